Background: an optimization exercise with open tools, aiming at small area. Do not read the settings as production practice.
Function was checked by simulation only, so behaviour that the tests miss may differ from the original.
Order is by start time. A run may have started before the one above it ended, and the first run may already hold edits.
Not every run is shown, and edits may drop behaviour that the tests do not exercise.

## flow/design.v

```verilog
package scope_pkg;
    typedef enum logic [2:0] {
        ST_FILL    = 3'd0,
        ST_ARMED   = 3'd1,
        ST_POST    = 3'd2,
        ST_READOUT = 3'd3,
        ST_DONE    = 3'd4
    } cap_state_e;
    localparam logic [63:0] HEADER_WORD = {64{1'b1}};
endpackage
module capture_ram #(
    parameter int DATA_W = 12,
    parameter int DEPTH  = 256
) (
    input  logic              clk_i,
    input  logic              shift_i,
    input  logic [DATA_W-1:0] data_i,
    output logic [DATA_W-1:0] data_o
);
    logic [DATA_W-1:0] mem [DEPTH];
    always_ff @(posedge clk_i) begin
        if (shift_i) begin
            mem[0] <= data_i;
            for (int i = 1; i < DEPTH; i++) mem[i] <= mem[i-1];
        end
    end
    assign data_o = mem[DEPTH-1];
endmodule
module capture_buffer #(
    parameter int DATA_W   = 12,
    parameter int DEPTH    = 256,
    parameter int PRE_TRIG = 64
) (
    input  logic              i_clk,
    input  logic              i_RESET,
    input  logic              i_response_valid,
    input  logic [DATA_W-1:0] i_sample_data,
    input  logic              i_trigger,
    output logic [DATA_W-1:0] o_data,
    output logic              o_valid,
    output logic              o_last,
    input  logic              i_ready,
    output logic              o_TRANSFER_DONE,
    output logic              o_armed
);
    localparam int AW = $clog2(DEPTH);
    localparam logic [AW-1:0] PRE_LAST  = AW'(PRE_TRIG - 1);
    localparam logic [AW-1:0] ALL_LAST  = AW'(DEPTH - 1);
    scope_pkg::cap_state_e state_q, state_d;
    logic [AW-1:0]     cnt_q, cnt_d;
    logic              o_valid_q, o_valid_d;
    logic              shift;
    capture_ram #(.DATA_W(DATA_W), .DEPTH(DEPTH)) u_ram (
        .clk_i   (i_clk),
        .shift_i (shift),
        .data_i  (i_sample_data),
        .data_o  (o_data)
    );
    always_ff @(posedge i_clk) begin
        if (i_RESET) begin
            state_q   <= scope_pkg::ST_FILL;
            cnt_q     <= '0;
            o_valid_q <= 1'b0;
        end else begin
            state_q   <= state_d;
            cnt_q     <= cnt_d;
            o_valid_q <= o_valid_d;
        end
    end
    always_comb begin
        state_d   = state_q;
        cnt_d     = cnt_q;
        o_valid_d = o_valid_q;
        shift     = 1'b0;
        case (state_q)
            scope_pkg::ST_FILL: begin
                if (i_response_valid) begin
                    shift = 1'b1;
                    cnt_d = cnt_q + AW'(1);
                    if (cnt_q == PRE_LAST) state_d = scope_pkg::ST_ARMED;
                end
            end
            scope_pkg::ST_ARMED: begin
                shift = i_response_valid;
                if (i_trigger) begin
                    if (i_response_valid) cnt_d = cnt_q + AW'(1);
                    state_d = scope_pkg::ST_POST;
                end
            end
            scope_pkg::ST_POST: begin
                if (i_response_valid) begin
                    shift = 1'b1;
                    cnt_d = cnt_q + AW'(1);
                    if (cnt_q == ALL_LAST) state_d = scope_pkg::ST_READOUT;
                end
            end
            scope_pkg::ST_READOUT: begin
                o_valid_d = 1'b1;
                if (o_valid_q && i_ready) begin
                    shift = 1'b1;
                    cnt_d = cnt_q + AW'(1);
                    if (cnt_q == ALL_LAST) begin
                        o_valid_d = 1'b0;
                        state_d   = scope_pkg::ST_DONE;
                    end
                end
            end
            scope_pkg::ST_DONE: begin
                state_d = scope_pkg::ST_FILL;
            end
            default: state_d = scope_pkg::ST_FILL;
        endcase
    end
    assign o_valid = o_valid_q;
    assign o_last  = o_valid_q && (cnt_q == ALL_LAST);
    assign o_TRANSFER_DONE = (state_q == scope_pkg::ST_DONE);
    assign o_armed         = (state_q == scope_pkg::ST_ARMED);
endmodule
```

## flow/run.sh

```bash
#!/bin/bash
# synth_recipe.tcl (not shown) runs the flow's synth.tcl, then flattens the netlist and writes it again
# the make line also repeats each setting of config.mk as NAME=value (left out here)
make -C /OpenROAD-flow-scripts/flow DESIGN_CONFIG=/design/flow/config.mk WORK_HOME=/design/flow/orfs CLKGATE_MAP_FILE= SYNTH_SCRIPT=/design/flow/synth_recipe.tcl finish
```

## flow/constraint.sdc

```tcl
create_clock -name core_clock -period 10.0 [get_ports {i_clk}]
set_input_delay 2.0000 -clock core_clock [delete_from_list [all_inputs] [get_ports {i_clk}]]
set_output_delay 2.0000 -clock core_clock [all_outputs]
set_load 0.01 [all_outputs]
```

## flow/config.mk

```make
export PLATFORM = sky130hd
export DESIGN_NAME = capture_buffer
export DESIGN_NICKNAME = capture_buffer
export VERILOG_FILES = /design/flow/design.v
export SDC_FILE = /design/flow/constraint.sdc
export NUM_CORES = 4
export LEC_CHECK = 0
export CAP_MARGIN = 20
export CORE_MARGIN = 2
export CORE_UTILIZATION = 40
export SLEW_MARGIN = 20
```

==> impl_metrics.toml, run 1 <==
[outcome]
status = "finished clean"

[floorplanning]
dieArea_um2 = 236000
die_h_um = 486
die_w_um = 486
row_count = 176
core_area_um2 = 231000
io_pins = 33
start_util_pct = 40.3

[finish]
final_area_um2 = 107000
syn2layout_area_growth_pct = 15.0
fillers = 18447
drive_above_1_share_pct = 11.6
nets = 3547

[worst_setup_path]
cp_data_required_time_ns = 8.00
end_kind = "output pin"
critPathKind = "flip-flop to output pin"
path_max_fanout = 4
cp-start-kind = "flip-flop"
arrival_ns = 2.68

[timing]
finalHoldViolCount = 0
finalMaxSlewViolations = 0
relSlewSlack_pct = 31.2
rsz0062_at_grt = "no"
fmax_ghz = 0.214
finClkSkew_ns = 0.0578
fin_tns_setup_ns = 0
period_minus_slack_ns = 4.68
fin_crit_sh_pct = 46.8
setup_violations = 0
max_slew.worst_pin.slew_ns = 1.03

[yosys]
ys_types = 35
synth_edf_count = 3072
synth_nets = 3172
netlist_area_um2 = 92900
synth.avg_cell_area_um2 = 29.5
yosysTopAreaCellShare_pct = 99.3
ys_top_cells_by_area = "edfxtp_1, dfxtp_1, a21oi_1"
ys_warn_count = 3
ys_seq_area_share_pct = 99.5
ys.flop_type = "edfxtp_1"
syn_inst = 3154
synth_top_area_cell = "edfxtp_1"
synth_seq_cells = 3084
async_reset_ff_share_pct = 0

[drt]
route.detailed.drc = 0
drtIter0Drc = 3000
ant_nets = 0
wire_per_inst_um = 15.2
vias = 29936
viasPerCell = 4.42
wl_um = 103000
first_pass_iters = 5

[placed_design]
portBuffers = 32
place_area_um2 = 97500
place_congestion = 0.676
post-dp-hpwl_um = 38400

[clock_tree]
clk_latency_ns = 0.89
cts.repair.resized = 0
clock_path_buffers = 4
clock_sinks = 3084
cts.clk_slew.worst_paths_ns = 0.06
cts_root_buffer = "clkbuf_16"
cts_setup_buffers = 0
cts_buffers = 316
cts_tree = "done"
holdBufCountCts = 0
cts_max_level = 5

[global_route]
grt_pass1_vias = 29394
grt_pass1_wl_um = 164000
antenna_found_initial = 1
grt_max_degree = 185
track_usage_pct = 8.48
overflow = 0

[flow_run]
max_cap_viol_count = 0

[hold_path]
hp-class = "flip-flop to flip-flop"
==> cells in the final DEF (no fill, tap or decap), types with 2 or more instances in the layout <==
| master | Yosys | routed |
|---|---|---|
| nand2_1 | 7 | 7 |
| clkbuf_1 | 1 | 74 |
| clkinv_2 | 0 | 41 |
| edfxtp_1 | 3072 | 3072 |
| buf_12 | 0 | 19 |
| or3_1 | 3 | 3 |
| or4_1 | 2 | 2 |
| clkinvlp_4 | 0 | 9 |
| nor2_1 | 5 | 5 |
| clkinv_4 | 0 | 2 |
| inv_6 | 0 | 6 |
| clkdlybuf4s50_1 | 0 | 32 |
| dfxtp_1 | 12 | 12 |
| nor2b_1 | 3 | 3 |
| nor3_1 | 6 | 6 |
| inv_1 | 4 | 4 |
| clkinv_1 | 0 | 65 |
| a21oi_1 | 8 | 7 |
| clkbuf_16 | 0 | 322 |
| nand3_1 | 4 | 4 |
| bufinv_16 | 0 | 16 |
| o21ai_0 | 5 | 4 |
| buf_4 | 1 | 9 |
==> per-layer routing <==
metal  vias to the layer above  track usage, %  wire length [um]
met4                         0            4.01              3720
li1                      13682               -                 -
met1                     15503            14.1             56800
met2                       449            9.94             38300
met5                         -               0                 0
met3                       302            2.38              4400
==> layout make-up <==
type                    count  area [um2]  area share [%]
multi-input cells          62         414           0.387
diodes                      1        2.50         0.00234
clock inverters           141        1090            1.02
well taps                3026        3790            3.54
repair buffers             60         768           0.719
clock buffers             396        8340            7.80
inverters                   5        18.8          0.0176
flip-flops and latches   3084       92500            86.5
==> stage by stage <==
step,instances,hold WS (ns),util [%],worst slack (ns)
CTS,6774,0.360,46.4,5.24
detailed placement,6237,0.405,42.3,4.51
global route,6775,0.379,46.4,5.15
global placement,6237,0.400,42.3,4.59
finish,6775,0.363,46.4,5.32
floorplan,3154,0.400,-,-44.17
==> cells by family (layout without fill, tap and decap cells) <==
kind of cell | Yosys count | count (layout) | share of synthesized area [%]
adders and majority gates | 1 | 1 | 0.0135
buffers and inverters | 8 | 602 | 0.0377
other | 0 | 1 | 0
xor gates and xnor gates | 1 | 1 | 0.00943
and+or+nand+nor | 37 | 37 | 0.211
muxes | 3 | 3 | 0.0350
AOI/OAI and AO/OA | 20 | 20 | 0.160
DFF | 3084 | 3084 | 99.5
==> sequential cells by signal (all words and copies together) (netlist names) <==
signal,cells
cnt_q,8
o_valid_q,1
state_q,3
u_ram.mem,3072
==> synthesized netlist by cell type, drive strengths merged (2+ instances only) <==
library cell / number
a21o: 2
a21oi: 8
buf: 2
dfxtp: 12
edfxtp: 3072
inv: 5
mux2: 2
nand2: 7
nand3: 4
nor2: 5
nor2b: 3
nor3: 6
o21ai: 5
or3: 3
or4: 2
==> path summary, 6_finish.rpt <==
| kind | from | endpoint | slack, ns | cells past startpoint |
|---|---|---|---|---|
| worst max register to register | state_q[1]$_SDFFE_PP0P_ | u_ram.mem[145][2]$_DFFE_PP_ | 6.48 | 4 |
| worst min register to register | u_ram.mem[94][7]$_DFFE_PP_ | u_ram.mem[95][7]$_DFFE_PP_ | 0.36 | 0 |
| worst max-delay path | cnt_q[0]$_SDFFE_PP0P_ | o_last | 5.32 | 5 |
| worst min-delay path | u_ram.mem[94][7]$_DFFE_PP_ | u_ram.mem[95][7]$_DFFE_PP_ | 0.36 | 0 |
==> critical path, stage by stage (launching register included) <==
cell and delay (ns):
dfxtp_1 0.38, ha_1 0.21, nand2_1 0.10, nor3_1 0.41, and2_1 0.20, clkdlybuf4s50_1 0.53
Power of run 1 is not shown: the default activity estimate is doubtful for this run.
==> run 2: changes to the inputs <==
==> flow/design.v (replaced) <==
package scope_pkg;
    typedef enum logic [2:0] {
        ST_FILL    = 3'd0,
        ST_ARMED   = 3'd1,
        ST_POST    = 3'd2,
        ST_READOUT = 3'd3,
        ST_DONE    = 3'd4
    } cap_state_e;
    localparam logic [63:0] HEADER_WORD = {64{1'b1}};
endpackage
module capture_ram #(
    parameter int DATA_W = 12,
    parameter int DEPTH  = 256,
    parameter int CW     = 3,
    localparam int AW    = $clog2(DEPTH),
    localparam int RL    = 1 << CW,
    localparam int NR    = DEPTH / RL
) (
    input  logic              clk_i,
    input  logic              rst_i,
    input  logic              wr_en_i,      
    input  logic [AW-1:0]     wr_ptr_i,
    input  logic [DATA_W-1:0] wr_data_i,
    input  logic [AW-1:0]     rd_base_i,    
    input  logic [AW-1:0]     rd_addr_i,
    output logic [DATA_W-1:0] rd_data_o
);
    localparam int RW = AW - CW;
    logic [CW-1:0]     ph_q;
    logic [DATA_W-1:0] ws [RL];
    logic [RL-1:0]     ws_pend_q;
    logic [DATA_W-1:0] rs [RL];
    logic [RL*DATA_W-1:0] ring_q [NR];
    logic [DATA_W-1:0] ring_out [NR];
    logic [RW-1:0] wr_ring;
    logic          ring_wr;
    logic [DATA_W-1:0] ring_wdata;
    assign wr_ring    = (ph_q < wr_ptr_i[CW-1:0]) ? wr_ptr_i[AW-1:CW] : wr_ptr_i[AW-1:CW] - RW'(1);
    assign ring_wr    = ws_pend_q[ph_q];
    assign ring_wdata = ws[ph_q];
    logic [RW-1:0] rd_ring;
    assign rd_ring = (ph_q >= rd_base_i[CW-1:0]) ? rd_base_i[AW-1:CW] : rd_base_i[AW-1:CW] + RW'(1);
    always_ff @(posedge clk_i) begin
        if (rst_i) begin
            ph_q      <= '0;
            ws_pend_q <= '0;
        end else begin
            ph_q <= ph_q + CW'(1);
            for (int c = 0; c < RL; c++) begin
                if (wr_en_i && wr_ptr_i[CW-1:0] == CW'(c)) ws_pend_q[c] <= 1'b1;
                else if (ph_q == CW'(c))                    ws_pend_q[c] <= 1'b0;
            end
        end
    end
    always_ff @(posedge clk_i) begin
        if (wr_en_i) ws[wr_ptr_i[CW-1:0]] <= wr_data_i;
        rs[ph_q] <= ring_out[rd_ring];
    end
    for (genvar r = 0; r < NR; r++) begin : g_ring
        assign ring_out[r] = ring_q[r][RL*DATA_W-1 -: DATA_W];
        always_ff @(posedge clk_i) begin
            ring_q[r] <= {ring_q[r][(RL-1)*DATA_W-1:0],
                          (ring_wr && wr_ring == RW'(r)) ? ring_wdata : ring_out[r]};
        end
    end
    assign rd_data_o = rs[rd_addr_i[CW-1:0]];
endmodule
module capture_buffer #(
    parameter int DATA_W   = 12,
    parameter int DEPTH    = 256,
    parameter int PRE_TRIG = 64
) (
    input  logic              i_clk,
    input  logic              i_RESET,
    input  logic              i_response_valid,
    input  logic [DATA_W-1:0] i_sample_data,
    input  logic              i_trigger,
    output logic [DATA_W-1:0] o_data,
    output logic              o_valid,
    output logic              o_last,
    input  logic              i_ready,
    output logic              o_TRANSFER_DONE,
    output logic              o_armed
);
    localparam int AW = $clog2(DEPTH);
    localparam logic [AW-1:0] PRE_LAST = AW'(PRE_TRIG - 1);
    scope_pkg::cap_state_e state_q, state_d;
    logic [AW-1:0]     wr_ptr_q, wr_ptr_d;
    logic [AW-1:0]     rd_ptr_q, rd_ptr_d;
    logic [AW-1:0]     wr_ptr_inc, rd_ptr_inc;
    logic              o_valid_q, o_valid_d;
    logic              wr_en, xfer, last;
    assign wr_ptr_inc = wr_ptr_q + AW'(1);
    assign rd_ptr_inc = rd_ptr_q + AW'(1);
    assign xfer = o_valid_q && i_ready;
    assign last = (rd_ptr_inc == wr_ptr_q);
    capture_ram #(.DATA_W(DATA_W), .DEPTH(DEPTH)) u_ram (
        .clk_i     (i_clk),
        .rst_i     (i_RESET),
        .wr_en_i   (wr_en),
        .wr_ptr_i  (wr_ptr_q),
        .wr_data_i (i_sample_data),
        .rd_base_i (xfer ? rd_ptr_inc : rd_ptr_q),
        .rd_addr_i (rd_ptr_q),
        .rd_data_o (o_data)
    );
    always_ff @(posedge i_clk) begin
        if (i_RESET) begin
            state_q   <= scope_pkg::ST_FILL;
            wr_ptr_q  <= '0;
            rd_ptr_q  <= '0;
            o_valid_q <= 1'b0;
        end else begin
            state_q   <= state_d;
            wr_ptr_q  <= wr_ptr_d;
            rd_ptr_q  <= rd_ptr_d;
            o_valid_q <= o_valid_d;
        end
    end
    always_comb begin
        state_d   = state_q;
        wr_ptr_d  = wr_ptr_q;
        rd_ptr_d  = rd_ptr_q;
        o_valid_d = o_valid_q;
        wr_en     = 1'b0;
        case (state_q)
            scope_pkg::ST_FILL: begin
                if (i_response_valid) begin
                    wr_en    = 1'b1;
                    wr_ptr_d = wr_ptr_inc;
                    if (wr_ptr_q == PRE_LAST) state_d = scope_pkg::ST_ARMED;
                end
            end
            scope_pkg::ST_ARMED: begin
                if (i_response_valid) begin
                    wr_en    = 1'b1;
                    wr_ptr_d = wr_ptr_inc;
                    if (!i_trigger) rd_ptr_d = rd_ptr_inc;
                end
                if (i_trigger) state_d = scope_pkg::ST_POST;
            end
            scope_pkg::ST_POST: begin
                if (i_response_valid) begin
                    wr_en    = 1'b1;
                    wr_ptr_d = wr_ptr_inc;
                    if (wr_ptr_inc == rd_ptr_q) state_d = scope_pkg::ST_READOUT;
                end
            end
            scope_pkg::ST_READOUT: begin
                o_valid_d = 1'b1;
                if (xfer) begin
                    rd_ptr_d = rd_ptr_inc;
                    if (last) begin
                        o_valid_d = 1'b0;
                        state_d   = scope_pkg::ST_DONE;
                    end
                end
            end
            scope_pkg::ST_DONE: begin
                state_d  = scope_pkg::ST_FILL;
                wr_ptr_d = '0;
                rd_ptr_d = '0;
            end
            default: state_d = scope_pkg::ST_FILL;
        endcase
    end
    assign o_valid = o_valid_q;
    assign o_last  = o_valid_q && last;
    assign o_TRANSFER_DONE = (state_q == scope_pkg::ST_DONE);
    assign o_armed         = (state_q == scope_pkg::ST_ARMED);
endmodule
==> run 2 against run 1 <==
  * Utilization is 0.88 points higher
  * Worst hold slack got worse by 0.086 ns
  * Sequential share of layout area decreased by 13 points
  * Worst setup slack worse by 2.7 ns
  * Non-clock buffer count grew 19
  * Register-to-register slack got worse by 3.2 ns
  * Via count is 27% higher
  * Global-route usage up 9.6 points
  * Cell area shrank 14%
  * Routed wire length is 77% higher
==> impl_metrics.toml, run 2 <==
[global_route]
track_usage_pct = 18.1
grt_util_met2_pct = 26.4
overflow = 0
grt_pass1_vias = 36102
grt_pass1_wl_um = 259000
top_usage_layer = "met2"
grtUsageMet1_pct = 26.3
antenna_found_initial = 7
grt_max_degree = 79
grt_use_met3_pct = 3.75

[timing]
whs_ns = 0.277
setup_violations = 0
relSlewSlack_pct = 26.5
fin_crit_sh_pct = 74.2
period_minus_slack_ns = 7.42
rsz0062_at_grt = "no"
finClkSkew_ns = 0.0715
max_slew.worst_pin.slew_ns = 1.10
fmax_ghz = 0.135
setup_ws_ns = 2.58
finalMaxSlewViolations = 0
finalHoldViolCount = 0
fin_tns_setup_ns = 0

[finish]
top_register = "u_ram.ring_q"
layout.cells.most_common = "dfxtp_1"
fin_cells = 8226
drive_above_1_share_pct = 11.2
nets = 5408
largest_reg_flops = 3072
syn2layout_area_growth_pct = 17.1
layout_common_cells = "dfxtp_1, nand2_1, o21ai_0"

[clock_tree]
clock_sinks = 3298
cts_buffers = 311
holdBufCountCts = 0
clock_path_buffers = 4
cts_max_level = 5
cts_tree = "done"
cts_root_buffer = "clkbuf_16"
cts_setup_buffers = 0
cts.repair.resized = 0
clk_latency_ns = 0.93
cts.clk_slew.worst_paths_ns = 0.06

[floorplanning]
io_pins = 33
core_area_um2 = 195000
start_util_pct = 40.3
die_h_um = 448
die_w_um = 448
dieArea_um2 = 201000
row_count = 162

[yosys]
async_reset_ff_share_pct = 0
yosysMostFrequentCell = "dfxtp_1"
synth_commonest_cells = "dfxtp_1, nand2_1, o21ai_0, edfxtp_1, clkbuf_1"
yosysTopAreaCellShare_pct = 78.9
ys_seq_area_share_pct = 86.2
synth_edf_count = 192
ys_warn_count = 4
ys_top_cells_by_area = "dfxtp_1, edfxtp_1, o21ai_0"
synth_nets = 5221
syn_inst = 5183
synth_seq_cells = 3298
synth_top_area_cell = "dfxtp_1"
synth.avg_cell_area_um2 = 15.2
ys_types = 85
netlist_area_um2 = 78800
ys.flop_type = "dfxtp_1"

[drt]
first_pass_iters = 9
viasPerCell = 4.62
wl_um = 183000
drtIter0Drc = 3389
wire_per_inst_um = 22.2
ant_nets = 0
vias = 37987
route.detailed.drc = 0

[worst_setup_path]
crit_top_cell = "o21ai_2"
worst_r2r_path_depth = 13
cp-start-kind = "input port"
crit_chain = "clkdlybuf4s50_1 > nand3_2 > nor3_1 > nor2_1 > inv_1 > ha_1 > o211a_1 > o21ai_2 > o21ai_2 > nand2_2 > a221oi_2 > or2_1 > a41oi_1"
worst_path_largest_cell_delay_ns = 1.00
end_kind = "flip-flop"
critPathKind = "input port to flip-flop"
cpMaxStageDelayCell = "a221oi_2"
cp_data_required_time_ns = 10.44
arrival_ns = 7.86
path_max_fanout = 31

[placed_design]
post-dp-hpwl_um = 118000
dp_slack_ns = 1.78
dp.cells = 7681
portBuffers = 32
place_congestion = 0.885

[flow_run]
max_cap_viol_count = 0

[hold_path]
hp-class = "flip-flop to flip-flop"
holdPathStages = 0

[outcome]
status = "finished clean"
## run 2: changes by cell type after synthesis, moves of 35 or more
cell	delta
a21oi_1	+84
clkbuf_1	+153
nand2_1	+397
a22oi_1	+65
o21ai_0	+364
dfxtp_1	+3094
nor3_1	+38
edfxtp_1	-2880
a22o_1	+35
nor2_1	+112
nand3_1	+66
## run 2: stage by stage
step	util (%)	instance area (um2)
6_report	47.2	92300
3_3_place_gp	42.0	82100
4_1_cts	47.2	92300
3_5_place_dp	42.0	82100
5_1_grt	47.2	92300
2_1_floorplan	-	78800
## run 2: cell families after synthesis
family | after synthesis | share of synthesized area (%)
compound gates | 787 | 6.43
xor+xnor | 31 | 0.344
fa+ha+maj | 21 | 0.333
buf+inv | 230 | 1.22
flops | 3298 | 86.2
mux | 59 | 1.15
simple gates | 757 | 4.31
## run 2: path summary, 6_finish.rpt
kind,endpoint,startpoint,slack (ns)
min,u_ram.ring_q[18][26]$_DFF_P_,u_ram.ring_q[18][14]$_DFF_P_,0.28
max,u_ram.rs[0][1]$_DFFE_PP_,i_ready,2.58
max reg2reg,u_ram.rs[0][1]$_DFFE_PP_,rd_ptr_q[0]$_SDFFE_PP0P_,3.30
min reg2reg,u_ram.ring_q[18][26]$_DFF_P_,u_ram.ring_q[18][14]$_DFF_P_,0.28
## run 2: area by class of cell
cell class,instances,area (um2)
Inverter,25,93.8
Antenna cell,6,15.0
Multi-Input combinational cell,1655,10100
Clock inverter,98,1120
Tap cell,2624,3280
Sequential cell,3298,67900
Fill cell,16735,103000
Clock buffer,441,9080
Timing Repair Buffer,79,681
## run 2: critical path: cells and delay by family
| family | cells | cell delay [ns] |
|---|---|---|
| adders and majority gates | 1 | 0.34 |
| AOI/OAI and AO/OA | 5 | 2.82 |
| buffers and inverters | 2 | 0.74 |
| and+or+nand+nor | 5 | 1.94 |
## run 2: per-layer routing
| layer | vias to the layer above | wire (um) |
|---|---|---|
| met2 | 1116 | 77500 |
| met4 | 0 | 6630 |
| met1 | 18669 | 87700 |
| met3 | 312 | 11100 |
| li1 | 17890 | - |
| met5 | - | 0 |
Power of run 2 is not shown: the default activity estimate is doubtful for this run.
==> run 3: changes to the inputs <==
--- a/flow/config.mk
+++ b/flow/config.mk
@@ -9,3 +9,4 @@
 export CORE_MARGIN = 2
-export CORE_UTILIZATION = 40
+export CORE_UTILIZATION = 55
+export CTS_BUF_LIST = sky130_fd_sc_hd__clkbuf_4
 export SLEW_MARGIN = 20
==> run 3 against run 2 <==
  * Synthesized cell count stayed put
  * Routed wire length increased by 0.99%
  * First-iteration DRC count fell by 5.3%
  * Via count grew 6.8%
  * Cell area is 1.7% lower
  * Critical endpoint is now u_ram.rs[2][5]$_DFFE_PP_
==> impl_metrics.toml, run 3 <==
[outcome]
status = "finished clean"

[clock_tree]
cts.clk_slew.worst_paths_ns = 0.07
cts.repair.resized = 0
clock_sinks = 3298
cts_buffers = 749
holdBufCountCts = 0
clk_latency_ns = 1.31
cts_tree = "done"
clock_path_buffers = 4
cts_root_buffer = "clkbuf_4"
cts_max_level = 6
cts_setup_buffers = 0

[timing]
max_slew.worst_pin.slew_ns = 1.19
period_minus_slack_ns = 7.26
fin_tns_setup_ns = 0
fmax_ghz = 0.138
finClkSkew_ns = 0.121
finalMaxSlewViolations = 0
rsz0062_at_grt = "no"
setup_violations = 0
relSlewSlack_pct = 20.4
finalHoldViolCount = 0
whs_ns = 0.237
fin_crit_sh_pct = 72.6

[drt]
route.detailed.drc = 0
first_pass_iters = 9
ant_nets = 0
vias = 40555
wire_per_inst_um = 22.3
drtIter0Drc = 3208
wl_um = 185000
viasPerCell = 4.91

[yosys]
ys_types = 85
ys_top_cells_by_area = "dfxtp_1, edfxtp_1, o21ai_0"
synth.avg_cell_area_um2 = 15.2
yosysTopAreaCellShare_pct = 78.9
synth_comb_area_leader = "compound AO/OA/AOI/OAI gates"
syn_inst = 5183
synth_commonest_cells = "dfxtp_1, nand2_1, o21ai_0, edfxtp_1, clkbuf_1"
synth_fa_ha_area_share_pct = 0.333
synth_xor_area_share_pct = 0.344
synth_top_area_cell = "dfxtp_1"
synth-simple-area-share_pct = 4.31
yosysMostFrequentCell = "dfxtp_1"
synth_compound_area_share_pct = 6.43
synth_edf_count = 192
netlist_area_um2 = 78800
synth_nets = 5221
ys.flop_type = "dfxtp_1"
synthMuxAreaShare_pct = 1.15
ys_warn_count = 4
ys_seq_area_share_pct = 86.2
synth_seq_cells = 3298
async_reset_ff_share_pct = 0

[flow_run]
max_cap_viol_count = 0

[hold_path]
hp-class = "flip-flop to flip-flop"
holdPathStages = 0
min_to = "u_ram.ring_q[17][37]$_DFF_P_"
hp-start = "u_ram.ring_q[17][25]$_DFF_P_"

[placed_design]
post-dp-hpwl_um = 118000
dp.cells = 6963
portBuffers = 32
place_congestion = 0.900

[floorplanning]
die_h_um = 383
row_count = 138
start_util_pct = 55.5
core_area_um2 = 142000
die_w_um = 383
io_pins = 33
dieArea_um2 = 146000

[global_route]
grt_max_degree = 55
track_usage_pct = 25.3
overflow = 0
grt_pass1_vias = 39787
grt_pass1_wl_um = 265000
antenna_found_initial = 11

[worst_setup_path]
rrSetupSlack_ns = 3.17
worst_r2r_path_depth = 14
path_max_fanout = 31
critPathKind = "input port to flip-flop"
arrival_ns = 8.07
timing.rr.end = "u_ram.rs[2][5]$_DFFE_PP_"
cp_data_required_time_ns = 10.81
end_kind = "flip-flop"
reg2reg_from = "rd_ptr_q[0]$_SDFFE_PP0P_"
cp-start-kind = "input port"

[finish]
multi_input_area_um2 = 10100
syn2layout_area_growth_pct = 15.2
top_register = "u_ram.ring_q"
layout.cells.most_common = "dfxtp_1"
drive_above_1_share_pct = 21.0
final-seq-area_um2 = 67900
fillers = 10841
nets = 5864
fin_cells = 8264
largest_reg_flops = 3072
layout_common_cells = "dfxtp_1, clkbuf_4, nand2_1"
-- run 3: cell count changes in the layout (fill, tap and decap cells not counted), sizes merged --
cell and change:
buf +18, bufinv -8, clkbuf +679, clkinv +75, clkinvlp +1, diode +7
-- run 3: area by class of cell --
cell class | count | share of cell area (%)
Tap cell | 1890 | 2.60
Antenna cell | 13 | 0.0358
Clock inverter | 166 | 1.15
Clock buffer | 1120 | 9.26
Inverter | 25 | 0.103
Sequential cell | 3298 | 74.8
Timing Repair Buffer | 97 | 0.916
Multi-Input combinational cell | 1655 | 11.1
-- run 3: how the worst max path moves through the flow --
stage | start | end | slack, ns | cells past startpoint
CTS | i_ready | u_ram.rs[0][5]$_DFFE_PP_ | 3.03 | 14
finish | i_ready | u_ram.rs[2][5]$_DFFE_PP_ | 2.74 | 14
global route | i_ready | u_ram.rs[0][5]$_DFFE_PP_ | 2.65 | 14
detailed placement | i_ready | u_ram.rs[7][5]$_DFFE_PP_ | 1.63 | 14
floorplan | i_ready | u_ram.rs[0][7]$_DFFE_PP_ | 4.62 | 15
global placement | i_ready | u_ram.rs[4][5]$_DFFE_PP_ | 1.74 | 14
-- run 3: metrics by stage --
stage	area, um2	util [%]	worst slack [ns]
4_1_cts	90700	63.9	3.03
2_1_floorplan	78800	-	4.62
3_3_place_gp	81300	57.2	1.74
5_1_grt	90800	64.0	2.65
3_5_place_dp	81300	57.2	1.63
6_report	90800	64.0	2.74
-- run 3: critical path, cell delays in order --
cell and delay, ns:
clkdlybuf4s50_1 0.61, nand3_2 0.22, nor3_1 0.36, nor2_1 0.18, inv_1 0.16, ha_1 0.33
o211a_1 0.38, o21ai_2 0.22, o21ai_2 0.68, nand2_2 0.68, nand2_1 0.52, a21oi_1 0.08
a2111oi_1 0.99, a41oi_1 0.64
-- run 3: routing by layer --
layer	global-route usage (%)	vias up	share of wire (%)
met5	0	-	0
met3	5.61	237	5.5
met4	9.42	0	2.3
met1	36.5	19780	48
li1	-	19304	-
met2	37.6	1234	44
-- run 3: kinds of logic after synthesis --
family / Yosys count
fa+ha+maj: 21
xor+xnor: 31
simple gates: 757
compound gates: 787
mux: 59
buf+inv: 230
flops: 3298
Power of run 3 is not shown: the default activity estimate is doubtful for this run.
==> run 4: changes to the inputs <==
--- a/flow/design.v
+++ b/flow/design.v
@@ -31,3 +31,3 @@
     logic [RL-1:0]     ws_pend_q;
-    logic [DATA_W-1:0] rs [RL];
+    logic [RL*DATA_W-1:0] rs_q;
     logic [RL*DATA_W-1:0] ring_q [NR];
@@ -56,3 +56,3 @@
         if (wr_en_i) ws[wr_ptr_i[CW-1:0]] <= wr_data_i;
-        rs[ph_q] <= ring_out[rd_ring];
+        rs_q <= {rs_q[(RL-1)*DATA_W-1:0], ring_out[rd_ring]};
     end
@@ -65,3 +65,5 @@
     end
-    assign rd_data_o = rs[rd_addr_i[CW-1:0]];
+    logic [CW-1:0] rs_sel;
+    assign rs_sel    = ph_q - CW'(1) - rd_addr_i[CW-1:0];
+    assign rd_data_o = rs_q[rs_sel*DATA_W +: DATA_W];
 endmodule
--- a/flow/config.mk
+++ b/flow/config.mk
@@ -9,4 +9,6 @@
 export CORE_MARGIN = 2
-export CORE_UTILIZATION = 55
-export CTS_BUF_LIST = sky130_fd_sc_hd__clkbuf_4
+export CORE_UTILIZATION = 40
+export CTS_BUF_LIST = sky130_fd_sc_hd__clkbuf_8
+export CTS_CLUSTER_DIAMETER = 60
+export CTS_CLUSTER_SIZE = 20
 export SLEW_MARGIN = 20
==> run 4 against run 3 <==
  * Critical path type unchanged
  * Still clean on timing, DRC and antenna
  * Die area increased by 36%
  * Sequential cell count decreased by 3
  * Cell area decreased by 6.6%
  * Utilization decreased by 20 points
  * Synthesized cell count decreased by 0.64%
  * Final cell count decreased by 5.3%
  * Area after synthesis decreased by 0.96%
==> impl_metrics.toml, run 4 <==
[placed_design]
place_congestion = 0.896
portBuffers = 32
post-dp-hpwl_um = 114000

[finish]
largest_reg_flops = 3072
layout.cells.most_common = "dfxtp_1"
nets = 5279
multi_input_area_um2 = 10500
fillers = 17276
top_register = "u_ram.ring_q"
syn2layout_area_growth_pct = 8.66
layout_common_cells = "dfxtp_1, nor2_1, a21oi_1"
final-seq-area_um2 = 66900
drive_above_1_share_pct = 8.90

[timing]
rsz0062_at_grt = "no"
period_minus_slack_ns = 6.71
max_slew.worst_pin.slew_ns = 1.11
finalMaxSlewViolations = 0
fin_tns_setup_ns = 0
fin_crit_sh_pct = 67.1
finClkSkew_ns = 0.0556
fmax_ghz = 0.149
finalHoldViolCount = 0
relSlewSlack_pct = 26.0
setup_violations = 0

[floorplanning]
core_area_um2 = 194000
die_h_um = 446
row_count = 162
io_pins = 33
die_w_um = 446
start_util_pct = 40.2
dieArea_um2 = 199000

[clock_tree]
clock_path_buffers = 3
cts_setup_buffers = 0
holdBufCountCts = 0
clock_sinks = 3295
cts_buffers = 193
cts.clk_slew.worst_paths_ns = 0.11
cts_tree = "done"
cts_root_buffer = "clkbuf_8"
cts.repair.resized = 0
clk_latency_ns = 1.00
cts_max_level = 4

[worst_setup_path]
critPathKind = "input port to flip-flop"
cp_data_required_time_ns = 10.81
crit_start = "i_ready"
reg2reg_from = "rd_ptr_q[0]$_SDFFE_PP0P_"
arrival_ns = 7.52
rrSetupSlack_ns = 3.57
cp-start-kind = "input port"
path_max_fanout = 23
end_kind = "flip-flop"

[yosys]
ys_types = 101
synth_edf_count = 96
async_reset_ff_share_pct = 0
ys.flop_type = "dfxtp_1"
synth_seq_cells = 3295
synth_top_area_cell = "dfxtp_1"
synth_commonest_cells = "dfxtp_1, nor2_1, a21oi_1, nand2_1, o21ai_0"
ys_warn_count = 4
ys_top_cells_by_area = "dfxtp_1, edfxtp_1, a21oi_1"
ys_seq_area_share_pct = 85.7
netlist_area_um2 = 78100
synth_nets = 5190
yosysMostFrequentCell = "dfxtp_1"
yosysTopAreaCellShare_pct = 82.0
syn_inst = 5150
synth.avg_cell_area_um2 = 15.2

[global_route]
grt_pass1_vias = 34539
overflow = 0
grt_max_degree = 68
grt_pass1_wl_um = 244000
track_usage_pct = 17.1
antenna_found_initial = 11

[drt]
wl_um = 171000
vias = 35961
drtIter0Drc = 3112
viasPerCell = 4.59
wire_per_inst_um = 21.8
first_pass_iters = 6
ant_nets = 0
route.detailed.drc = 0

[flow_run]
max_cap_viol_count = 0

[hold_path]
hp-class = "flip-flop to flip-flop"
hp-start = "u_ram.ring_q[12][66]$_DFF_P_"

[outcome]
status = "finished clean"
-- run 4: cell types whose count changed after synthesis, moves of 26 or more --
cell	delta
a21oi_1	+184
dfxtp_1	+93
edfxtp_1	-96
mux4_2	+26
nand2_1	-160
nor2_1	+169
o21ai_0	-188
-- run 4: through the flow --
stage	std cells	area [um2]	hold WS (ns)	worst slack (ns)	util, %
CTS	7821	84800	0.290	3.31	43.6
detailed placement	7585	81500	0.312	2.51	41.9
floorplan	5150	78100	0.310	4.78	-
finish	7828	84800	0.280	3.29	43.6
global placement	7583	81500	0.309	2.50	41.9
global route	7824	84800	0.290	3.10	43.6
-- run 4: final timing paths --
kind	end	depth (start not counted)
worst min-delay path	u_ram.ring_q[12][78]$_DFF_P_	0
worst min register to register	u_ram.ring_q[12][78]$_DFF_P_	0
worst max-delay path	u_ram.rs_q[2]$_DFF_P_	15
worst max register to register	u_ram.rs_q[2]$_DFF_P_	15
-- run 4: cell families after synthesis --
kind of cell    count (synthesis)  synth area share, %
mux                            84                 1.92
fa+ha+maj                      23                0.378
buf+inv                       230                 1.25
compound gates                724                 5.99
simple gates                  760                 4.34
flops                        3295                 85.7
xor+xnor                       34                0.381
-- run 4: cell type report --
type | instances | area share, %
flip-flops and latches | 3295 | 78.9
inverters | 19 | 0.0841
repair buffers | 105 | 1.07
multi-input cells | 1625 | 12.4
diodes | 6 | 0.0177
clock buffers | 196 | 3.18
well taps | 2542 | 3.75
clock inverters | 40 | 0.633
-- run 4: worst max-delay path, stage by stage --
cell,delay [ns]
clkdlybuf4s50_1,0.54
nand2_2,0.32
nor3_1,0.37
nor2_1,0.13
inv_1,0.21
ha_1,0.37
o211ai_1,0.31
a21oi_2,0.37
nand3_1,0.50
o22ai_2,0.94
a222oi_1,0.20
o2111ai_1,0.18
buf_4,0.24
or2_1,0.61
a41oi_2,0.21
-- run 4: routing by layer --
metal / part of all wire, % / vias to the layer above / global-route usage (%)
li1: - / 17197 / -
met1: 47 / 17664 / 24.0
met2: 44 / 827 / 26.4
met3: 4.6 / 273 / 2.50
met4: 4.0 / 0 / 7.16
met5: 0 / - / 0
Power of run 4 is not shown: the default activity estimate is doubtful for this run.
==> run 5: changes to the inputs <==
--- a/flow/design.v
+++ b/flow/design.v
@@ -30,3 +30,2 @@
     logic [DATA_W-1:0] ws [RL];
-    logic [RL-1:0]     ws_pend_q;
     logic [RL*DATA_W-1:0] rs_q;
@@ -35,6 +34,4 @@
     logic [RW-1:0] wr_ring;
-    logic          ring_wr;
     logic [DATA_W-1:0] ring_wdata;
     assign wr_ring    = (ph_q < wr_ptr_i[CW-1:0]) ? wr_ptr_i[AW-1:CW] : wr_ptr_i[AW-1:CW] - RW'(1);
-    assign ring_wr    = ws_pend_q[ph_q];
     assign ring_wdata = ws[ph_q];
@@ -43,12 +40,4 @@
     always_ff @(posedge clk_i) begin
-        if (rst_i) begin
-            ph_q      <= '0;
-            ws_pend_q <= '0;
-        end else begin
-            ph_q <= ph_q + CW'(1);
-            for (int c = 0; c < RL; c++) begin
-                if (wr_en_i && wr_ptr_i[CW-1:0] == CW'(c)) ws_pend_q[c] <= 1'b1;
-                else if (ph_q == CW'(c))                    ws_pend_q[c] <= 1'b0;
-            end
-        end
+        if (rst_i) ph_q <= '0;
+        else       ph_q <= ph_q + CW'(1);
     end
@@ -62,3 +51,3 @@
             ring_q[r] <= {ring_q[r][(RL-1)*DATA_W-1:0],
-                          (ring_wr && wr_ring == RW'(r)) ? ring_wdata : ring_out[r]};
+                          (wr_ring == RW'(r)) ? ring_wdata : ring_out[r]};
         end
--- a/flow/config.mk
+++ b/flow/config.mk
@@ -7,5 +7,6 @@
 export LEC_CHECK = 0
+export ABC_AREA = 1
 export CAP_MARGIN = 20
 export CORE_MARGIN = 2
-export CORE_UTILIZATION = 40
+export CORE_UTILIZATION = 50
 export CTS_BUF_LIST = sky130_fd_sc_hd__clkbuf_8
==> run 5 against run 4 <==
  * Worst setup slack lost 0.26 ns
  * Cell area shrank 0.98%
  * Worst hold slack gained 0.0024 ns
  * Die area shrank 20%
  * Still clean
  * Clock skew grew 0.0030 ns
  * Count of clock-buffer cells in the layout is the same
  * Synthesized cell count grew 11%
  * Sequential cell count shrank 8
  * Largest cell class unchanged
  * Highest routed layer unchanged
  * Non-clock buffer count shrank 24
==> impl_metrics.toml, run 5 <==
[finish]
syn2layout_area_growth_pct = 7.30
fillers = 12917
top_register = "u_ram.ring_q"
nets = 5848
layout.cells.most_common = "dfxtp_1"
largest_reg_flops = 3072
drive_above_1_share_pct = 6.15
layout_common_cells = "dfxtp_1, nand2_1, nor2_1"

[global_route]
grt_pass1_vias = 34301
overflow = 0
track_usage_pct = 18.6
grt_pass1_wl_um = 218000
antenna_found_initial = 7
grt_max_degree = 85

[placed_design]
post-dp-hpwl_um = 92600
portBuffers = 32
place_congestion = 0.837

[timing]
finalHoldViolCount = 0
finalMaxSlewViolations = 0
max_slew.worst_pin.slew_ns = 1.05
fin_tns_setup_ns = 0
relSlewSlack_pct = 30.2
finClkSkew_ns = 0.0586
fin_crit_sh_pct = 69.7
fmax_ghz = 0.144
period_minus_slack_ns = 6.97
rsz0062_at_grt = "no"
setup_violations = 0

[clock_tree]
clk_latency_ns = 0.96
cts_root_buffer = "clkbuf_8"
cts_buffers = 193
clock_sinks = 3287
cts_setup_buffers = 0
cts_tree = "done"
clock_path_buffers = 3
cts.clk_slew.worst_paths_ns = 0.11
holdBufCountCts = 0
cts.repair.resized = 0
cts_max_level = 4

[worst_setup_path]
cp.depth = 9
critPathKind = "flip-flop to output pin"
end_kind = "output pin"
endpoint = "o_data[11]"
path_buf_inv = 5
timing.rr.end = "u_ram.rs_q[3]$_DFF_P_"
arrival_ns = 4.97
cpMaxStageDelayCell = "fa_1"
reg2reg_from = "rd_ptr_q[1]$_SDFFE_PP0P_"
cp_data_required_time_ns = 8.00
worst_r2r_path_depth = 22
crit_start = "u_ram.ph_q[1]$_SDFF_PP0_"
crit_chain = "buf_4 > inv_1 > fa_1 > buf_4 > inv_1 > o21ai_0 > nor2_1 > a31oi_1 > clkdlybuf4s50_1"
cp-start-kind = "flip-flop"
worst_path_largest_cell_delay_ns = 0.72
cpLargestDelayFamily = "buffers and inverters"
rrSetupSlack_ns = 4.86
path_max_fanout = 37

[floorplanning]
die_h_um = 400
dieArea_um2 = 160000
core_area_um2 = 156000
row_count = 145
die_w_um = 400
start_util_pct = 50.2
io_pins = 33

[yosys]
netlist_area_um2 = 78300
synth_nets = 5764
async_reset_ff_share_pct = 0
synth_edf_count = 96
synth_top_area_cell = "dfxtp_1"
yosysMostFrequentCell = "dfxtp_1"
ys_top_cells_by_area = "dfxtp_1, nand2_1, edfxtp_1"
yosysTopAreaCellShare_pct = 81.6
ys_seq_area_share_pct = 85.3
synth_commonest_cells = "dfxtp_1, nand2_1, nor2_1, nand3_1, o21ai_0"
ys_types = 45
synth_seq_cells = 3287
ys_warn_count = 4
ys.flop_type = "dfxtp_1"
syn_inst = 5734
synth.avg_cell_area_um2 = 13.7

[drt]
ant_nets = 0
wire_per_inst_um = 18.8
vias = 36636
viasPerCell = 4.62
first_pass_iters = 5
route.detailed.drc = 0
drtIter0Drc = 2829
wl_um = 149000

[outcome]
status = "finished clean"

[flow_run]
max_cap_viol_count = 0

[hold_path]
hp-class = "flip-flop to flip-flop"
==> run 5: cell count changes in the layout (fill, tap and decap cells not counted), sizes merged, moves of 83 or more <==
cell	change
nor2	+83
nand3	+175
o21a	+189
a21oi	-143
inv	+117
nand2	+585
==> run 5: worst min-delay path by stage <==
stage,startpoint,endpoint,slack (ns),cells past startpoint
after floorplan,u_ram.ring_q[0][0]$_DFF_P_,u_ram.ring_q[0][12]$_DFF_P_,0.31,0
after global placement,u_ram.ring_q[0][34]$_DFF_P_,u_ram.ring_q[0][46]$_DFF_P_,0.31,0
after detailed placement,u_ram.ring_q[24][76]$_DFF_P_,u_ram.ring_q[24][88]$_DFF_P_,0.31,0
after CTS,u_ram.ring_q[18][59]$_DFF_P_,u_ram.ring_q[18][71]$_DFF_P_,0.27,0
after global routing,u_ram.ring_q[18][59]$_DFF_P_,u_ram.ring_q[18][71]$_DFF_P_,0.27,0
final,u_ram.ring_q[18][59]$_DFF_P_,u_ram.ring_q[18][71]$_DFF_P_,0.28,0
==> run 5: cells by family after synthesis <==
group	Yosys count	share of synthesized area [%]
buffers and inverters	330	1.79
adders and majority gates	13	0.217
AOI/OAI and AO/OA	604	4.65
DFF	3287	85.3
muxes	12	0.153
xor gates and xnor gates	21	0.245
and+or+nand+nor	1467	7.66
==> run 5: metrics by stage <==
| step | instances | utilization (%) | worst slack [ns] | area [um2] | hold slack [ns] |
|---|---|---|---|---|---|
| final | 7925 | 53.9 | 3.03 | 84000 | 0.282 |
| after global routing | 7925 | 53.9 | 2.77 | 84000 | 0.266 |
| after CTS | 7924 | 53.9 | 2.90 | 84000 | 0.266 |
| after detailed placement | 7681 | 51.8 | 3.03 | 80800 | 0.312 |
| after global placement | 7678 | 51.8 | 3.18 | 80700 | 0.309 |
| after floorplan | 5734 | - | 5.50 | 78300 | 0.310 |
==> run 5: layout make-up <==
class / instances / area [um2] / share of cell area (%)
diodes: 1 / 2.50 / 0.00298
clock buffers: 196 / 2700 / 3.21
clock inverters: 47 / 500 / 0.596
inverters: 138 / 527 / 0.627
multi-input cells: 2117 / 10200 / 12.2
flip-flops and latches: 3287 / 66800 / 79.5
well taps: 2058 / 2570 / 3.07
repair buffers: 81 / 703 / 0.837
==> run 5: per-layer routing <==
layer,track usage [%],vias to the layer above,part of all wire [%]
li1,-,18281,-
met1,28.7,17492,52
met2,27.1,637,42
met3,2.67,226,3.5
met4,5.30,0,2.3
met5,0,-,0
Power of run 5 is not shown: the default activity estimate is doubtful for this run.
==> run 6: changes to the inputs <==
==> flow/design.v (replaced) <==
package scope_pkg;
    typedef enum logic [2:0] {
        ST_FILL    = 3'd0,
        ST_ARMED   = 3'd1,
        ST_POST    = 3'd2,
        ST_READOUT = 3'd3,
        ST_DONE    = 3'd4
    } cap_state_e;
    localparam logic [63:0] HEADER_WORD = {64{1'b1}};
endpackage
module capture_ram #(
    parameter int DATA_W = 12,
    parameter int DEPTH  = 256,
    parameter int CW     = 3,
    localparam int RL    = 1 << CW,
    localparam int NR    = DEPTH / RL
) (
    input  logic              clk_i,
    input  logic              rst_i,
    input  logic [CW-1:0]     col_i,       
    input  logic              push_i,      
    input  logic              pop_i,       
    input  logic [DATA_W-1:0] wr_data_i,
    output logic [DATA_W-1:0] rd_data_o    
);
    logic [CW-1:0]        ph_q;
    logic [RL-1:0]        pend_q;
    logic [DATA_W-1:0]    ws_q [RL];
    logic [RL*DATA_W-1:0] ring_q [NR];
    logic [DATA_W-1:0]    ring_out [NR];
    logic now, shift;
    assign now   = (push_i || pop_i) && (col_i == ph_q);
    assign shift = now || pend_q[ph_q];
    always_ff @(posedge clk_i) begin
        if (rst_i) begin
            ph_q   <= '0;
            pend_q <= '0;
        end else begin
            ph_q <= ph_q + CW'(1);
            for (int c = 0; c < RL; c++) begin
                if ((push_i || pop_i) && col_i == CW'(c) && ph_q != CW'(c)) pend_q[c] <= 1'b1;
                else if (ph_q == CW'(c))                                     pend_q[c] <= 1'b0;
            end
        end
    end
    logic [CW-1:0] ws_ld;
    assign ws_ld = ph_q - col_i;
    always_ff @(posedge clk_i) begin
        for (int i = 0; i < RL; i++) begin
            if (push_i && ws_ld == CW'(i)) ws_q[i] <= wr_data_i;
            else                           ws_q[i] <= ws_q[(i + RL - 1) % RL];
        end
    end
    logic [DATA_W-1:0] ring_in;
    assign ring_in = (push_i && col_i == ph_q) ? wr_data_i : ws_q[RL-1];
    for (genvar r = 0; r < NR; r++) begin : g_ring
        assign ring_out[r] = ring_q[r][RL*DATA_W-1 -: DATA_W];
        always_ff @(posedge clk_i) begin
            ring_q[r] <= {ring_q[r][(RL-1)*DATA_W-1:0],
                          shift ? ((r == 0) ? ring_in : ring_out[(r + NR - 1) % NR]) : ring_out[r]};
        end
    end
    logic [CW-1:0] rd_sel;
    assign rd_sel    = ph_q - CW'(1) - col_i;
    assign rd_data_o = ring_q[NR-1][rd_sel*DATA_W +: DATA_W];
endmodule
module capture_buffer #(
    parameter int DATA_W   = 12,
    parameter int DEPTH    = 256,
    parameter int PRE_TRIG = 64
) (
    input  logic              i_clk,
    input  logic              i_RESET,
    input  logic              i_response_valid,
    input  logic [DATA_W-1:0] i_sample_data,
    input  logic              i_trigger,
    output logic [DATA_W-1:0] o_data,
    output logic              o_valid,
    output logic              o_last,
    input  logic              i_ready,
    output logic              o_TRANSFER_DONE,
    output logic              o_armed
);
    localparam int AW = $clog2(DEPTH);
    localparam int CW = 3;
    localparam logic [AW-1:0] PRE_LAST = AW'(PRE_TRIG - 1);
    localparam logic [AW-1:0] ALL_LAST = AW'(DEPTH - 1);
    scope_pkg::cap_state_e state_q, state_d;
    logic [AW-1:0]     cnt_q, cnt_d;
    logic [CW-1:0]     col_q;
    logic              o_valid_q, o_valid_d;
    logic              push, pop;
    capture_ram #(.DATA_W(DATA_W), .DEPTH(DEPTH), .CW(CW)) u_ram (
        .clk_i     (i_clk),
        .rst_i     (i_RESET),
        .col_i     (col_q),
        .push_i    (push),
        .pop_i     (pop),
        .wr_data_i (i_sample_data),
        .rd_data_o (o_data)
    );
    always_ff @(posedge i_clk) begin
        if (i_RESET) begin
            state_q   <= scope_pkg::ST_FILL;
            cnt_q     <= '0;
            col_q     <= '0;
            o_valid_q <= 1'b0;
        end else begin
            state_q   <= state_d;
            cnt_q     <= cnt_d;
            o_valid_q <= o_valid_d;
            if (push || pop) col_q <= col_q + CW'(1);
        end
    end
    assign pop = o_valid_q && i_ready;
    always_comb begin
        state_d   = state_q;
        cnt_d     = cnt_q;
        o_valid_d = o_valid_q;
        push      = 1'b0;
        case (state_q)
            scope_pkg::ST_FILL: begin
                if (i_response_valid) begin
                    push  = 1'b1;
                    cnt_d = cnt_q + AW'(1);
                    if (cnt_q == PRE_LAST) state_d = scope_pkg::ST_ARMED;
                end
            end
            scope_pkg::ST_ARMED: begin
                push = i_response_valid;
                if (i_trigger) begin
                    if (i_response_valid) cnt_d = cnt_q + AW'(1);
                    state_d = scope_pkg::ST_POST;
                end
            end
            scope_pkg::ST_POST: begin
                if (i_response_valid) begin
                    push  = 1'b1;
                    cnt_d = cnt_q + AW'(1);
                    if (cnt_q == ALL_LAST) state_d = scope_pkg::ST_READOUT;
                end
            end
            scope_pkg::ST_READOUT: begin
                o_valid_d = 1'b1;
                if (pop) begin
                    cnt_d = cnt_q + AW'(1);
                    if (cnt_q == ALL_LAST) begin
                        o_valid_d = 1'b0;
                        state_d   = scope_pkg::ST_DONE;
                    end
                end
            end
            scope_pkg::ST_DONE: begin
                state_d = scope_pkg::ST_FILL;
            end
            default: state_d = scope_pkg::ST_FILL;
        endcase
    end
    assign o_valid = o_valid_q;
    assign o_last  = o_valid_q && (cnt_q == ALL_LAST);
    assign o_TRANSFER_DONE = (state_q == scope_pkg::ST_DONE);
    assign o_armed         = (state_q == scope_pkg::ST_ARMED);
endmodule
--- a/flow/config.mk
+++ b/flow/config.mk
@@ -7,9 +7,8 @@
 export LEC_CHECK = 0
-export ABC_AREA = 1
 export CAP_MARGIN = 20
 export CORE_MARGIN = 2
-export CORE_UTILIZATION = 50
+export CORE_UTILIZATION = 55
 export CTS_BUF_LIST = sky130_fd_sc_hd__clkbuf_8
-export CTS_CLUSTER_DIAMETER = 60
-export CTS_CLUSTER_SIZE = 20
+export CTS_CLUSTER_DIAMETER = 50
+export CTS_CLUSTER_SIZE = 18
 export SLEW_MARGIN = 20
==> run 6 against run 5 <==
  * Synthesized cell count is 29% lower
  * Global-route usage is 6.5 points lower
  * Clock skew is 0.030 ns lower
  * Register-to-register slack better by 1.2 ns
  * Sequential cell count is 93 lower
  * Count of clock-buffer cells in the layout is 19 higher
  * Area after synthesis is 8.3% lower
  * Die area is 16% lower
  * Worst hold slack better by 0.031 ns
  * Maximum frequency is 15% higher
  * First-iteration DRC count is 63% lower
  * Worst setup slack better by 0.89 ns
  * Largest cell class unchanged
==> impl_metrics.toml, run 6 <==
[timing]
fin_crit_sh_pct = 60.8
setup_violations = 0
finalMaxSlewViolations = 0
fin_tns_setup_ns = 0
relSlewSlack_pct = 34.9
finClkSkew_ns = 0.0289
rsz0062_at_grt = "no"
max_slew.worst_pin.slew_ns = 0.974
fmax_ghz = 0.165
finalHoldViolCount = 0
period_minus_slack_ns = 6.08

[clock_tree]
cts_buffers = 206
clk_latency_ns = 0.90
cts_max_level = 4
clock_sinks = 3194
cts_root_buffer = "clkbuf_8"
holdBufCountCts = 0
cts.repair.resized = 0
cts.clk_slew.worst_paths_ns = 0.10
cts_setup_buffers = 0
clock_path_buffers = 3
cts_tree = "done"

[finish]
fillers = 9907
layout_common_cells = "dfxtp_1, mux2_2, clkbuf_8"
syn2layout_area_growth_pct = 7.60
multi_input_area_um2 = 7250
layout.cells.most_common = "dfxtp_1"
largest_reg_flops = 3072
nets = 4283
top_register = "u_ram.ring_q"
final-seq-area_um2 = 63900
drive_above_1_share_pct = 16.6

[floorplanning]
dieArea_um2 = 133000
die_w_um = 365
row_count = 132
io_pins = 33
die_h_um = 365
start_util_pct = 55.4
core_area_um2 = 129000

[drt]
wl_um = 78300
drtIter0Drc = 1052
route.detailed.drc = 0
first_pass_iters = 4
viasPerCell = 4.32
vias = 26159
wire_per_inst_um = 12.9
ant_nets = 0

[yosys]
yosysTopAreaCellShare_pct = 89.1
synth_commonest_cells = "dfxtp_1, mux2_2, nand2_1, nand3_1, buf_6"
ys_seq_area_share_pct = 89.1
synth.avg_cell_area_um2 = 17.6
synth_seq_cells = 3194
yosysMostFrequentCell = "dfxtp_1"
ys_warn_count = 5
ys_types = 41
synth_nets = 4104
syn_inst = 4069
netlist_area_um2 = 71800
ys_top_cells_by_area = "dfxtp_1, mux2_2, nand2_1"
synth_edf_count = 0
synth_top_area_cell = "dfxtp_1"
async_reset_ff_share_pct = 0
ys.flop_type = "dfxtp_1"

[global_route]
track_usage_pct = 12.1
grt_pass1_vias = 26147
antenna_found_initial = 1
grt_max_degree = 156
grt_pass1_wl_um = 131000
overflow = 0

[placed_design]
portBuffers = 32
place_congestion = 0.689
post-dp-hpwl_um = 41300

[worst_setup_path]
end_kind = "output pin"
arrival_ns = 4.08
path_max_fanout = 48
cp-start-kind = "flip-flop"
critPathKind = "flip-flop to output pin"
cp_data_required_time_ns = 8.00

[hold_path]
hp-class = "flip-flop to flip-flop"

[flow_run]
max_cap_viol_count = 0

[outcome]
status = "finished clean"
## run 6: final cells by class
type                       count  area share [%]
tap                         1742            2.82
clock inverter                56           0.562
antenna                        2         0.00648
sequential                  3194            82.8
clock buffer                 215            3.83
inverter                       9          0.0437
multi-input combinational    792            9.39
timing repair buffer          45           0.573
## run 6: logic make-up after synthesis
family,after synthesis,share of synthesized area [%]
mux,486,7.66
compound gates,43,0.370
buf+inv,83,0.885
fa+ha+maj,18,0.335
flops,3194,89.1
xor+xnor,13,0.185
simple gates,232,1.49
## run 6: routing by layer
metal	global-route usage, %	part of all wire (%)	vias up
met5	0	0	-
met1	17.8	54	12395
met3	3.12	3.9	191
li1	-	-	13309
met4	4.89	2.7	0
met2	16.8	39	264
## run 6: final timing paths
path,startpoint,cells after the start,slack [ns],end
worst min-delay path,u_ram.ring_q[13][63]$_DFF_P_,0,0.31,u_ram.ring_q[13][75]$_DFF_P_
worst max-delay path,col_q[0]$_SDFFE_PP0P_,9,3.92,o_data[11]
worst max register to register,col_q[0]$_SDFFE_PP0P_,7,6.08,u_ram.ring_q[30][3]$_DFF_P_
worst min register to register,u_ram.ring_q[13][63]$_DFF_P_,0,0.31,u_ram.ring_q[13][75]$_DFF_P_
## run 6: through the flow
step | std cells | setup WS (ns) | area [um2] | utilization [%] | hold slack [ns]
6_report | 6055 | 3.92 | 77200 | 59.7 | 0.313
3_3_place_gp | 5782 | 4.41 | 73800 | 57.0 | 0.309
4_1_cts | 6053 | 3.73 | 77200 | 59.7 | 0.318
3_5_place_dp | 5782 | 4.36 | 73800 | 57.0 | 0.312
5_1_grt | 6055 | 3.66 | 77200 | 59.7 | 0.323
2_1_floorplan | 4069 | 5.76 | 71800 | - | 0.310
## run 6: worst max-delay path, cell delays in order, from the launching register on
cell             delay [ns]
dfxtp_1                0.40
inv_1                  0.14
ha_1                   0.23
fa_1                   0.65
xor2_4                 0.24
buf_4                  0.45
nand2_1                0.12
nand3_1                0.10
and4_1                 0.28
clkdlybuf4s50_1        0.56
Power of run 6 is not shown: the default activity estimate is doubtful for this run.
==> run 7: changes to the inputs <==
--- a/flow/design.v
+++ b/flow/design.v
@@ -26,2 +26,3 @@
     logic [CW-1:0]        ph_q;
+    logic                 pol_q;
     logic [RL-1:0]        pend_q;
@@ -36,2 +37,3 @@
             ph_q   <= '0;
+            pol_q  <= 1'b0;
             pend_q <= '0;
@@ -39,2 +41,3 @@
             ph_q <= ph_q + CW'(1);
+            if (&ph_q) pol_q <= !pol_q;
             for (int c = 0; c < RL; c++) begin
@@ -54,3 +57,3 @@
     logic [DATA_W-1:0] ring_in;
-    assign ring_in = (push_i && col_i == ph_q) ? wr_data_i : ws_q[RL-1];
+    assign ring_in = ((push_i && col_i == ph_q) ? wr_data_i : ws_q[RL-1]) ^ {DATA_W{pol_q}};
     for (genvar r = 0; r < NR; r++) begin : g_ring
@@ -59,3 +62,3 @@
             ring_q[r] <= {ring_q[r][(RL-1)*DATA_W-1:0],
-                          shift ? ((r == 0) ? ring_in : ring_out[(r + NR - 1) % NR]) : ring_out[r]};
+                          ~(shift ? ((r == 0) ? ring_in : ring_out[(r + NR - 1) % NR]) : ring_out[r])};
         end
@@ -63,4 +66,6 @@
     logic [CW-1:0] rd_sel;
+    logic          rd_inv;
     assign rd_sel    = ph_q - CW'(1) - col_i;
-    assign rd_data_o = ring_q[NR-1][rd_sel*DATA_W +: DATA_W];
+    assign rd_inv    = pol_q ^ (ph_q > rd_sel);
+    assign rd_data_o = ring_q[NR-1][rd_sel*DATA_W +: DATA_W] ^ {DATA_W{rd_inv}};
 endmodule
--- a/flow/config.mk
+++ b/flow/config.mk
@@ -11,4 +11,4 @@
 export CTS_BUF_LIST = sky130_fd_sc_hd__clkbuf_8
-export CTS_CLUSTER_DIAMETER = 50
-export CTS_CLUSTER_SIZE = 18
+export CTS_CLUSTER_DIAMETER = 60
+export CTS_CLUSTER_SIZE = 20
 export SLEW_MARGIN = 20
==> run 7 against run 6 <==
  * Utilization fell by 0.48 points
  * Count of clock-buffer cells in the layout fell by 28
  * Clock skew fell by 0.0061 ns
  * Worst hold slack lost 0.0011 ns
  * Register-to-register slack got worse by 0.04 ns
  * Via count shrank 3.3%
  * Cell area is 0.93% lower
  * Final cell count shrank 2.8%
  * Still clean on timing, DRC and antenna
  * Non-clock buffer count shrank 2
==> impl_metrics.toml, run 7 <==
[finish]
nets = 4154
layout.cells.most_common = "dfxtp_1"
drive_above_1_share_pct = 8.35
syn2layout_area_growth_pct = 7.03
utilization_pct = 59.2
top_register = "u_ram.ring_q"
layout_common_cells = "dfxtp_1, mux2i_1, clkbuf_8"
largest_reg_flops = 3072

[flow_run]
max_cap_viol_count = 0

[worst_setup_path]
critPathKind = "flip-flop to output pin"
end_kind = "output pin"
cp_data_required_time_ns = 8.00
cpMaxStageDelayCell = "xor2_2"
worst_path_largest_cell_delay_ns = 0.86
cp-start-kind = "flip-flop"
path_max_fanout = 13
crit_chain = "inv_1 > fa_1 > xor2_2 > ha_1 > o21ai_0 > a32oi_1 > xnor2_2 > xor2_1 > clkdlybuf4s50_1"
arrival_ns = 5.08

[hold_path]
hp-class = "flip-flop to flip-flop"

[yosys]
synth.avg_cell_area_um2 = 18.1
synth_nets = 3995
syn_inst = 3957
synth_commonest_cells = "dfxtp_1, mux2i_1, mux2_2, buf_4, mux4_2"
synth_edf_count = 0
ys_top_cells_by_area = "dfxtp_1, mux2i_1, mux2_2"
ys_types = 38
yosysMostFrequentCell = "dfxtp_1"
async_reset_ff_share_pct = 0
synth_top_area_cell = "dfxtp_1"
ys_seq_area_share_pct = 89.5
ys_warn_count = 5
synth_seq_cells = 3195
netlist_area_um2 = 71500
yosysTopAreaCellShare_pct = 89.5
ys.flop_type = "dfxtp_1"

[global_route]
grt_max_degree = 106
grt_pass1_vias = 25492
grt_pass1_wl_um = 130000
track_usage_pct = 12.1
antenna_found_initial = 1
overflow = 0

[timing]
relSlewSlack_pct = 29.3
period_minus_slack_ns = 7.08
finalMaxSlewViolations = 0
whs_ns = 0.312
max_slew.worst_pin.slew_ns = 1.06
fin_tns_setup_ns = 0
finalHoldViolCount = 0
setup_violations = 0
fmax_ghz = 0.141
finClkSkew_ns = 0.0229
rsz0062_at_grt = "no"
fin_crit_sh_pct = 70.8

[clock_tree]
cts.repair.resized = 0
clk_latency_ns = 0.88
cts_tree = "done"
holdBufCountCts = 0
cts_setup_buffers = 0
clock_sinks = 3195
cts_max_level = 4
cts.clk_slew.worst_paths_ns = 0.11
cts_root_buffer = "clkbuf_8"
cts_buffers = 182
clock_path_buffers = 3

[floorplanning]
core_area_um2 = 129000
die_w_um = 365
io_pins = 33
row_count = 132
start_util_pct = 55.3
die_h_um = 365
dieArea_um2 = 133000

[drt]
route.detailed.drc = 0
drtIter0Drc = 1088
first_pass_iters = 6
vias = 25283
ant_nets = 0
wire_per_inst_um = 13.3
viasPerCell = 4.30
wl_um = 78200

[placed_design]
portBuffers = 32
place_congestion = 0.712
post-dp-hpwl_um = 40900

[outcome]
status = "finished clean"
run 7: cell count changes after synthesis, sizes merged, moves of 15 or more:
cell / change
mux4: +24
mux2i: +397
nand3: -48
mux2: -372
xor2: +18
nor2: -15
nand2: -101
run 7: logic make-up after synthesis:
logic type | count (synthesis) | share of synthesized area, %
xor gates and xnor gates | 39 | 0.488
AOI/OAI and AO/OA | 27 | 0.252
DFF | 3195 | 89.5
buffers and inverters | 77 | 0.751
adders and majority gates | 21 | 0.388
and+or+nand+nor | 63 | 0.465
muxes | 535 | 8.20
run 7: per-stage QoR:
| stage | cell area (um2) | setup slack [ns] | cells |
|---|---|---|---|
| 2_1_floorplan | 71500 | 5.06 | 3957 |
| 3_3_place_gp | 73600 | 3.83 | 5673 |
| 3_5_place_dp | 73600 | 3.75 | 5674 |
| 4_1_cts | 76500 | 2.70 | 5885 |
| 5_1_grt | 76500 | 2.51 | 5886 |
| 6_report | 76500 | 2.92 | 5886 |
run 7: cell type report:
type	count	area (um2)
Inverter	9	33.8
Clock inverter	24	302
Antenna cell	1	2.50
Timing Repair Buffer	43	444
Tap cell	1742	2180
Multi-Input combinational cell	685	7030
Fill cell	9799	52800
Sequential cell	3195	64000
Clock buffer	187	2570
run 7: final timing paths:
path                                     start                      endpoint  slack (ns)  depth (start not counted)
hold / removal    u_ram.ring_q[11][19]$_DFF_P_  u_ram.ring_q[11][31]$_DFF_P_        0.31                          0
setup / recovery      u_ram.ph_q[1]$_SDFF_PP0_                     o_data[4]        2.92                          9
setup reg to reg      u_ram.ph_q[0]$_SDFF_PP0_   u_ram.ring_q[19][7]$_DFF_P_        6.04                          8
hold reg to reg   u_ram.ring_q[11][19]$_DFF_P_  u_ram.ring_q[11][31]$_DFF_P_        0.31                          0
run 7: worst max-delay path, delay by kind of cell (launching register included):
family,cells,cell delay [ns]
compound gates,2,0.19
buf+inv,2,0.75
fa+ha+maj,2,0.87
flops,1,0.66
xor+xnor,3,1.73
run 7: layer usage:
layer,wire [um],share of wire (%),GRT usage [%],vias up
met5,0,0,0,-
met4,2190,2.8,4.76,0
met3,2740,3.5,2.93,177
met2,30800,39,16.8,226
met1,42400,54,18.2,11983
li1,-,-,-,12897
Power of run 7 is not shown: the default activity estimate is doubtful for this run.
==> run 8: changes to the inputs <==
--- a/flow/config.mk
+++ b/flow/config.mk
@@ -9,3 +9,3 @@
 export CORE_MARGIN = 2
-export CORE_UTILIZATION = 55
+export CORE_UTILIZATION = 68
 export CTS_BUF_LIST = sky130_fd_sc_hd__clkbuf_8
==> run 8 against run 7 <==
  * Routed wire length up 6.7%
  * Area after synthesis did not move
  * Register-to-register slack improved by 0.31 ns
  * Final cell count decreased by 6.4%
  * Synthesized cell count is the same
  * Utilization grew 14 points
  * Worst hold slack improved by 0.0056 ns
  * Clock skew grew 0.0022 ns
  * Global-route usage is 3.9 points higher
  * Die area shrank 19%
==> impl_metrics.toml, run 8 <==
[yosys]
yosysMostFrequentCell = "dfxtp_1"
synth_top_area_cell = "dfxtp_1"
ys_seq_area_share_pct = 89.5
ys_types = 38
synth_seq_cells = 3195
ys_warn_count = 5
ys.flop_type = "dfxtp_1"
async_reset_ff_share_pct = 0
netlist_area_um2 = 71500
synth.avg_cell_area_um2 = 18.1
synth_edf_count = 0
synth_nets = 3995
syn_inst = 3957
synth_commonest_cells = "dfxtp_1, mux2i_1, mux2_2, buf_4, mux4_2"
ys_top_cells_by_area = "dfxtp_1, mux2i_1, mux2_2"
yosysTopAreaCellShare_pct = 89.5

[finish]
drive_above_1_share_pct = 8.12
largest_reg_flops = 3072
top_register = "u_ram.ring_q"
fin_cells = 5509
layout.cells.most_common = "dfxtp_1"
final-seq-area_um2 = 64000
fillers = 6332
nets = 4152
utilization_pct = 73.0
multi_input_area_um2 = 7020
layout_common_cells = "dfxtp_1, mux2i_1, clkbuf_8"
final_area_um2 = 75800
syn2layout_area_growth_pct = 6.05

[worst_setup_path]
crit_chain = "inv_1 > fa_1 > buf_4 > ha_1 > nor2b_1 > o21ai_0 > a32oi_1 > xnor2_1 > buf_4 > xor2_1 > clkdlybuf4s50_1"
path_buf_inv = 4
worst_path_largest_cell_delay_ns = 0.64
cpLargestDelayFamily = "buffers and inverters"
arrival_ns = 4.38
cpMaxStageDelayCell = "dfxtp_1"
end_kind = "output pin"
timing.rr.end = "u_ram.ring_q[19][8]$_DFF_P_"
cp_data_required_time_ns = 8.00
reg2reg_from = "u_ram.ph_q[0]$_SDFF_PP0_"
crit_start = "u_ram.ph_q[1]$_SDFF_PP0_"
endpoint = "o_data[11]"
cp-start-kind = "flip-flop"
critPathKind = "flip-flop to output pin"
cp.depth = 11
worst_r2r_path_depth = 8
crit_top_cell = "buf_4"
rrSetupSlack_ns = 6.35
path_max_fanout = 25

[placed_design]
place_congestion = 0.729
dp.cells = 5313
portBuffers = 32
post-dp-hpwl_um = 46200
place_area_um2 = 73200

[floorplanning]
die_w_um = 328
die_h_um = 328
row_count = 118
dieArea_um2 = 108000
io_pins = 33
start_util_pct = 68.8
core_area_um2 = 104000

[timing]
fin_crit_sh_pct = 63.8
setup_violations = 0
fin_tns_setup_ns = 0
finalHoldViolCount = 0
finalMaxSlewViolations = 0
max_slew.worst_pin.slew_ns = 1.05
finClkSkew_ns = 0.0251
period_minus_slack_ns = 6.38
rsz0062_at_grt = "no"
fmax_ghz = 0.157
relSlewSlack_pct = 30.0

[clock_tree]
clock_path_buffers = 3
cts.clk_slew.worst_paths_ns = 0.11
cts_max_level = 4
cts_root_buffer = "clkbuf_8"
cts_tree = "done"
clock_sinks = 3195
holdBufCountCts = 0
cts_buffers = 179
cts.repair.resized = 0
clk_latency_ns = 0.85
cts_setup_buffers = 0

[flow_run]
max_cap_viol_count = 0

[drt]
wire_per_inst_um = 15.1
vias = 25564
first_pass_iters = 4
route.detailed.drc = 0
ant_nets = 0
drtIter0Drc = 1147
wl_um = 83400
viasPerCell = 4.64

[global_route]
track_usage_pct = 15.9
antenna_found_initial = 1
grt_max_degree = 102
grt_pass1_vias = 27503
overflow = 0
grt_pass1_wl_um = 140000

[hold_path]
hp-start = "u_ram.ring_q[27][60]$_DFF_P_"
hp-class = "flip-flop to flip-flop"
holdPathStages = 0

[outcome]
status = "finished clean"
## run 8: cell counts after synthesis
Identical to the previous run, type by type.
## run 8: worst min path at each step
stage | end | slack, ns
floorplan | u_ram.ring_q[0][12]$_DFF_P_ | 0.31
global route | u_ram.ring_q[30][93]$_DFF_P_ | 0.33
detailed placement | u_ram.ring_q[0][67]$_DFF_P_ | 0.31
global placement | u_ram.ring_q[11][66]$_DFF_P_ | 0.31
CTS | u_ram.ring_q[27][72]$_DFF_P_ | 0.32
finish | u_ram.ring_q[27][72]$_DFF_P_ | 0.32
## run 8: final cells by class
cell class / instances / share of cell area [%]
diodes: 1 / 0.00330
clock buffers: 187 / 3.39
clock inverters: 8 / 0.106
inverters: 9 / 0.0446
multi-input cells: 685 / 9.25
flip-flops and latches: 3195 / 84.3
well taps: 1380 / 2.28
repair buffers: 44 / 0.574
## run 8: worst reg2reg max path, stage by stage (launching register included)
cell,delay (ns)
dfxtp_1,0.48
inv_1,0.18
ha_1,0.40
nor2b_1,0.29
nand3_1,0.18
nand2_4,0.41
buf_12,0.62
buf_4,0.73
mux2i_1,0.30
## run 8: metrics by stage
stage | hold WS (ns) | setup slack [ns]
6_report | 0.318 | 3.62
5_1_grt | 0.328 | 3.28
4_1_cts | 0.323 | 3.47
3_5_place_dp | 0.312 | 4.44
3_3_place_gp | 0.310 | 4.49
2_1_floorplan | 0.310 | 5.06
## run 8: metal layers
layer  vias to the layer above  GRT usage, %  part of all wire, %
met1                     12255          22.8                   50
li1                      12876             -                    -
met2                       268          24.5                   44
met3                       165          3.18                  3.1
met5                         -             0                    0
met4                         0          5.53                  2.5
## run 8: cell families (layout without fill, tap and decap cells)
logic type / after synthesis / count (layout) / share of synthesized area (%)
compound gates: 27 / 27 / 0.252
xor+xnor: 39 / 39 / 0.488
fa+ha+maj: 21 / 21 / 0.388
buf+inv: 77 / 248 / 0.751
flops: 3195 / 3195 / 89.5
mux: 535 / 535 / 8.20
other cells: 0 / 1 / 0
simple gates: 63 / 63 / 0.465
Power of run 8 is not shown: the default activity estimate is doubtful for this run.
==> run 9: changes to the inputs <==
==> flow/flow/run.sh (new file) <==
#!/bin/bash
# Standard layout (standard.sh, unchanged synthesis) with two changes:
# clock tree synthesis without dummy loads, and the smallest buffer on the ports.
set -euo pipefail
export CTS_ARGS="-sink_clustering_enable -repair_clock_nets -dont_use_dummy_load -buf_list sky130_fd_sc_hd__clkbuf_8 -sink_clustering_size 20 -sink_clustering_max_diameter 60"
export BUFFER_PORTS_ARGS="-buffer_cell sky130_fd_sc_hd__buf_1"
bash standard.sh > standard.log 2>&1
==> flow/standard.sh (new file) <==
#!/bin/bash
# synth_recipe.tcl (not shown) runs the flow's synth.tcl, then flattens the netlist and writes it again
# the make line also repeats each setting of config.mk as NAME=value (left out here)
make -C /OpenROAD-flow-scripts/flow DESIGN_CONFIG=/design/flow/config.mk WORK_HOME=/design/flow/orfs CLKGATE_MAP_FILE= SYNTH_SCRIPT=/design/flow/synth_recipe.tcl "${@:-finish}"
--- a/flow/config.mk
+++ b/flow/config.mk
@@ -9,3 +9,3 @@
 export CORE_MARGIN = 2
-export CORE_UTILIZATION = 68
+export CORE_UTILIZATION = 60
 export CTS_BUF_LIST = sky130_fd_sc_hd__clkbuf_8
removed: flow/run.sh
==> run 9 against run 8 <==
  * Still clean on timing, DRC and antenna
  * Clock skew rose by 0.049 ns
  * Cell area fell by 0.23%
  * Routed wire length rose by 0.93%
  * Via count barely moved
  * First-iteration DRC count fell by 10%
  * Critical path type unchanged
  * Highest routed layer unchanged
==> impl_metrics.toml, run 9 <==
[hold_path]
hp-class = "flip-flop to flip-flop"
holdPathStages = 0

[yosys]
ys_warn_count = 5
ys_top_cells_by_area = "dfxtp_1, mux2i_1, mux2_2"
async_reset_ff_share_pct = 0
ys_types = 38
synthMuxAreaShare_pct = 8.20
yosysMostFrequentCell = "dfxtp_1"
synth_commonest_cells = "dfxtp_1, mux2i_1, mux2_2, buf_4, mux4_2"
yosysTopAreaCellShare_pct = 89.5
synth.avg_cell_area_um2 = 18.1
synth_nets = 3995
synth_edf_count = 0
synth_compound_area_share_pct = 0.252
synth_comb_area_leader = "multiplexers"
ys_seq_area_share_pct = 89.5
ys.flop_type = "dfxtp_1"
synth_fa_ha_area_share_pct = 0.388
netlist_area_um2 = 71500
synth-simple-area-share_pct = 0.465
syn_inst = 3957
synth_top_area_cell = "dfxtp_1"
synth_seq_cells = 3195
synth_xor_area_share_pct = 0.488

[outcome]
status = "finished clean"

[clock_tree]
holdBufCountCts = 0
clock_path_buffers = 3
cts_setup_buffers = 0
cts_max_level = 4
clk_latency_ns = 0.88
cts_tree = "done"
cts_buffers = 179
cts.repair.resized = 0
clock_sinks = 3195
cts_root_buffer = "clkbuf_8"
cts.clk_slew.worst_paths_ns = 0.12

[worst_setup_path]
worst_r2r_path_depth = 7
cp_data_required_time_ns = 8.00
arrival_ns = 4.37
critPathKind = "flip-flop to output pin"
path_max_fanout = 13
cp-start-kind = "flip-flop"
end_kind = "output pin"

[floorplanning]
core_area_um2 = 118000
die_h_um = 349
die_w_um = 349
io_pins = 33
dieArea_um2 = 122000
start_util_pct = 60.6
row_count = 126

[timing]
fmax_ghz = 0.157
fin_tns_setup_ns = 0
period_minus_slack_ns = 6.37
finClkSkew_ns = 0.0741
relSlewSlack_pct = 31.2
setup_violations = 0
whs_ns = 0.264
max_slew.worst_pin.slew_ns = 1.03
finalHoldViolCount = 0
finalMaxSlewViolations = 0
rsz0062_at_grt = "no"
fin_crit_sh_pct = 63.7

[global_route]
grt_pass1_wl_um = 143000
track_usage_pct = 14.3
grt_max_degree = 113
grt_pass1_vias = 27658
overflow = 0
antenna_found_initial = 1

[finish]
nets = 4153
largest_reg_flops = 3072
final_area_um2 = 75700
top_register = "u_ram.ring_q"
fillers = 8165
layout.cells.most_common = "dfxtp_1"
layout_common_cells = "dfxtp_1, mux2i_1, clkbuf_8"
final-seq-area_um2 = 64000
drive_above_1_share_pct = 7.78
multi_input_area_um2 = 7020
syn2layout_area_growth_pct = 5.80

[drt]
viasPerCell = 4.52
vias = 25552
first_pass_iters = 4
wire_per_inst_um = 14.9
wl_um = 84200
drtIter0Drc = 1032
route.detailed.drc = 0
ant_nets = 0

[placed_design]
place_area_um2 = 73200
post-dp-hpwl_um = 46200
place_congestion = 0.725
portBuffers = 32

[flow_run]
max_cap_viol_count = 0
-- run 9: cell count changes in the layout (fill, tap and decap cells not counted), moves of 2 or more --
cell / delta
clkdlybuf4s50_1: -32
nor2_2: -2
clkinv_8: -2
clkbuf_8: -8
buf_1: +31
inv_6: -3
nor2_1: +2
-- run 9: cell families (layout without fill, tap and decap cells) --
kind of cell / count (synthesis) / in the layout
xor gates and xnor gates: 39 / 39
adders and majority gates: 21 / 21
muxes: 535 / 535
buffers and inverters: 77 / 233
DFF: 3195 / 3195
other: 0 / 2
AOI/OAI and AO/OA: 27 / 27
and+or+nand+nor: 63 / 63
-- run 9: path summary, 6_finish.rpt --
path,start,to,slack (ns)
hold / removal,u_ram.ring_q[4][25]$_DFF_P_,u_ram.ring_q[4][37]$_DFF_P_,0.26
setup reg to reg,u_ram.ph_q[0]$_SDFF_PP0_,u_ram.ring_q[22][7]$_DFF_P_,6.63
hold reg to reg,u_ram.ring_q[4][25]$_DFF_P_,u_ram.ring_q[4][37]$_DFF_P_,0.26
setup / recovery,u_ram.ph_q[1]$_SDFF_PP0_,o_data[11],3.63
-- run 9: final cells by class --
| class | instances | area share [%] |
|---|---|---|
| inverters | 9 | 0.0447 |
| well taps | 1536 | 2.54 |
| flip-flops and latches | 3195 | 84.5 |
| multi-input cells | 685 | 9.28 |
| diodes | 2 | 0.00662 |
| repair buffers | 45 | 0.327 |
| clock buffers | 179 | 3.26 |
-- run 9: per-layer routing --
layer  up-vias  track usage [%]  part of all wire, %
met5         -                0                    0
met4         0             4.78                  2.5
met3       179             2.95                  3.2
met2       242             22.1                   44
met1     12260             20.1                   50
li1      12871                -                    -
-- run 9: through the flow --
stage | setup slack (ns) | instances | utilization (%)
6_report | 3.63 | 5651 | 64.1
5_1_grt | 3.24 | 5651 | 64.1
3_5_place_dp | 4.47 | 5470 | 62.0
2_1_floorplan | 5.06 | 3957 | -
4_1_cts | 3.42 | 5649 | 64.1
3_3_place_gp | 4.61 | 5469 | 62.0
-- run 9: worst max-delay path: stages, from the launching register on --
cell	delay [ns]
dfxtp_1	0.64
inv_1	0.19
fa_1	0.47
xor2_2	0.84
ha_1	0.40
a32oi_1	0.22
xnor2_1	0.14
buf_4	0.25
xor2_1	0.19
buf_1	0.17
Power of run 9 is not shown: the default activity estimate is doubtful for this run.
==> run 10: changes to the inputs <==
--- a/flow/design.v
+++ b/flow/design.v
@@ -27,9 +27,12 @@
     logic                 pol_q;
-    logic [RL-1:0]        pend_q;
-    logic [DATA_W-1:0]    ws_q [RL];
+    logic [RL-1:1]        pend_q;
+    logic [DATA_W-1:0]    ws_q [1:RL-1];
     logic [RL*DATA_W-1:0] ring_q [NR];
     logic [DATA_W-1:0]    ring_out [NR];
-    logic now, shift;
-    assign now   = (push_i || pop_i) && (col_i == ph_q);
-    assign shift = now || pend_q[ph_q];
+    logic          req, now, shift;
+    logic [CW-1:0] ld;
+    assign req   = push_i || pop_i;
+    assign ld    = ph_q - col_i;
+    assign now   = req && (ld == '0);
+    assign shift = now || pend_q[RL-1];
     always_ff @(posedge clk_i) begin
@@ -42,14 +45,11 @@
             if (&ph_q) pol_q <= !pol_q;
-            for (int c = 0; c < RL; c++) begin
-                if ((push_i || pop_i) && col_i == CW'(c) && ph_q != CW'(c)) pend_q[c] <= 1'b1;
-                else if (ph_q == CW'(c))                                     pend_q[c] <= 1'b0;
-            end
+            pend_q[1] <= req && (ld == CW'(1));
+            for (int i = 2; i < RL; i++) pend_q[i] <= (req && ld == CW'(i)) || pend_q[i-1];
         end
     end
-    logic [CW-1:0] ws_ld;
-    assign ws_ld = ph_q - col_i;
     always_ff @(posedge clk_i) begin
-        for (int i = 0; i < RL; i++) begin
-            if (push_i && ws_ld == CW'(i)) ws_q[i] <= wr_data_i;
-            else                           ws_q[i] <= ws_q[(i + RL - 1) % RL];
+        ws_q[1] <= wr_data_i;
+        for (int i = 2; i < RL; i++) begin
+            if (req && ld == CW'(i)) ws_q[i] <= wr_data_i;
+            else                     ws_q[i] <= ws_q[i-1];
         end
@@ -57,3 +57,3 @@
     logic [DATA_W-1:0] ring_in;
-    assign ring_in = ((push_i && col_i == ph_q) ? wr_data_i : ws_q[RL-1]) ^ {DATA_W{pol_q}};
+    assign ring_in = (now ? wr_data_i : ws_q[RL-1]) ^ {DATA_W{pol_q}};
     for (genvar r = 0; r < NR; r++) begin : g_ring
--- a/flow/config.mk
+++ b/flow/config.mk
@@ -9,3 +9,3 @@
 export CORE_MARGIN = 2
-export CORE_UTILIZATION = 60
+export CORE_UTILIZATION = 65
 export CTS_BUF_LIST = sky130_fd_sc_hd__clkbuf_8
==> run 10 against run 9 <==
  * Count of clock-buffer cells in the layout stayed put
  * Critical path depth increased by 4
  * Die area shrank 8.4%
  * Via count increased by 0.17%
  * Cell area shrank 0.82%
  * Global-route usage is 0.89 points higher
  * Worst hold slack improved by 0.044 ns
  * Area after synthesis decreased by 0.87%
  * Final cell count down 2.2%
  * Synthesized cell count grew 0.13%
  * Sequential cell count shrank 13
  * Sequential share of layout area up 0.36 points
  * Largest cell class unchanged
==> impl_metrics.toml, run 10 <==
[global_route]
top_usage_layer = "met2"
grt_util_met2_pct = 23.3
antenna_found_initial = 1
grt_max_degree = 94
grt_pass1_vias = 27423
overflow = 0
grt_pass1_wl_um = 139000
grtUsageMet1_pct = 21.6
track_usage_pct = 15.2
grt_use_met3_pct = 3.39

[worst_setup_path]
cp_data_required_time_ns = 8.00
path_max_fanout = 16
end_kind = "output pin"
critPathKind = "flip-flop to output pin"
worst_r2r_path_depth = 10
arrival_ns = 4.45
timing.rr.end = "u_ram.ring_q[28][1]$_DFF_P_"
rrSetupSlack_ns = 6.40
cp-start-kind = "flip-flop"
reg2reg_from = "u_ram.ph_q[0]$_SDFF_PP0_"

[finish]
nets = 4143
fillers = 7003
multi_input_area_um2 = 6800
drive_above_1_share_pct = 7.10
final-seq-area_um2 = 63700
utilization_pct = 69.1
layout.cells.most_common = "dfxtp_1"
largest_reg_flops = 3072
fin_cells = 5528
top_register = "u_ram.ring_q"
layout_common_cells = "dfxtp_1, mux2i_1, clkbuf_8"
syn2layout_area_growth_pct = 5.86

[placed_design]
post-dp-hpwl_um = 45200
place_congestion = 0.742
dp.cells = 5347
portBuffers = 32

[timing]
setup_violations = 0
finalMaxSlewViolations = 0
period_minus_slack_ns = 6.45
finalHoldViolCount = 0
finClkSkew_ns = 0.0830
relSlewSlack_pct = 25.3
fin_tns_setup_ns = 0
fin_crit_sh_pct = 64.5
rsz0062_at_grt = "no"
fmax_ghz = 0.155
max_slew.worst_pin.slew_ns = 1.12

[floorplanning]
row_count = 121
io_pins = 33
dieArea_um2 = 112000
core_area_um2 = 109000
start_util_pct = 65.3
die_w_um = 334
die_h_um = 334

[clock_tree]
cts_root_buffer = "clkbuf_8"
cts_setup_buffers = 0
cts_max_level = 4
clock_path_buffers = 3
clock_sinks = 3182
clk_latency_ns = 0.86
cts.clk_slew.worst_paths_ns = 0.11
cts.repair.resized = 0
cts_buffers = 179
holdBufCountCts = 0
cts_tree = "done"

[yosys]
yosysTopAreaCellShare_pct = 89.9
synth_nets = 3991
async_reset_ff_share_pct = 0
synth_seq_cells = 3182
synth_top_area_cell = "dfxtp_1"
ys.flop_type = "dfxtp_1"
ys_seq_area_share_pct = 89.9
yosysMostFrequentCell = "dfxtp_1"
ys_warn_count = 5
synth_commonest_cells = "dfxtp_1, mux2i_1, mux2_2, buf_2, nand2_1"
netlist_area_um2 = 70900
syn_inst = 3962
synth.avg_cell_area_um2 = 17.9
ys_types = 47
ys_top_cells_by_area = "dfxtp_1, mux2i_1, mux2_2"
synth_edf_count = 0

[drt]
vias = 25595
route.detailed.drc = 0
ant_nets = 0
wire_per_inst_um = 14.8
wl_um = 81900
drtIter0Drc = 959
first_pass_iters = 4
viasPerCell = 4.63

[hold_path]
min_to = "u_ram.ring_q[30][43]$_DFF_P_"
hp-class = "flip-flop to flip-flop"
hp-start = "u_ram.ring_q[30][31]$_DFF_P_"
holdPathStages = 0

[flow_run]
max_cap_viol_count = 0

[outcome]
status = "finished clean"
-- run 10: changes by cell type after synthesis, sizes merged, moves of 5 or more --
cell | previous run | this run
mux2i | 414 | 420
xnor2 | 18 | 8
dfxtp | 3195 | 3182
nand2b | 2 | 15
mux2 | 96 | 72
mux4 | 25 | 18
inv | 9 | 14
clkbuf | 9 | 16
o22ai | 0 | 15
a221oi | 0 | 13
nand2 | 9 | 25
ha | 19 | 10
-- run 10: stage by stage --
stage               setup WS (ns)  hold slack (ns)  instance area [um2]
floorplan                    4.71            0.310                70900
global placement             4.14            0.310                72600
detailed placement           4.18            0.312                72600
CTS                          3.17            0.306                75000
global route                 3.13            0.317                75000
finish                       3.55            0.308                75000
-- run 10: how the worst max path moves through the flow --
stage	start	to	slack (ns)	cells after the start
final	col_q[0]$_SDFFE_PP0P_	o_data[2]	3.55	13
after global placement	col_q[0]$_SDFFE_PP0P_	o_data[11]	4.14	13
after CTS	col_q[0]$_SDFFE_PP0P_	o_data[11]	3.17	13
after floorplan	col_q[0]$_SDFFE_PP0P_	o_data[2]	4.71	15
after detailed placement	col_q[0]$_SDFFE_PP0P_	o_data[2]	4.18	13
after global routing	col_q[0]$_SDFFE_PP0P_	o_data[2]	3.13	13
-- run 10: kinds of logic (layout without fill, tap and decap cells) --
group                      count (synthesis)  in the layout  synth area share (%)
AOI/OAI and AO/OA                         47             47                 0.558
xor gates and xnor gates                  28             28                 0.410
adders and majority gates                 12             12                 0.233
buffers and inverters                     86            236                 0.560
DFF                                     3182           3182                  89.9
muxes                                    510            510                  7.65
other                                      0              2                     0
and+or+nand+nor                           97             97                 0.718
-- run 10: final cells by class --
| type | count | area share [%] |
|---|---|---|
| diodes | 2 | 0.00667 |
| well taps | 1414 | 2.36 |
| flip-flops and latches | 3182 | 84.9 |
| inverters | 14 | 0.0700 |
| repair buffers | 43 | 0.320 |
| clock buffers | 179 | 3.28 |
| multi-input cells | 694 | 9.06 |
-- run 10: metal layers --
metal,wire length [um],part of all wire (%)
met1,41200,50
met2,36000,44
met3,2700,3.3
met4,1930,2.4
met5,0,0
-- run 10: critical path, stage by stage, from the launching register on --
cell	delay (ns)
dfxtp_1	0.35
inv_1	0.12
ha_1	0.17
inv_1	0.05
fa_2	0.51
xor3_1	1.00
inv_1	0.10
ha_1	0.32
o21ai_0	0.08
a32oi_1	0.18
xnor2_1	0.14
buf_4	0.24
xor2_1	0.18
buf_1	0.17
Power of run 10 is not shown: the default activity estimate is doubtful for this run.
==> run 11: changes to the inputs <==
==> flow/run.sh (new file) <==
#!/bin/bash
# synth_recipe.tcl (not shown) runs the flow's synth.tcl, then flattens the netlist and writes it again
# the make line also repeats each setting of config.mk as NAME=value (left out here)
make -C /OpenROAD-flow-scripts/flow DESIGN_CONFIG=/design/flow/config.mk WORK_HOME=/design/flow/orfs CLKGATE_MAP_FILE= SYNTH_SCRIPT=/design/flow/synth_recipe.tcl finish
removed: flow/flow/run.sh
removed: flow/standard.sh
==> run 11 against run 10 <==
  * Critical path type unchanged
  * Still clean on timing, DRC and antenna
  * Sequential cell count stayed put
  * Global-route usage barely moved
  * Count of clock-buffer cells in the layout increased by 8
  * Highest routed layer unchanged
  * Largest cell class unchanged
  * First-iteration DRC count is 4.3% higher
==> impl_metrics.toml, run 11 <==
[finish]
layout_common_cells = "dfxtp_1, mux2i_1, clkbuf_8"
syn2layout_area_growth_pct = 6.42
drive_above_1_share_pct = 7.46
largest_reg_flops = 3072
nets = 4142
top_register = "u_ram.ring_q"
layout.cells.most_common = "dfxtp_1"

[floorplanning]
dieArea_um2 = 112000
io_pins = 33
row_count = 121
start_util_pct = 65.3
die_h_um = 334
core_area_um2 = 109000
die_w_um = 334

[timing]
max_slew.worst_pin.slew_ns = 1.06
period_minus_slack_ns = 6.92
rsz0062_at_grt = "no"
fin_tns_setup_ns = 0
whs_ns = 0.320
fin_crit_sh_pct = 69.2
relSlewSlack_pct = 29.1
setup_violations = 0
setup_ws_ns = 3.08
fmax_ghz = 0.145
finClkSkew_ns = 0.0245
finalHoldViolCount = 0
finalMaxSlewViolations = 0

[drt]
drtIter0Drc = 1000
vias = 25392
viasPerCell = 4.58
wl_um = 82500
ant_nets = 0
route.detailed.drc = 0
wire_per_inst_um = 14.9
first_pass_iters = 5

[clock_tree]
clock_sinks = 3182
clock_path_buffers = 3
holdBufCountCts = 0
cts_tree = "done"
cts_setup_buffers = 0
cts.clk_slew.worst_paths_ns = 0.11
clk_latency_ns = 0.85
cts_root_buffer = "clkbuf_8"
cts_max_level = 4
cts_buffers = 179
cts.repair.resized = 0

[hold_path]
hp-class = "flip-flop to flip-flop"
hp-start = "u_ram.ring_q[2][54]$_DFF_P_"

[placed_design]
portBuffers = 32
post-dp-hpwl_um = 45200
dp_slack_ns = 3.68
place_congestion = 0.738

[yosys]
async_reset_ff_share_pct = 0
synth_edf_count = 0
ys_seq_area_share_pct = 89.9
yosysTopAreaCellShare_pct = 89.9
synth_seq_cells = 3182
syn_inst = 3962
ys_top_cells_by_area = "dfxtp_1, mux2i_1, mux2_2"
synth_commonest_cells = "dfxtp_1, mux2i_1, mux2_2, buf_2, nand2_1"
ys.flop_type = "dfxtp_1"
ys_warn_count = 5
yosysMostFrequentCell = "dfxtp_1"
ys_types = 47
synth_nets = 3991
netlist_area_um2 = 70900
synth_top_area_cell = "dfxtp_1"
synth.avg_cell_area_um2 = 17.9

[global_route]
grt_pass1_vias = 27408
antenna_found_initial = 1
grt_max_degree = 118
track_usage_pct = 15.2
grt_pass1_wl_um = 140000
overflow = 0

[worst_setup_path]
rrSetupSlack_ns = 6.32
path_max_fanout = 16
crit_top_cell = "inv_1"
cpLargestDelayFamily = "XOR/XNOR gates"
end_kind = "output pin"
cpMaxStageDelayCell = "xor3_1"
cp_data_required_time_ns = 8.00
worst_r2r_path_depth = 11
crit_chain = "inv_1 > ha_1 > inv_1 > fa_2 > xor3_1 > inv_1 > ha_1 > o21ai_0 > a32oi_1 > xnor2_1 > buf_4 > xor2_1 > clkdlybuf4s50_1"
timing.rr.end = "u_ram.ring_q[13][7]$_DFF_P_"
cp.depth = 13
path_buf_inv = 5
crit_start = "col_q[0]$_SDFFE_PP0P_"
endpoint = "o_data[6]"
critPathKind = "flip-flop to output pin"
cp-start-kind = "flip-flop"
arrival_ns = 4.92
reg2reg_from = "u_ram.ph_q[0]$_SDFF_PP0_"
worst_path_largest_cell_delay_ns = 0.99

[flow_run]
max_cap_viol_count = 0

[outcome]
status = "finished clean"
-- run 11: cell count changes in the layout (fill, tap and decap cells not counted), sizes merged, moves of 2 or more --
| cell | previous run | this run |
|---|---|---|
| inv | 14 | 19 |
| clkdlybuf4s50 | 0 | 32 |
| buf | 43 | 10 |
| clkinvlp | 0 | 2 |
| clkinv | 0 | 4 |
| clkbuf | 179 | 187 |
-- run 11: final cells by class --
| type | count | area, um2 |
|---|---|---|
| antenna | 1 | 2.50 |
| clock buffer | 187 | 2570 |
| clock inverter | 11 | 103 |
| fill | 6959 | 33100 |
| inverter | 14 | 52.6 |
| multi-input combinational | 694 | 6800 |
| sequential | 3182 | 63700 |
| tap | 1414 | 1770 |
| timing repair buffer | 42 | 433 |
-- run 11: cell families (layout without fill, tap and decap cells) --
kind of cell,after synthesis,count (layout),share of synthesized area (%)
flip-flops,3182,3182,89.9
multiplexers,510,510,7.65
AND/OR/NAND/NOR,97,97,0.718
buffers and inverters,86,254,0.560
AO/OA/AOI/OAI,47,47,0.558
XOR/XNOR,28,28,0.410
adder cells (fa/ha/maj),12,12,0.233
other,0,1,0
-- run 11: how the worst min path moves through the flow --
stage                                   end  slack [ns]  depth (start not counted)
6_report        u_ram.ring_q[2][66]$_DFF_P_        0.32                          0
3_5_place_dp   u_ram.ring_q[10][85]$_DFF_P_        0.31                          0
5_1_grt         u_ram.ring_q[2][30]$_DFF_P_        0.32                          0
3_3_place_gp   u_ram.ring_q[12][16]$_DFF_P_        0.31                          0
2_1_floorplan   u_ram.ring_q[0][12]$_DFF_P_        0.31                          0
4_1_cts         u_ram.ring_q[2][66]$_DFF_P_        0.32                          0
-- run 11: through the flow --
| step | area (um2) | util, % | cells |
|---|---|---|---|
| 6_report | 75400 | 69.5 | 5545 |
| 5_1_grt | 75400 | 69.5 | 5545 |
| 4_1_cts | 75400 | 69.5 | 5544 |
| 3_5_place_dp | 72700 | 67.0 | 5346 |
| 3_3_place_gp | 72700 | 67.0 | 5346 |
| 2_1_floorplan | 70900 | - | 3962 |
-- run 11: metal layers --
layer  global-route usage (%)  vias up  part of all wire, %
li1                         -    12893                    -
met1                     21.9    12104                   51
met2                     23.2      240                   44
met3                     3.11      155                  3.1
met4                     5.00        0                  2.3
met5                        0        -                    0
Power of run 11 is not shown: the default activity estimate is doubtful for this run.
==> run 12: changes to the inputs <==
--- a/flow/design.v
+++ b/flow/design.v
@@ -28,2 +28,3 @@
     logic [RL-1:1]        pend_q;
+    logic                 wait_n_q;    
     logic [DATA_W-1:0]    ws_q [1:RL-1];
@@ -31,3 +32,3 @@
     logic [DATA_W-1:0]    ring_out [NR];
-    logic          req, now, shift;
+    logic          req, now, shift, hold;
     logic [CW-1:0] ld;
@@ -37,2 +38,3 @@
     assign shift = now || pend_q[RL-1];
+    assign hold  = !now && wait_n_q;      
     always_ff @(posedge clk_i) begin
@@ -42,2 +44,3 @@
             pend_q <= '0;
+            wait_n_q <= 1'b1;
         end else begin
@@ -47,2 +50,3 @@
             for (int i = 2; i < RL; i++) pend_q[i] <= (req && ld == CW'(i)) || pend_q[i-1];
+            wait_n_q <= !((req && ld == CW'(RL-1)) || pend_q[RL-2]);
         end
@@ -62,3 +66,4 @@
             ring_q[r] <= {ring_q[r][(RL-1)*DATA_W-1:0],
-                          ~(shift ? ((r == 0) ? ring_in : ring_out[(r + NR - 1) % NR]) : ring_out[r])};
+                          ~(({DATA_W{shift}} | ring_out[r]) &
+                            ({DATA_W{hold}} | ((r == 0) ? ring_in : ring_out[(r + NR - 1) % NR])))};
         end
==> run 12 against run 11 <==
  * Sequential cell count rose by 1
  * Die area fell by 1.9%
  * Sequential share of layout area rose by 1.9 points
  * Largest cell class unchanged
  * Via count rose by 3.6%
  * Utilization rose by 0.31 points
  * Final cell count fell by 0.74%
==> impl_metrics.toml, run 12 <==
[outcome]
status = "finished clean"

[worst_setup_path]
rrSetupSlack_ns = 5.91
crit_chain = "inv_1 > ha_1 > inv_1 > fa_1 > xnor2_1 > inv_1 > ha_1 > o21ai_0 > a22oi_1 > xnor2_2 > buf_4 > xor2_1 > clkdlybuf4s50_1"
timing.rr.end = "u_ram.ring_q[11][4]$_DFF_P_"
crit_start = "col_q[0]$_SDFFE_PP0P_"
path_max_fanout = 11
reg2reg_from = "col_q[0]$_SDFFE_PP0P_"
cp_data_required_time_ns = 8.00
worst_r2r_path_depth = 9
cp-start-kind = "flip-flop"
worst_path_largest_cell_delay_ns = 0.59
endpoint = "o_data[10]"
arrival_ns = 5.31
crit_top_cell = "inv_1"
critPathKind = "flip-flop to output pin"
end_kind = "output pin"
cpMaxStageDelayCell = "fa_1"

[drt]
wire_per_inst_um = 15.6
viasPerCell = 4.78
vias = 26310
first_pass_iters = 5
drtIter0Drc = 1354
wl_um = 85800
ant_nets = 0
route.detailed.drc = 0

[timing]
relSlewSlack_pct = 31.9
finClkSkew_ns = 0.0265
period_minus_slack_ns = 7.31
fmax_ghz = 0.137
finalHoldViolCount = 0
max_slew.worst_pin.slew_ns = 1.02
finalMaxSlewViolations = 0
setup_violations = 0
fin_tns_setup_ns = 0
fin_crit_sh_pct = 73.1
rsz0062_at_grt = "no"

[clock_tree]
cts.clk_slew.worst_paths_ns = 0.11
cts_buffers = 177
cts_root_buffer = "clkbuf_8"
holdBufCountCts = 0
cts.repair.resized = 0
clock_sinks = 3183
cts_max_level = 4
cts_tree = "done"
clk_latency_ns = 0.86
cts_setup_buffers = 0
clock_path_buffers = 3

[yosys]
synth_edf_count = 0
syn_inst = 3985
yosysMostFrequentCell = "dfxtp_1"
synth_commonest_cells = "dfxtp_1, o22ai_1, buf_2, mux2_2, xor2_1"
netlist_area_um2 = 69500
synth_seq_cells = 3183
ys.flop_type = "dfxtp_1"
async_reset_ff_share_pct = 0
synth_top_area_cell = "dfxtp_1"
synth_nets = 4015
yosysTopAreaCellShare_pct = 91.6
ys_top_cells_by_area = "dfxtp_1, o22ai_1, mux2_2"
ys_warn_count = 5
ys_types = 45
synth.avg_cell_area_um2 = 17.4
ys_seq_area_share_pct = 91.6

[floorplanning]
die_h_um = 331
io_pins = 33
row_count = 119
dieArea_um2 = 110000
start_util_pct = 65.8
die_w_um = 331
core_area_um2 = 106000

[placed_design]
portBuffers = 32
post-dp-hpwl_um = 45600
place_congestion = 0.759

[finish]
layout_common_cells = "dfxtp_1, o22ai_1, clkbuf_8"
layout.cells.most_common = "dfxtp_1"
nets = 4128
syn2layout_area_growth_pct = 6.12
largest_reg_flops = 3072
top_register = "u_ram.ring_q"
drive_above_1_share_pct = 7.08

[global_route]
grt_pass1_wl_um = 143000
overflow = 0
grt_pass1_vias = 28074
antenna_found_initial = 1
track_usage_pct = 16.0
grt_max_degree = 185

[hold_path]
hp-class = "flip-flop to flip-flop"

[flow_run]
max_cap_viol_count = 0
==> run 12: final cells by class <==
| type | count | area, um2 |
|---|---|---|
| fill | 6790 | 31900 |
| clock inverter | 10 | 91.3 |
| multi-input combinational | 678 | 5250 |
| sequential | 3183 | 63700 |
| timing repair buffer | 45 | 430 |
| antenna | 2 | 5.00 |
| clock buffer | 182 | 2500 |
| tap | 1391 | 1740 |
| inverter | 13 | 48.8 |
==> run 12: cells by family after synthesis <==
group | count (synthesis) | share of synthesized area [%]
DFF | 3183 | 91.6
adders and majority gates | 13 | 0.256
muxes | 118 | 2.27
xor gates and xnor gates | 39 | 0.529
buffers and inverters | 124 | 0.842
and+or+nand+nor | 89 | 0.642
AOI/OAI and AO/OA | 419 | 3.81
==> run 12: per-layer routing <==
metal | wire [um] | vias to the layer above | global-route usage (%) | part of all wire [%]
met5 | 0 | - | 0 | 0
met1 | 44200 | 12659 | 23.1 | 51
li1 | - | 13231 | - | -
met3 | 2740 | 151 | 3.21 | 3.2
met2 | 37100 | 269 | 24.4 | 43
met4 | 1840 | 0 | 5.30 | 2.1
==> run 12: per-stage QoR <==
step | setup WS [ns] | util, % | cell area (um2) | instances | hold slack, ns
finish | 2.69 | 69.8 | 73800 | 5504 | 0.314
global route | 2.27 | 69.8 | 73800 | 5504 | 0.314
CTS | 2.49 | 69.8 | 73800 | 5502 | 0.312
detailed placement | 3.51 | 67.3 | 71200 | 5310 | 0.312
global placement | 3.56 | 67.3 | 71200 | 5310 | 0.310
floorplan | 4.74 | - | 69500 | 3985 | 0.310
==> run 12: worst min path at each step <==
stage                            startpoint                            to  slack [ns]  depth (start not counted)
2_1_floorplan    u_ram.ring_q[0][0]$_DFF_P_   u_ram.ring_q[0][12]$_DFF_P_        0.31                          0
4_1_cts        u_ram.ring_q[24][10]$_DFF_P_  u_ram.ring_q[24][22]$_DFF_P_        0.31                          0
3_5_place_dp    u_ram.ring_q[0][52]$_DFF_P_   u_ram.ring_q[0][64]$_DFF_P_        0.31                          0
6_report       u_ram.ring_q[23][61]$_DFF_P_  u_ram.ring_q[23][73]$_DFF_P_        0.31                          0
3_3_place_gp   u_ram.ring_q[18][68]$_DFF_P_  u_ram.ring_q[18][80]$_DFF_P_        0.31                          0
5_1_grt        u_ram.ring_q[25][37]$_DFF_P_  u_ram.ring_q[25][49]$_DFF_P_        0.31                          0
==> run 12: critical path: cells and delay by family, from the launching register on <==
family | cells | cell delay, ns
buf+inv | 5 | 1.49
fa+ha+maj | 3 | 1.19
xor+xnor | 3 | 1.18
flops | 1 | 0.38
compound gates | 2 | 0.20
Power of run 12 is not shown: the default activity estimate is doubtful for this run.
==> run 13: changes to the inputs <==
--- a/flow/config.mk
+++ b/flow/config.mk
@@ -9,3 +9,3 @@
 export CORE_MARGIN = 2
-export CORE_UTILIZATION = 65
+export CORE_UTILIZATION = 78
 export CTS_BUF_LIST = sky130_fd_sc_hd__clkbuf_8
==> run 13 against run 12 <==
  * Still clean on timing, DRC and antenna
  * Via count grew 0.84%
  * Final cell count shrank 4.1%
  * Die area shrank 16%
  * Routed wire length grew 7.3%
  * Sequential share of layout area grew 0.26 points
  * Area after synthesis is the same
  * Global-route usage grew 4.6 points
  * Critical path type unchanged
  * Largest cell class unchanged
==> impl_metrics.toml, run 13 <==
[drt]
ant_nets = 0
first_pass_iters = 4
wl_um = 92100
vias = 26530
drtIter0Drc = 1276
route.detailed.drc = 0
wire_per_inst_um = 17.5
viasPerCell = 5.03

[finish]
utilization_pct = 83.2
nets = 4127
layout_common_cells = "dfxtp_1, o22ai_1, clkbuf_8"
top_register = "u_ram.ring_q"
largest_reg_flops = 3072
fillers = 4030
drive_above_1_share_pct = 7.20
syn2layout_area_growth_pct = 5.81
layout.cells.most_common = "dfxtp_1"
final_area_um2 = 73600

[yosys]
synth_commonest_cells = "dfxtp_1, o22ai_1, buf_2, mux2_2, xor2_1"
synth_edf_count = 0
syn_inst = 3985
synth_seq_cells = 3183
ys.flop_type = "dfxtp_1"
ys_top_cells_by_area = "dfxtp_1, o22ai_1, mux2_2"
netlist_area_um2 = 69500
synth.avg_cell_area_um2 = 17.4
ys_warn_count = 5
yosysMostFrequentCell = "dfxtp_1"
synth_nets = 4015
async_reset_ff_share_pct = 0
ys_types = 45
synth_top_area_cell = "dfxtp_1"
yosysTopAreaCellShare_pct = 91.6
ys_seq_area_share_pct = 91.6

[timing]
setup_violations = 0
rsz0062_at_grt = "no"
fin_tns_setup_ns = 0
max_slew.worst_pin.slew_ns = 1.07
relSlewSlack_pct = 28.8
finalMaxSlewViolations = 0
fmax_ghz = 0.133
finClkSkew_ns = 0.0253
fin_crit_sh_pct = 75.0
finalHoldViolCount = 0
period_minus_slack_ns = 7.50

[worst_setup_path]
end_kind = "output pin"
path_max_fanout = 11
cp-start-kind = "flip-flop"
arrival_ns = 5.50
critPathKind = "flip-flop to output pin"
cp_data_required_time_ns = 8.00

[floorplanning]
dieArea_um2 = 91500
core_area_um2 = 88400
io_pins = 33
row_count = 109
die_w_um = 303
die_h_um = 303
start_util_pct = 78.7

[global_route]
top_usage_layer = "met2"
antenna_found_initial = 1
grt_util_met2_pct = 33.8
grt_max_degree = 159
overflow = 0
grt_use_met3_pct = 3.73
track_usage_pct = 20.6
grtUsageMet1_pct = 28.6
grt_pass1_wl_um = 150000
grt_pass1_vias = 28524

[placed_design]
place_congestion = 0.739
portBuffers = 32
place_area_um2 = 70900
post-dp-hpwl_um = 50000

[clock_tree]
cts.clk_slew.worst_paths_ns = 0.11
clock_sinks = 3183
holdBufCountCts = 0
cts_setup_buffers = 0
cts_tree = "done"
clk_latency_ns = 0.87
cts_buffers = 177
cts_root_buffer = "clkbuf_8"
cts.repair.resized = 0
clock_path_buffers = 3
cts_max_level = 4

[flow_run]
max_cap_viol_count = 0

[outcome]
status = "finished clean"

[hold_path]
hp-class = "flip-flop to flip-flop"
[run 13: layer usage]
| layer | up-vias | wire, um |
|---|---|---|
| li1 | 13193 | - |
| met1 | 12937 | 44800 |
| met2 | 259 | 43200 |
| met3 | 141 | 2450 |
| met4 | 0 | 1710 |
| met5 | - | 0 |
[run 13: kinds of logic after synthesis]
family                     count (synthesis)  share of synthesized area [%]
adders and majority gates                 13                          0.256
buffers and inverters                    124                          0.842
xor gates and xnor gates                  39                          0.529
and+or+nand+nor                           89                          0.642
muxes                                    118                           2.27
AOI/OAI and AO/OA                        419                           3.81
DFF                                     3183                           91.6
[run 13: path summary, 6_finish.rpt]
kind                                                  from                           to  slack [ns]  cells past startpoint
worst min register to register  u_ram.ring_q[9][8]$_DFF_P_  u_ram.ring_q[9][20]$_DFF_P_        0.32                      0
worst max-delay path                 col_q[0]$_SDFFE_PP0P_                    o_data[6]        2.50                     13
worst min-delay path            u_ram.ring_q[9][8]$_DFF_P_  u_ram.ring_q[9][20]$_DFF_P_        0.32                      0
worst max register to register       col_q[0]$_SDFFE_PP0P_   u_ram.ring_q[0][6]$_DFF_P_        6.21                      8
[run 13: worst max-delay path, cell delays in order, from the launching register on]
cell and delay, ns:
dfxtp_1 0.39, inv_1 0.10, ha_1 0.16, inv_1 0.05, fa_1 0.58, xnor2_1 0.44, inv_1 0.47, ha_1 0.45
o21ai_0 0.09, a22oi_1 0.13, xnor2_2 0.75, buf_4 0.30, xor2_1 0.17, clkdlybuf4s50_1 0.56
[run 13: metrics by stage]
step	cells	hold slack (ns)	worst slack (ns)
global placement	5082	0.309	3.44
floorplan	3985	0.310	4.74
global route	5279	0.309	2.05
CTS	5277	0.307	2.40
detailed placement	5082	0.312	3.35
finish	5279	0.318	2.50
[run 13: cell type report]
| type | instances | area, um2 | area share, % |
|---|---|---|---|
| repair buffers | 44 | 448 | 0.609 |
| clock inverters | 13 | 133 | 0.180 |
| well taps | 1165 | 1460 | 1.98 |
| diodes | 1 | 2.50 | 0.00340 |
| clock buffers | 182 | 2500 | 3.40 |
| inverters | 13 | 48.8 | 0.0663 |
| multi-input cells | 678 | 5260 | 7.14 |
| flip-flops and latches | 3183 | 63700 | 86.6 |
Power of run 13 is not shown: the default activity estimate is doubtful for this run.
==> run 14: changes to the inputs <==
--- a/flow/design.v
+++ b/flow/design.v
@@ -19,3 +19,2 @@
     input  logic              rst_i,
-    input  logic [CW-1:0]     col_i,       
     input  logic              push_i,      
@@ -26,2 +25,3 @@
     logic [CW-1:0]        ph_q;
+    logic [CW-1:0]        lag_q;
     logic                 pol_q;
@@ -32,7 +32,5 @@
     logic [DATA_W-1:0]    ring_out [NR];
-    logic          req, now, shift, hold;
-    logic [CW-1:0] ld;
+    logic req, now, shift, hold;
     assign req   = push_i || pop_i;
-    assign ld    = ph_q - col_i;
-    assign now   = req && (ld == '0);
+    assign now   = req && (lag_q == '0);
     assign shift = now || pend_q[RL-1];
@@ -41,5 +39,6 @@
         if (rst_i) begin
-            ph_q   <= '0;
-            pol_q  <= 1'b0;
-            pend_q <= '0;
+            ph_q     <= '0;
+            lag_q    <= '0;
+            pol_q    <= 1'b0;
+            pend_q   <= '0;
             wait_n_q <= 1'b1;
@@ -47,6 +46,7 @@
             ph_q <= ph_q + CW'(1);
+            if (!req) lag_q <= lag_q + CW'(1);
             if (&ph_q) pol_q <= !pol_q;
-            pend_q[1] <= req && (ld == CW'(1));
-            for (int i = 2; i < RL; i++) pend_q[i] <= (req && ld == CW'(i)) || pend_q[i-1];
-            wait_n_q <= !((req && ld == CW'(RL-1)) || pend_q[RL-2]);
+            pend_q[1] <= req && (lag_q == CW'(1));
+            for (int i = 2; i < RL; i++) pend_q[i] <= (req && lag_q == CW'(i)) || pend_q[i-1];
+            wait_n_q <= !((req && lag_q == CW'(RL-1)) || pend_q[RL-2]);
         end
@@ -56,4 +56,4 @@
         for (int i = 2; i < RL; i++) begin
-            if (req && ld == CW'(i)) ws_q[i] <= wr_data_i;
-            else                     ws_q[i] <= ws_q[i-1];
+            if (req && lag_q == CW'(i)) ws_q[i] <= wr_data_i;
+            else                        ws_q[i] <= ws_q[i-1];
         end
@@ -72,3 +72,3 @@
     logic          rd_inv;
-    assign rd_sel    = ph_q - CW'(1) - col_i;
+    assign rd_sel    = lag_q - CW'(1);
     assign rd_inv    = pol_q ^ (ph_q > rd_sel);
@@ -99,3 +99,2 @@
     logic [AW-1:0]     cnt_q, cnt_d;
-    logic [CW-1:0]     col_q;
     logic              o_valid_q, o_valid_d;
@@ -105,3 +104,2 @@
         .rst_i     (i_RESET),
-        .col_i     (col_q),
         .push_i    (push),
@@ -115,3 +113,2 @@
             cnt_q     <= '0;
-            col_q     <= '0;
             o_valid_q <= 1'b0;
@@ -121,3 +118,2 @@
             o_valid_q <= o_valid_d;
-            if (push || pop) col_q <= col_q + CW'(1);
         end
==> flow/flow/run.sh (new file) <==
#!/bin/bash
# Standard layout (standard.sh, unchanged synthesis) with two changes:
# clock tree synthesis without dummy loads, and the smallest buffer on the ports.
set -euo pipefail
export CTS_ARGS="-sink_clustering_enable -repair_clock_nets -dont_use_dummy_load -buf_list sky130_fd_sc_hd__clkbuf_8 -sink_clustering_size 20 -sink_clustering_max_diameter 60"
export BUFFER_PORTS_ARGS="-buffer_cell sky130_fd_sc_hd__buf_1"
bash standard.sh > standard.log 2>&1
==> flow/standard.sh (new file) <==
#!/bin/bash
# synth_recipe.tcl (not shown) runs the flow's synth.tcl, then flattens the netlist and writes it again
# the make line also repeats each setting of config.mk as NAME=value (left out here)
make -C /OpenROAD-flow-scripts/flow DESIGN_CONFIG=/design/flow/config.mk WORK_HOME=/design/flow/orfs CLKGATE_MAP_FILE= SYNTH_SCRIPT=/design/flow/synth_recipe.tcl "${@:-finish}"
--- a/flow/config.mk
+++ b/flow/config.mk
@@ -9,3 +9,3 @@
 export CORE_MARGIN = 2
-export CORE_UTILIZATION = 78
+export CORE_UTILIZATION = 65
 export CTS_BUF_LIST = sky130_fd_sc_hd__clkbuf_8
removed: flow/run.sh
==> run 14 against run 13 <==
  * Synthesized cell count fell by 0.55%
  * Sequential cell count unchanged
  * Routed wire length down 7.0%
  * Worst hold slack worse by 0.017 ns
  * First-iteration DRC count shrank 14%
  * Area after synthesis hardly changed
  * Die area grew 20%
  * Via count decreased by 1.3%
  * Utilization is 14 points lower
  * Critical endpoint unchanged
==> impl_metrics.toml, run 14 <==
[yosys]
synth_commonest_cells = "dfxtp_1, o22ai_1, mux2_2, buf_2, xnor2_1"
ys_warn_count = 5
synth-simple-area-share_pct = 0.420
synth_comb_area_leader = "compound AO/OA/AOI/OAI gates"
ys_types = 41
synth_seq_cells = 3183
yosysTopAreaCellShare_pct = 91.7
synth_top_area_cell = "dfxtp_1"
ys_seq_area_share_pct = 91.7
syn_inst = 3963
yosysMostFrequentCell = "dfxtp_1"
synth_fa_ha_area_share_pct = 0.234
synth_nets = 3993
ys.flop_type = "dfxtp_1"
synthMuxAreaShare_pct = 2.36
synth_compound_area_share_pct = 3.84
async_reset_ff_share_pct = 0
synth_edf_count = 0
ys_top_cells_by_area = "dfxtp_1, o22ai_1, mux2_2"
netlist_area_um2 = 69500
synth.avg_cell_area_um2 = 17.5
synth_xor_area_share_pct = 0.504

[placed_design]
post-dp-hpwl_um = 45200
place_congestion = 0.730
portBuffers = 32
dp_slack_ns = 3.74

[worst_setup_path]
arrival_ns = 4.90
endpoint = "o_data[6]"
reg2reg_from = "u_ram.lag_q[0]$_SDFFE_PP0N_"
cp-start-kind = "flip-flop"
crit_start = "u_ram.lag_q[0]$_SDFFE_PP0N_"
timing.rr.end = "u_ram.ring_q[10][4]$_DFF_P_"
rrSetupSlack_ns = 5.81
path_max_fanout = 28
cp_data_required_time_ns = 8.00
critPathKind = "flip-flop to output pin"
worst_r2r_path_depth = 7
end_kind = "output pin"

[timing]
relSlewSlack_pct = 5.84
finalHoldViolCount = 0
setup_violations = 0
fmax_ghz = 0.145
finalMaxSlewViolations = 0
finClkSkew_ns = 0.0640
whs_ns = 0.301
max_slew.worst_pin.slew_ns = 1.41
fin_tns_setup_ns = 0
setup_ws_ns = 3.10
fin_crit_sh_pct = 69.0
rsz0062_at_grt = "no"
period_minus_slack_ns = 6.90

[global_route]
grtUsageMet1_pct = 22.4
overflow = 0
antenna_found_initial = 2
top_usage_layer = "met2"
grt_pass1_vias = 27934
grt_use_met3_pct = 3.14
grt_max_degree = 189
grt_pass1_wl_um = 142000
track_usage_pct = 16.0
grt_util_met2_pct = 25.3

[clock_tree]
cts_root_buffer = "clkbuf_8"
cts_buffers = 178
cts.repair.resized = 0
clock_sinks = 3183
cts.clk_slew.worst_paths_ns = 0.11
holdBufCountCts = 0
cts_tree = "done"
cts_max_level = 4
cts_setup_buffers = 0
clock_path_buffers = 3
clk_latency_ns = 0.87

[floorplanning]
row_count = 119
start_util_pct = 65.7
dieArea_um2 = 110000
die_w_um = 331
die_h_um = 331
core_area_um2 = 106000
io_pins = 33

[finish]
layout_common_cells = "dfxtp_1, o22ai_1, clkbuf_8"
nets = 4106
layout.cells.most_common = "dfxtp_1"
multi_input_area_um2 = 5150
final-seq-area_um2 = 63700
utilization_pct = 69.4
top_register = "u_ram.ring_q"
fillers = 6905
syn2layout_area_growth_pct = 5.57
largest_reg_flops = 3072
drive_above_1_share_pct = 7.54

[drt]
route.detailed.drc = 0
wire_per_inst_um = 15.7
vias = 26172
first_pass_iters = 4
ant_nets = 0
wl_um = 85700
viasPerCell = 4.79
drtIter0Drc = 1092

[flow_run]
max_cap_viol_count = 0

[outcome]
status = "finished clean"

[hold_path]
hp-class = "flip-flop to flip-flop"
==> run 14: how the worst min path moves through the flow <==
stage | from | endpoint | slack [ns] | cells past startpoint
after floorplan | u_ram.ring_q[0][0]$_DFF_P_ | u_ram.ring_q[0][12]$_DFF_P_ | 0.31 | 0
after global placement | u_ram.ring_q[0][34]$_DFF_P_ | u_ram.ring_q[0][46]$_DFF_P_ | 0.31 | 0
after detailed placement | u_ram.ring_q[10][78]$_DFF_P_ | u_ram.ring_q[10][90]$_DFF_P_ | 0.31 | 0
after CTS | u_ram.ring_q[8][68]$_DFF_P_ | u_ram.ring_q[8][80]$_DFF_P_ | 0.29 | 0
after global routing | u_ram.ring_q[29][22]$_DFF_P_ | u_ram.ring_q[29][34]$_DFF_P_ | 0.31 | 0
final | u_ram.ring_q[29][22]$_DFF_P_ | u_ram.ring_q[29][34]$_DFF_P_ | 0.30 | 0
==> run 14: cell families (layout without fill, tap and decap cells) <==
| kind of cell | after synthesis | in the layout |
|---|---|---|
| AO/OA/AOI/OAI | 420 | 420 |
| XOR/XNOR | 40 | 40 |
| adder cells (fa/ha/maj) | 13 | 13 |
| buffers and inverters | 127 | 238 |
| flip-flops | 3183 | 3183 |
| multiplexers | 123 | 123 |
| other | 0 | 3 |
| AND/OR/NAND/NOR | 57 | 57 |
==> run 14: stage by stage <==
stage,std cells,cell area (um2)
CTS,5465,73400
detailed placement,5287,70900
global route,5468,73400
finish,5468,73400
floorplan,3963,69500
global placement,5287,70900
==> run 14: per-layer routing <==
layer / vias up / part of all wire, %
met2: 260 / 44
met3: 174 / 3.0
met1: 12616 / 50
li1: 13122 / -
met5: - / 0
met4: 0 / 2.4
==> run 14: area by class of cell <==
type	instances	share of cell area, %
diodes	3	0.0102
clock buffers	178	3.34
inverters	17	0.0870
multi-input cells	653	7.02
flip-flops and latches	3183	86.9
well taps	1391	2.37
repair buffers	43	0.310
==> run 14: worst max-delay path: stages (launching register included) <==
cell,delay (ns)
dfxtp_2,0.95
inv_1,0.24
ha_1,0.30
xor2_2,0.82
inv_1,0.13
ha_1,0.36
o21a_1,0.16
o311ai_4,0.67
xnor2_1,0.20
buf_1,0.19
Power of run 14 is not shown: the default activity estimate is doubtful for this run.
==> run 15: changes to the inputs <==
--- a/flow/design.v
+++ b/flow/design.v
@@ -53,6 +53,8 @@
     end
+    logic [DATA_W-1:0] wr_data_x;
+    assign wr_data_x = wr_data_i ^ {DATA_W{pol_q ^ ((lag_q != '0) && (ph_q >= lag_q))}};
     always_ff @(posedge clk_i) begin
-        ws_q[1] <= wr_data_i;
+        ws_q[1] <= wr_data_x;
         for (int i = 2; i < RL; i++) begin
-            if (req && lag_q == CW'(i)) ws_q[i] <= wr_data_i;
+            if (req && lag_q == CW'(i)) ws_q[i] <= wr_data_x;
             else                        ws_q[i] <= ws_q[i-1];
@@ -61,3 +63,3 @@
     logic [DATA_W-1:0] ring_in;
-    assign ring_in = (now ? wr_data_i : ws_q[RL-1]) ^ {DATA_W{pol_q}};
+    assign ring_in = now ? wr_data_x : ws_q[RL-1];
     for (genvar r = 0; r < NR; r++) begin : g_ring
==> run 15 against run 14 <==
  * Die area fell by 0.21%
  * Utilization fell by 0.075 points
  * Clock skew barely moved
  * Cell area fell by 0.25%
  * Highest routed layer unchanged
==> impl_metrics.toml, run 15 <==
[placed_design]
dp.cells = 5357
post-dp-hpwl_um = 46500
portBuffers = 32
place_congestion = 0.744

[drt]
wire_per_inst_um = 15.8
wl_um = 87700
ant_nets = 0
route.detailed.drc = 0
drtIter0Drc = 1207
viasPerCell = 4.77
vias = 26432
first_pass_iters = 4

[global_route]
grt_max_degree = 141
grt_pass1_vias = 27924
grt_util_met2_pct = 25.2
overflow = 0
grt_use_met3_pct = 3.23
top_usage_layer = "met2"
grt_pass1_wl_um = 145000
antenna_found_initial = 1
track_usage_pct = 16.4
grtUsageMet1_pct = 23.4

[yosys]
yosysMostFrequentCell = "dfxtp_1"
syn_inst = 4035
synth_fa_ha_area_share_pct = 0.289
synthMuxAreaShare_pct = 1.19
synth_top_area_cell = "dfxtp_1"
synth_comb_area_leader = "compound AO/OA/AOI/OAI gates"
ys.flop_type = "dfxtp_1"
synth_seq_cells = 3183
yosysTopAreaCellShare_pct = 91.9
ys_seq_area_share_pct = 91.9
async_reset_ff_share_pct = 0
synth_compound_area_share_pct = 4.26
ys_warn_count = 5
synth_nets = 4068
ys_types = 42
synth.avg_cell_area_um2 = 17.2
netlist_area_um2 = 69300
ys_top_cells_by_area = "dfxtp_1, o22ai_1, mux4_2"
synth_xor_area_share_pct = 0.550
synth_commonest_cells = "dfxtp_1, o22ai_1, nand2_1, o21ai_0, buf_2"
synth_edf_count = 0
synth-simple-area-share_pct = 0.816

[worst_setup_path]
crit_start = "u_ram.lag_q[0]$_SDFFE_PP0N_"
arrival_ns = 4.49
path_max_fanout = 29
rrSetupSlack_ns = 5.88
cp_data_required_time_ns = 8.00
timing.rr.end = "u_ram.ring_q[4][3]$_DFF_P_"
end_kind = "output pin"
cpMaxStageDelayCell = "dfxtp_2"
crit_chain = "inv_1 > ha_2 > ha_1 > nor2b_1 > o21a_1 > o21ai_0 > xnor2_1 > buf_4 > xnor2_1 > buf_1"
reg2reg_from = "u_ram.lag_q[0]$_SDFFE_PP0N_"
crit_top_cell = "xnor2_1"
worst_r2r_path_depth = 7
cp-start-kind = "flip-flop"
critPathKind = "flip-flop to output pin"
worst_path_largest_cell_delay_ns = 0.96

[flow_run]
max_cap_viol_count = 0

[timing]
setup_violations = 0
rsz0062_at_grt = "no"
max_slew.worst_pin.slew_ns = 1.11
relSlewSlack_pct = 26.0
fin_tns_setup_ns = 0
fin_crit_sh_pct = 64.9
whs_ns = 0.287
fmax_ghz = 0.154
finalHoldViolCount = 0
period_minus_slack_ns = 6.49
finClkSkew_ns = 0.0635
finalMaxSlewViolations = 0

[finish]
nets = 4179
syn2layout_area_growth_pct = 5.54
layout_common_cells = "dfxtp_1, o22ai_1, clkbuf_8"
layout.cells.most_common = "dfxtp_1"
drive_above_1_share_pct = 6.20
fin_cells = 5536
largest_reg_flops = 3072
utilization_pct = 69.3
top_register = "u_ram.ring_q"

[floorplanning]
io_pins = 33
start_util_pct = 65.7
die_w_um = 331
dieArea_um2 = 109000
row_count = 119
die_h_um = 331
core_area_um2 = 106000

[clock_tree]
cts_setup_buffers = 0
clk_latency_ns = 0.86
clock_sinks = 3183
cts.repair.resized = 0
holdBufCountCts = 0
cts_root_buffer = "clkbuf_8"
clock_path_buffers = 3
cts_max_level = 4
cts_buffers = 178
cts.clk_slew.worst_paths_ns = 0.10
cts_tree = "done"

[hold_path]
hp-start = "u_ram.ring_q[0][80]$_DFF_P_"
min_to = "u_ram.ring_q[0][92]$_DFF_P_"
hp-class = "flip-flop to flip-flop"
holdPathStages = 0

[outcome]
status = "finished clean"
==> run 15: cell families (layout without fill, tap and decap cells) <==
family                     count (synthesis)  in the layout
DFF                                     3183           3183
AOI/OAI and AO/OA                        480            480
other                                      0              1
xor gates and xnor gates                  35             35
muxes                                     51             51
adders and majority gates                 16             16
and+or+nand+nor                          132            132
buffers and inverters                    138            247
==> run 15: critical path: cells and delay by family, from the launching register on <==
family	cells	cell delay (ns)
simple gates	1	0.13
xor+xnor	2	0.31
buf+inv	3	0.68
fa+ha+maj	2	1.20
compound gates	2	0.37
flops	1	0.96
==> run 15: how the worst max path moves through the flow <==
stage	end	slack, ns	cells past startpoint
final	o_data[1]	3.51	10
after global routing	o_data[1]	3.03	10
after CTS	o_data[1]	2.93	10
after detailed placement	o_data[1]	3.86	10
after global placement	o_data[6]	4.15	10
after floorplan	o_data[10]	4.23	13
==> run 15: cell type report <==
cell class / instances / area, um2
Tap cell: 1391 / 1740
Timing Repair Buffer: 43 / 228
Antenna cell: 1 / 2.50
Clock buffer: 178 / 2450
Inverter: 26 / 97.6
Sequential cell: 3183 / 63700
Fill cell: 6850 / 32400
Multi-Input combinational cell: 714 / 4940
==> run 15: per-stage QoR <==
| step | instance area (um2) | setup WS, ns |
|---|---|---|
| 3_3_place_gp | 70700 | 4.15 |
| 5_1_grt | 73200 | 3.03 |
| 2_1_floorplan | 69300 | 4.23 |
| 6_report | 73200 | 3.51 |
| 3_5_place_dp | 70700 | 3.86 |
| 4_1_cts | 73200 | 2.93 |
==> run 15: metal layers <==
| metal | part of all wire, % | vias up |
|---|---|---|
| met2 | 44 | 252 |
| li1 | - | 13322 |
| met4 | 2.3 | 0 |
| met5 | 0 | - |
| met1 | 51 | 12698 |
| met3 | 3.0 | 160 |
Power of run 15 is not shown: the default activity estimate is doubtful for this run.

## separate check: timing with driven ports
The results above use ideal ports. As a check the final layouts listed here were re-extracted and re-timed, cells and wires unchanged.
Step 1: set_driving_cell puts a clkbuf_16 on i_clk and a buf_2 on each other input, an assumption about the parent block.
Step 2 moves the port delays by t, midway between the first and last clock arrival at a register: inputs arrive t later, outputs are due t later. That takes back most of the time a late clock gives input paths.
Three values: ideal ports, drivers, drivers and shift; two values: the first two.
run | t, ns | slack for setup (ns) | pins driven straight from the clock port
run 1 | 0.940 | 5.323 / 5.247 / 4.529 | 1
run 2 | 0.979 | 2.582 / 2.574 / 1.595 | 1
run 3 | 1.306 | 2.744 / 2.718 / 1.412 | 1
run 4 | 1.040 | 3.295 / 3.275 / 2.235 | 1
run 5 | 1.010 | 3.035 / 2.962 / 2.992 | 1
run 6 | 0.945 | 3.922 / 3.856 / 4.391 | 1
run 7 | 0.939 | 2.915 / 2.848 / 3.787 | 1
run 8 | 0.902 | 3.623 / 3.560 / 4.451 | 1
run 9 | 0.905 | 3.629 / 3.567 / 4.473 | 1
run 10 | 0.879 | 3.552 / 3.493 / 4.372 | 1
run 11 | 0.898 | 3.081 / 3.017 / 3.915 | 1
run 12 | 0.910 | 2.694 / 2.628 / 3.538 | 1
run 13 | 0.918 | 2.499 / 2.438 / 3.356 | 1
run 14 | 0.899 | 3.098 / 3.035 / 3.934 | 1
run 15 | 0.888 | 3.511 / 3.449 / 4.337 | 1
After both steps setup and hold are still met in every run listed. For run 3, which loses most, drivers alone change the setup slack by -0.026 ns; drivers and shift together by -1.332 ns.
